This design comes from an exercise in tuning for small area, a short achievable clock period and few clock cycles on the open sky130 flow, not from production work. The RTL was checked by simulation tests, not by an equivalence proof against the original design. Order is by start time. A run may have started before the one above it ended, and the first run may already hold edits. Not every run is shown, and edits may drop behaviour that the tests do not exercise. No activity file was given, so power comes from the tool's default toggle rates.

## design/flow/run.sh

```bash
#!/bin/bash
# synth_recipe.tcl (not shown) runs the flow's synth.tcl, then flattens the netlist and writes it again
# the make line also repeats each setting of config.mk as NAME=value (left out here)
make -C /OpenROAD-flow-scripts/flow DESIGN_CONFIG=/design/flow/config.mk WORK_HOME=/design/flow/orfs CLKGATE_MAP_FILE= SYNTH_SCRIPT=/design/flow/synth_recipe.tcl finish
```

## design/flow/config.mk

```make
export PLATFORM = sky130hd
export DESIGN_NAME = slim_top
export DESIGN_NICKNAME = slim_top
export VERILOG_FILES = /design/flow/design.v
export SDC_FILE = /design/flow/constraint.sdc
export NUM_CORES = 4
export LEC_CHECK = 0
export CAP_MARGIN = 20
export CORE_MARGIN = 2
export CORE_UTILIZATION = 40
export SLEW_MARGIN = 20
```

## design/flow/constraint.sdc

```tcl
create_clock -name core_clock -period 5.0 [get_ports {clk}]
set_input_delay 1.0000 -clock core_clock [delete_from_list [all_inputs] [get_ports {clk}]]
set_output_delay 1.0000 -clock core_clock [all_outputs]
set_load 0.01 [all_outputs]
```

## design/flow/design.v

```verilog
package slim_pkg;
  localparam int unsigned ListDepth = 32;
  localparam logic [1:0] REQ_INSERT_A = 2'd0;
  localparam logic [1:0] REQ_INSERT_B = 2'd1;
  localparam logic [1:0] REQ_MERGE    = 2'd2;
  localparam logic [1:0] STATUS_INSERTED = 2'd0;
  localparam logic [1:0] STATUS_FULL     = 2'd1;
  localparam logic [1:0] STATUS_MERGED   = 2'd2;
  localparam logic [1:0] STATUS_EMPTY    = 2'd3;
  localparam logic SOURCE_A = 1'b0;
  localparam logic SOURCE_B = 1'b1;
  typedef struct packed {
    logic [1:0]         req_type;
    logic signed [31:0] value;
  } slim_in_t;
  typedef struct packed {
    logic signed [31:0] value_out;
    logic               source;
    logic [1:0]         status;
    logic               last;
  } slim_out_t;
  typedef struct packed {
    logic               ins;
    logic               pop;
    logic signed [31:0] value;
  } slim_cmd_t;
  typedef struct packed {
    logic signed [31:0] data;
    logic               valid;
    logic               gt;
  } slim_link_t;
endpackage
module slim_cell (
  input  logic                clk,
  input  logic                rst_n,
  input  slim_pkg::slim_cmd_t cmd,
  input  slim_pkg::slim_link_t prev_link,
  input  slim_pkg::slim_link_t next_link,
  output slim_pkg::slim_link_t link
);
  logic signed [31:0] data_r;
  logic signed [31:0] data_nxt;
  logic               valid_r;
  logic               valid_nxt;
  logic               gt;
  assign gt = valid_r && (data_r > cmd.value);
  always_comb begin
    data_nxt  = data_r;
    valid_nxt = valid_r;
    if (cmd.ins) begin
      if (gt || (!valid_r && prev_link.valid)) begin
        data_nxt  = prev_link.gt ? prev_link.data : cmd.value;
        valid_nxt = 1'b1;
      end
    end else if (cmd.pop) begin
      data_nxt  = next_link.data;
      valid_nxt = next_link.valid;
    end
  end
  always_ff @(posedge clk) begin
    if (!rst_n) begin
      valid_r <= 1'b0;
    end else begin
      valid_r <= valid_nxt;
    end
  end
  always_ff @(posedge clk) begin
    data_r <= data_nxt;
  end
  assign link.data  = data_r;
  assign link.valid = valid_r;
  assign link.gt    = gt;
endmodule
module slim_list (
  input  logic                 clk,
  input  logic                 rst_n,
  input  slim_pkg::slim_cmd_t  cmd,
  output slim_pkg::slim_link_t head,
  output logic                 second_valid,
  output logic                 full
);
  localparam int unsigned Depth = slim_pkg::ListDepth;
  logic [Depth-1:0][31:0] link_data;
  logic [Depth-1:0]       link_valid;
  logic [Depth-1:0]       link_gt;
  for (genvar i = 0; i < Depth; i++) begin : g_cell
    slim_pkg::slim_link_t prev_l;
    slim_pkg::slim_link_t next_l;
    slim_pkg::slim_link_t own_l;
    if (i == 0) begin : g_first
      assign prev_l.data  = '0;
      assign prev_l.valid = 1'b1;
      assign prev_l.gt    = 1'b0;
    end else begin : g_mid_prev
      assign prev_l.data  = link_data[i-1];
      assign prev_l.valid = link_valid[i-1];
      assign prev_l.gt    = link_gt[i-1];
    end
    if (i == Depth - 1) begin : g_last
      assign next_l.data  = '0;
      assign next_l.valid = 1'b0;
      assign next_l.gt    = 1'b0;
    end else begin : g_mid_next
      assign next_l.data  = link_data[i+1];
      assign next_l.valid = link_valid[i+1];
      assign next_l.gt    = link_gt[i+1];
    end
    slim_cell u_cell (
      .clk       (clk),
      .rst_n     (rst_n),
      .cmd       (cmd),
      .prev_link (prev_l),
      .next_link (next_l),
      .link      (own_l)
    );
    assign link_data[i]  = own_l.data;
    assign link_valid[i] = own_l.valid;
    assign link_gt[i]    = own_l.gt;
  end
  assign head.data    = link_data[0];
  assign head.valid   = link_valid[0];
  assign head.gt      = link_gt[0];
  assign second_valid = link_valid[1];
  assign full         = link_valid[Depth - 1];
endmodule
module sorted_list_insert_merge_unit (
  input  logic                clk,
  input  logic                rst_n,
  input  logic                in_valid,
  output logic                in_ready,
  input  slim_pkg::slim_in_t  in_data,
  output logic                out_valid,
  input  logic                out_ready,
  output slim_pkg::slim_out_t out_data
);
  slim_pkg::slim_cmd_t  cmd_a;
  slim_pkg::slim_cmd_t  cmd_b;
  slim_pkg::slim_link_t head_a;
  slim_pkg::slim_link_t head_b;
  logic                 second_a;
  logic                 second_b;
  logic                 full_a;
  logic                 full_b;
  logic                 merging_r;
  logic                 merging_nxt;
  logic                 out_valid_r;
  logic                 out_valid_nxt;
  slim_pkg::slim_out_t  out_data_r;
  slim_pkg::slim_out_t  out_data_nxt;
  logic                 load_ok;
  logic                 in_xfer;
  logic                 take_a;
  assign load_ok  = !out_valid_r || out_ready;
  assign in_ready = !merging_r && load_ok;
  assign in_xfer  = in_valid && in_ready;
  assign take_a = head_a.valid && (!head_b.valid || (head_a.data <= head_b.data));
  always_comb begin
    cmd_a.ins   = 1'b0;
    cmd_a.pop   = 1'b0;
    cmd_a.value = in_data.value;
    cmd_b.ins   = 1'b0;
    cmd_b.pop   = 1'b0;
    cmd_b.value = in_data.value;
    merging_nxt   = merging_r;
    out_valid_nxt = out_valid_r && !out_ready;
    out_data_nxt  = out_data_r;
    if (merging_r && load_ok) begin
      out_valid_nxt          = 1'b1;
      out_data_nxt.status    = slim_pkg::STATUS_MERGED;
      if (take_a) begin
        cmd_a.pop              = 1'b1;
        out_data_nxt.value_out = head_a.data;
        out_data_nxt.source    = slim_pkg::SOURCE_A;
        out_data_nxt.last      = !second_a && !head_b.valid;
      end else begin
        cmd_b.pop              = 1'b1;
        out_data_nxt.value_out = head_b.data;
        out_data_nxt.source    = slim_pkg::SOURCE_B;
        out_data_nxt.last      = !second_b && !head_a.valid;
      end
      merging_nxt = !out_data_nxt.last;
    end else if (in_xfer) begin
      out_data_nxt.value_out = '0;
      out_data_nxt.source    = slim_pkg::SOURCE_A;
      out_data_nxt.last      = 1'b1;
      case (in_data.req_type)
        slim_pkg::REQ_INSERT_A: begin
          out_valid_nxt       = 1'b1;
          cmd_a.ins           = !full_a;
          out_data_nxt.status = full_a ? slim_pkg::STATUS_FULL : slim_pkg::STATUS_INSERTED;
        end
        slim_pkg::REQ_INSERT_B: begin
          out_valid_nxt       = 1'b1;
          cmd_b.ins           = !full_b;
          out_data_nxt.status = full_b ? slim_pkg::STATUS_FULL : slim_pkg::STATUS_INSERTED;
        end
        slim_pkg::REQ_MERGE: begin
          if (head_a.valid || head_b.valid) begin
            merging_nxt = 1'b1;
          end else begin
            out_valid_nxt       = 1'b1;
            out_data_nxt.status = slim_pkg::STATUS_EMPTY;
          end
        end
        default: begin
        end
      endcase
    end
  end
  always_ff @(posedge clk) begin
    if (!rst_n) begin
      merging_r   <= 1'b0;
      out_valid_r <= 1'b0;
    end else begin
      merging_r   <= merging_nxt;
      out_valid_r <= out_valid_nxt;
    end
  end
  always_ff @(posedge clk) begin
    out_data_r <= out_data_nxt;
  end
  slim_list u_list_a (
    .clk          (clk),
    .rst_n        (rst_n),
    .cmd          (cmd_a),
    .head         (head_a),
    .second_valid (second_a),
    .full         (full_a)
  );
  slim_list u_list_b (
    .clk          (clk),
    .rst_n        (rst_n),
    .cmd          (cmd_b),
    .head         (head_b),
    .second_valid (second_b),
    .full         (full_b)
  );
  assign out_valid = out_valid_r;
  assign out_data  = out_data_r;
endmodule
module slim_top (
  input  logic        clk,
  input  logic        rst_n,
  input  logic        in_valid,
  output logic        in_ready,
  input  logic [1:0]  in_req_type,
  input  logic [31:0] in_value,
  output logic        out_valid,
  input  logic        out_ready,
  output logic [31:0] out_value,
  output logic        out_source,
  output logic [1:0]  out_status,
  output logic        out_last
);
  slim_pkg::slim_in_t  in_data;
  slim_pkg::slim_out_t out_data;
  assign in_data.req_type = in_req_type;
  assign in_data.value    = in_value;
  sorted_list_insert_merge_unit u_unit (
    .clk       (clk),
    .rst_n     (rst_n),
    .in_valid  (in_valid),
    .in_ready  (in_ready),
    .in_data   (in_data),
    .out_valid (out_valid),
    .out_ready (out_ready),
    .out_data  (out_data)
  );
  assign out_value  = out_data.value_out;
  assign out_source = out_data.source;
  assign out_status = out_data.status;
  assign out_last   = out_data.last;
endmodule
```

==> metrics list, run 1 <==
* Result of the run: complete, no violations
- Ranked by total cell area, the synthesized netlist is headed by edfxtp_1 (42%), ha_1 (17%), o211ai_1 (6.4%).
- For the worst setup path, the data required time is ~5.5 ns.
- The worst register-to-register path ends at u_unit.u_list_a.g_cell[12].u_cell.data_r[22].
* Cell with the largest stage delay on the worst path: nor4_1
- In this run the static leakage power is 69.0 nW.
* Portion of netlist area occupied by mux cells: 5.59%
- Final worst hold slack: ~0.50 ns
- TritonCTS buffer count: 270
* Number of DRC markers in iteration 0: around 17000
- Summing every instance area after synthesis gives roughly 150000 sq um.
- First-pass DRT Iterations: 7
* Area fraction in and, or, nand and nor cells after synthesis: between 10% and 20%
* Clock tree from TritonCTS: done
* Routed wire length: slightly above 600000 um
- After detailed routing, the number of remaining DRC violations is 0.
- Cell row count: roughly 230
- Classification of the worst-slack hold path: flip-flop to flip-flop
- Longest Clk Path Bufs: 4
- Most area-hungry cell type in the Yosys netlist: edfxtp_1
- The cell count after synthesis came out at between 15000 and 20000.
* Sequential cell area in the final layout: 63900 sq um
* Fraction of layout instances using a drive strength above 1: about a tenth
- Final period util: between 90% and 100%
- The number of buffers and inverters on the critical path is 2.
- Mapped Avg Cell Area: between 9 and 10 sq um
* Min-delay src: u_unit.u_list_b.g_cell[31].u_cell.data_r[6]
- The most common cell in the synthesized netlist is nand2_1.
* Post-synthesis net count: around 17000
- Worst stage delay on the critical path: around 0.99 ns
* Top_reg_cell synth: edfxtp_1
- Number of hold-slack violations in the final timing report: 0
* Initial core utilization: 40.1%
- For hold timing, the worst endpoint is u_unit.u_list_b.g_cell[30].u_cell.data_r[6].
- Dominant combinational cell family by area after synthesis: adder cells
* Final slew viol count: 0
* Final Wtd Congestion: 0.959
* Maximum fanout count along the critical path: 32
- In this run the biggest area consumer among cell types represents 41.6% of the synthesized area.
- Area of the core: roughly 370000 sq um
- Die X-Extent: between 600 and 700 um
- Total power density per cell area: between 200 and 300 nW/um^2
* Start-to-end type of the worst setup path: flip-flop to flip-flop
- Netlist cell types: between 80 and 90
- Total number of clock tree sinks: about 2200
- Clock network latency to the later pin of the worst-skew pair: about 0.94 ns
- TNS Setup: 0 ns
* Overall routing resource usage: a little under a third
- Derived from the worst setup path, the maximum achievable clock frequency is ~210 MHz.
* Most frequent cells after synthesis: nand2_1 (2516), edfxtp_1 (2082), ha_1 (2020)
- Excluding fillers, the count of instances in the completed layout stands at 20300.
* Critical Path Start Type: flip-flop
* Reg-to-reg setup timing slack: around 0.18 ns
- Synthesis inferred about 2200 register bits.
- Maximum number of pins on one net before global-route repair: 210
- 76 I/O pins were placed.
* Slew of the pin with the lowest slew margin: 1.11 ns
* Final Net Count: roughly 17000
* Via density per instance: 6.39
* R2r startpoint: u_unit.u_list_b.g_cell[0].u_cell.data_r[21]
- Die footprint: approximately 380000 sq um
* Average detailed-routed wire length per instance: around 30 um
- The first global-routing pass estimated approximately 870000 um of wire.
- The count of nets left with antenna violations once routing finished came out at 0.
- Total instance count after detailed placement: ~20000
- Yosys printed 2 warnings.
- The layout has between 30000 and 40000 filler cells.
- Shortest clock period the worst path allows after layout: slightly below 5 ns
- Share of synthesized cell area in full adder, half adder and majority cells: between 10% and 20%
* Share of the synthesized area in compound gates (AO/OA/AOI/OAI): approximately 16%
- Synth async-reset ratio: 0%
* Critical path capture point type: flip-flop
- Count of buffers from port buffering: 75
* Overall overflow remaining after global route: 0
* Die Ht: 617 um
- The number of cells on the worst reg-to-reg path is 10.
- In this run the number of H-tree levels came out at 5.
* Cell depth of the worst min-delay path: 2
* Clock input transition at the sequential cells of the worst setup and hold paths: around 0.06 ns
* Setup clock skew after layout: 0.0500 ns
- Area Overhead vs Synth: 14.6%
- Worst path cell trace: inv_1, ha_1, a21oi_1, o21ai_0, a221oi_1, o211ai_1, nor4_1, nor3_4, buf_4, nor2_4
* Portion of the post-synthesis area used by sequential elements: between 40% and 50%
- Worst-case vdd ir drop: about 230 uV
* Clock root buffer: clkbuf_16
* Number of antenna violations at the first check in global routing: 19
- Synthesized-area fraction occupied by xor and xnor cells: 0%
* Data arrival time of the critical path: 5.35 ns
- Delay-heaviest family, CP: simple AND/OR/NAND/NOR gates
* Number of violations of the max-capacitance limit: 0
- Overall power: roughly 50 mW
* Area used by multi-input combinational logic: roughly 84000 sq um
- After routing the design area is 172000 sq um.
- Setup repair after global routing missed its margin: no
- Estimated wirelength of the detail-placed design: 439000 um
- Number of synthesized flops with an enable pin: 2082
- In this run the cell area measured after placement is roughly 160000 sq um.
- Via count of the first global-routing pass: ~120k
* Relative slew margins: about 26%
- The final route contains about 130k vias.
- Setup violations remaining at the end of the flow were counted as 0.
==> sequential cells by signal (all words and copies together) (netlist names) <==
name                                   flops
u_unit.u_list_a.g_cell.u_cell.data_r    1024
u_unit.out_valid_r                         1
u_unit.u_list_b.g_cell.u_cell.data_r    1024
u_unit.u_list_a.g_cell.u_cell.valid_r     32
u_unit.merging_r                           1
u_unit.u_list_b.g_cell.u_cell.valid_r     32
u_unit.out_data_r                         36
==> stage by stage <==
| stage | worst slack [ns] | utilization (%) |
|---|---|---|
| 2_1_floorplan | -0.261 | - |
| 3_3_place_gp | -0.0877 | 43.7 |
| 3_5_place_dp | -0.0967 | 43.7 |
| 4_1_cts | 0.304 | 45.9 |
| 5_1_grt | 0.000923 | 45.9 |
| 6_report | 0.180 | 45.9 |
==> what timing repair did <==
action,in CTS,in global routing
hold buffers,0,0
endpoints found under the setup margin,0,64
gates resized for setup,0,1
setup buffers,0,0
==> layer usage <==
metal / part of all wire, % / global-route usage, %
met1: 42 / 42.2
met2: 42 / 45.2
met3: 10 / 7.12
met4: 5.8 / 15.3
met5: 0.049 / 0.379
==> how the worst max path moves through the flow <==
stage                                                start                                      endpoint  depth (start not counted)
3_3_place_gp                                  in_value[14]   u_unit.u_list_b.g_cell[1].u_cell.data_r[24]                         15
5_1_grt        u_unit.u_list_b.g_cell[0].u_cell.data_r[21]  u_unit.u_list_a.g_cell[12].u_cell.data_r[22]                         10
6_report       u_unit.u_list_b.g_cell[0].u_cell.data_r[21]  u_unit.u_list_a.g_cell[12].u_cell.data_r[22]                         10
3_5_place_dp                                  in_value[14]   u_unit.u_list_b.g_cell[1].u_cell.data_r[24]                         15
2_1_floorplan                                 in_value[27]   u_unit.u_list_b.g_cell[10].u_cell.data_r[0]                         13
4_1_cts        u_unit.u_list_b.g_cell[0].u_cell.data_r[23]   u_unit.u_list_a.g_cell[28].u_cell.data_r[5]                         10
==> tightest hold or removal path: stages (launching register included) <==
cell and delay, ns:
edfxtp_1 0.32, nand2_1 0.04, o21ai_0 0.06
==> final cells by class <==
cell class              count  area share (%)
clock inverters            96           0.421
clock buffers             381            4.44
multi-input cells       11600            48.8
repair buffers            793            4.96
well taps                4994            3.63
diodes                      9          0.0131
flip-flops and latches   2150            37.1
inverters                 265           0.647
==> kinds of logic after synthesis <==
kind of cell / Yosys count
fa+ha+maj: 2020
mux: 833
simple gates: 5017
flops: 2150
compound gates: 3775
buf+inv: 1306
==> cell usage in the layout, fill, tap and decap left out, types with 44 or more instances in the layout <==
| cell type | count |
|---|---|
| nor2b_1 | 117 |
| dfxtp_1 | 68 |
| o21ai_0 | 934 |
| nor4_1 | 68 |
| clkbuf_16 | 282 |
| nand2b_1 | 46 |
| clkbuf_1 | 77 |
| ha_1 | 1900 |
| o31ai_1 | 48 |
| a21o_1 | 262 |
| edfxtp_1 | 2082 |
| buf_4 | 550 |
| nor2_1 | 235 |
| and3_1 | 47 |
| o211ai_1 | 1286 |
| mux2i_1 | 770 |
| nand2_2 | 56 |
| nand3_1 | 1403 |
| o21a_1 | 44 |
| buf_12 | 192 |
| a21oi_1 | 682 |
| o221ai_1 | 50 |
| nand2_1 | 2459 |
| nor3_1 | 82 |
| ha_4 | 114 |
| a211oi_1 | 60 |
| nand4_1 | 319 |
| a221oi_1 | 54 |
| and4_1 | 58 |
| inv_1 | 232 |
==> power breakdown <==
part	internal (mW)	total [mW]	switching [mW]
Combinational	2.96	8.35	5.39
Sequential	20.8	21.7	0.899
Clock	11.1	19.4	8.34
Testbench counts, summed over its fixed seeds: cycles 21,006.
==> run 2: changes to the inputs <==
==> design/flow/design.v (replaced) <==
package slim_pkg;
  localparam int unsigned ListDepth = 32;
  localparam logic [1:0] REQ_INSERT_A = 2'd0;
  localparam logic [1:0] REQ_INSERT_B = 2'd1;
  localparam logic [1:0] REQ_MERGE    = 2'd2;
  localparam logic [1:0] STATUS_INSERTED = 2'd0;
  localparam logic [1:0] STATUS_FULL     = 2'd1;
  localparam logic [1:0] STATUS_MERGED   = 2'd2;
  localparam logic [1:0] STATUS_EMPTY    = 2'd3;
  localparam logic SOURCE_A = 1'b0;
  localparam logic SOURCE_B = 1'b1;
  typedef struct packed {
    logic [1:0]         req_type;
    logic signed [31:0] value;
  } slim_in_t;
  typedef struct packed {
    logic signed [31:0] value_out;
    logic               source;
    logic [1:0]         status;
    logic               last;
  } slim_out_t;
  typedef struct packed {
    logic               ins;
    logic               pop;
    logic signed [31:0] value;
  } slim_cmd_t;
  typedef struct packed {
    logic signed [31:0] data;
    logic               valid;
    logic               gt;
  } slim_link_t;
endpackage
module slim_cmp_leaf (
  input  logic a,
  input  logic nb,     
  output logic ng,     
  output logic l       
);
  assign ng = !(a && nb);
  assign l  = !(a || nb);
endmodule
module slim_cmp_n1 (
  input  logic ng_h, l_h, ng_l, l_l,
  output logic g, nl
);
  assign g  = !(ng_h && (l_h || ng_l));
  assign nl = !(l_h || (ng_h && l_l));
endmodule
module slim_cmp_n2 (
  input  logic g_h, nl_h, g_l, nl_l,
  output logic ng, l
);
  assign ng = !(g_h || (nl_h && g_l));
  assign l  = !(nl_h && (g_h || nl_l));
endmodule
module slim_cell (
  input  logic [31:0] a,
  input  logic [31:0] nb,
  output logic        g,
  output logic        nl
);
  logic [31:0] ng1, l1;
  logic [15:0] g2, nl2;
  logic [7:0]  ng3, l3;
  logic [3:0]  g4, nl4;
  logic [1:0]  ng5, l5;
  for (genvar k = 0; k < 32; k++) begin : g_leaf
    slim_cmp_leaf u (.a(a[k]), .nb(nb[k]), .ng(ng1[k]), .l(l1[k]));
  end
  for (genvar k = 0; k < 16; k++) begin : g_l2
    slim_cmp_n1 u (.ng_h(ng1[2*k+1]), .l_h(l1[2*k+1]), .ng_l(ng1[2*k]), .l_l(l1[2*k]),
                   .g(g2[k]), .nl(nl2[k]));
  end
  for (genvar k = 0; k < 8; k++) begin : g_l3
    slim_cmp_n2 u (.g_h(g2[2*k+1]), .nl_h(nl2[2*k+1]), .g_l(g2[2*k]), .nl_l(nl2[2*k]),
                   .ng(ng3[k]), .l(l3[k]));
  end
  for (genvar k = 0; k < 4; k++) begin : g_l4
    slim_cmp_n1 u (.ng_h(ng3[2*k+1]), .l_h(l3[2*k+1]), .ng_l(ng3[2*k]), .l_l(l3[2*k]),
                   .g(g4[k]), .nl(nl4[k]));
  end
  for (genvar k = 0; k < 2; k++) begin : g_l5
    slim_cmp_n2 u (.g_h(g4[2*k+1]), .nl_h(nl4[2*k+1]), .g_l(g4[2*k]), .nl_l(nl4[2*k]),
                   .ng(ng5[k]), .l(l5[k]));
  end
  slim_cmp_n1 u_top (.ng_h(ng5[1]), .l_h(l5[1]), .ng_l(ng5[0]), .l_l(l5[0]), .g(g), .nl(nl));
endmodule
module sorted_list_insert_merge_unit (
  input  logic                clk,
  input  logic                rst_n,
  input  logic                in_valid,
  output logic                in_ready,
  input  slim_pkg::slim_in_t  in_data,
  output logic                out_valid,
  input  logic                out_ready,
  output slim_pkg::slim_out_t out_data
);
  localparam int unsigned N = 2 * slim_pkg::ListDepth;
  function automatic logic key_gt(input logic [32:0] a, input logic [32:0] b);
    logic [31:0] g1, l1;
    logic [15:0] g2, l2;
    logic [7:0]  g3, l3;
    logic [3:0]  g4, l4;
    logic [1:0]  g5, l5;
    logic        g6, l6;
    g1 = a[32:1] & ~b[32:1];
    l1 = ~a[32:1] & b[32:1];
    for (int k = 0; k < 16; k++) begin
      g2[k] = g1[2*k+1] | (!l1[2*k+1] & g1[2*k]);
      l2[k] = l1[2*k+1] | (!g1[2*k+1] & l1[2*k]);
    end
    for (int k = 0; k < 8; k++) begin
      g3[k] = g2[2*k+1] | (!l2[2*k+1] & g2[2*k]);
      l3[k] = l2[2*k+1] | (!g2[2*k+1] & l2[2*k]);
    end
    for (int k = 0; k < 4; k++) begin
      g4[k] = g3[2*k+1] | (!l3[2*k+1] & g3[2*k]);
      l4[k] = l3[2*k+1] | (!g3[2*k+1] & l3[2*k]);
    end
    for (int k = 0; k < 2; k++) begin
      g5[k] = g4[2*k+1] | (!l4[2*k+1] & g4[2*k]);
      l5[k] = l4[2*k+1] | (!g4[2*k+1] & l4[2*k]);
    end
    g6 = g5[1] | (!l5[1] & g5[0]);
    l6 = l5[1] | (!g5[1] & l5[0]);
    key_gt = g6 | (!l6 & a[0] & !b[0]);
  endfunction
  function automatic logic p_adv_f(input logic pv, input logic [1:0] pt, input logic sv,
                                   input logic empty, input logic last);
    p_adv_f = !pv || (pt == 2'd3) ||
              (!sv && (pt != slim_pkg::REQ_MERGE || empty || last));
  endfunction
  logic [31:0] d_r  [N];
  logic [N-1:0] tg_r;
  logic [5:0]   cnt_a_r, cnt_b_r;
  logic [6:0]   tot_r;
  logic [127:0] mask;
  logic [N-1:0] vld;
  assign mask = {128{1'b1}} << tot_r;
  assign vld  = ~mask[N-1:0];
  logic         p_v_r;
  logic [1:0]   p_t_r;
  logic [31:0]  p_val_r;
  logic [N-1:0] p_u_r;
  logic        o_v_r, s_v_r;
  slim_pkg::slim_out_t o_d_r, s_d_r;
  logic        in_ready_r;
  logic main_free, can_push, p_ins, p_full, ins_en, merge_go, push;
  logic empty, last;
  slim_pkg::slim_out_t push_d;
  assign main_free = !o_v_r || out_ready;
  assign can_push  = !s_v_r;
  assign p_ins     = !p_t_r[1];
  assign p_full    = p_t_r[0] ? cnt_b_r[5] : cnt_a_r[5];
  assign ins_en    = p_v_r && p_ins && !p_full && can_push;
  assign empty     = tot_r == 7'd0;
  assign last      = tot_r == 7'd1;
  assign merge_go  = p_v_r && (p_t_r == slim_pkg::REQ_MERGE) && !empty && can_push;
  assign push      = p_v_r && (p_t_r != 2'd3) && can_push;
  always_comb begin
    push_d.value_out = '0;
    push_d.source    = slim_pkg::SOURCE_A;
    push_d.last      = 1'b1;
    if (p_ins) begin
      push_d.status = p_full ? slim_pkg::STATUS_FULL : slim_pkg::STATUS_INSERTED;
    end else if (!empty) begin
      push_d.value_out = d_r[0];
      push_d.source    = tg_r[0];
      push_d.status    = slim_pkg::STATUS_MERGED;
      push_d.last      = last;
    end else begin
      push_d.status = slim_pkg::STATUS_EMPTY;
    end
  end
  logic [N-1:0] sel_h, sel_p, sel_v, sel_n;
  always_comb begin
    for (int i = 0; i < N; i++) begin
      logic up;
      up = (i == 0) ? 1'b0 : p_u_r[i-1];
      sel_p[i] = ins_en && up;
      sel_v[i] = ins_en && p_u_r[i] && !up;
      sel_n[i] = merge_go;
      sel_h[i] = !(sel_p[i] || sel_v[i] || sel_n[i]);
    end
  end
  logic [32:0] cell_nxt [N];
  always_comb begin
    for (int i = 0; i < N; i++) begin
      logic [32:0] own, prv, nxt;
      own = {d_r[i], tg_r[i]};
      prv = (i == 0) ? 33'd0 : {d_r[i-1], tg_r[i-1]};
      nxt = (i == N - 1) ? 33'd0 : {d_r[i+1], tg_r[i+1]};
      cell_nxt[i] = ({33{sel_h[i]}} & own) | ({33{sel_p[i]}} & prv) |
                    ({33{sel_v[i]}} & {p_val_r, p_t_r[0]}) | ({33{sel_n[i]}} & nxt);
    end
  end
  always_ff @(posedge clk) begin
    for (int i = 0; i < N; i++) begin
      d_r[i]  <= cell_nxt[i][32:1];
      tg_r[i] <= cell_nxt[i][0];
    end
  end
  logic ins_a, ins_b, merge_done;
  assign ins_a      = ins_en && !p_t_r[0];
  assign ins_b      = ins_en && p_t_r[0];
  assign merge_done = merge_go && last;
  always_ff @(posedge clk) begin
    if (!rst_n) begin
      cnt_a_r <= '0;
      cnt_b_r <= '0;
      tot_r   <= '0;
    end else begin
      if (merge_done)  cnt_a_r <= '0;
      else if (ins_a)  cnt_a_r <= cnt_a_r + 6'd1;
      if (merge_done)  cnt_b_r <= '0;
      else if (ins_b)  cnt_b_r <= cnt_b_r + 6'd1;
      if (ins_en)        tot_r <= tot_r + 7'd1;
      else if (merge_go) tot_r <= tot_r - 7'd1;
    end
  end
  logic [32:0] in_key, p_key;
  assign in_key = {~in_data.value[31], in_data.value[30:0], in_data.req_type[0]};
  assign p_key  = {~p_val_r[31], p_val_r[30:0], p_t_r[0]};
  logic [N:0]   uq;       
  logic         u_new;    
  logic [N-1:0] u_nxt;    
  logic [31:0]  in_nkey;
  logic [N:0]   cg, cnl;
  assign in_nkey = ~in_key[32:1];
  for (genvar i = 0; i <= N; i++) begin : g_cmp
    logic [31:0] a;
    if (i < N) begin : g_cell
      assign a = {~d_r[i][31], d_r[i][30:0]};
    end else begin : g_new
      assign a = p_key[32:1];
    end
    slim_cell u_cmp (.a(a), .nb(in_nkey), .g(cg[i]), .nl(cnl[i]));
  end
  always_comb begin
    for (int i = 0; i < N; i++) begin
      uq[i] = !vld[i] || cg[i] || (cnl[i] && tg_r[i] && !in_key[0]);
    end
    uq[N] = 1'b1;
    u_new = cg[N] || (cnl[N] && p_key[0] && !in_key[0]);
    for (int i = 0; i < N; i++) begin
      logic up;
      up = (i == 0) ? 1'b0 : uq[i-1];
      u_nxt[i] = (sel_p[i] & up) | (sel_v[i] & u_new) | (sel_n[i] & uq[i+1]) | (sel_h[i] & uq[i]);
    end
  end
  logic       p_v_nxt, s_v_nxt, empty_nxt, last_nxt;
  logic [1:0] p_t_nxt;
  logic       tot_is0, tot_is1, tot_is2;
  assign tot_is0   = tot_r == 7'd0;
  assign tot_is1   = tot_r == 7'd1;
  assign tot_is2   = tot_r == 7'd2;
  assign empty_nxt = ins_en ? 1'b0    : merge_go ? tot_is1 : tot_is0;
  assign last_nxt  = ins_en ? tot_is0 : merge_go ? tot_is2 : tot_is1;
  assign p_v_nxt   = in_ready_r ? in_valid : p_v_r;
  assign p_t_nxt   = in_ready_r ? in_data.req_type : p_t_r;
  assign s_v_nxt   = !main_free && (s_v_r || push);
  always_ff @(posedge clk) begin
    if (!rst_n) begin
      p_v_r      <= 1'b0;
      in_ready_r <= 1'b1;
    end else begin
      p_v_r      <= p_v_nxt;
      in_ready_r <= p_adv_f(p_v_nxt, p_t_nxt, s_v_nxt, empty_nxt, last_nxt);
    end
  end
  assign in_ready = in_ready_r;
  always_ff @(posedge clk) begin
    if (in_ready_r) begin
      p_t_r   <= in_data.req_type;
      p_val_r <= in_data.value;
      p_u_r   <= u_nxt;
    end
  end
  always_ff @(posedge clk) begin
    if (!rst_n) begin
      o_v_r <= 1'b0;
      s_v_r <= 1'b0;
    end else if (main_free) begin
      o_v_r <= s_v_r || push;
      s_v_r <= 1'b0;
    end else if (push) begin
      s_v_r <= 1'b1;
    end
  end
  always_ff @(posedge clk) begin
    if (!rst_n) begin
      o_d_r <= '0;
    end else if (main_free) begin
      o_d_r <= s_v_r ? s_d_r : push_d;
    end
  end
  always_ff @(posedge clk) begin
    if (!main_free && push) begin
      s_d_r <= push_d;
    end
  end
  assign out_valid = o_v_r;
  assign out_data  = o_d_r;
endmodule
module slim_top (
  input  logic        clk,
  input  logic        rst_n,
  input  logic        in_valid,
  output logic        in_ready,
  input  logic [1:0]  in_req_type,
  input  logic [31:0] in_value,
  output logic        out_valid,
  input  logic        out_ready,
  output logic [31:0] out_value,
  output logic        out_source,
  output logic [1:0]  out_status,
  output logic        out_last
);
  slim_pkg::slim_in_t  in_data;
  slim_pkg::slim_out_t out_data;
  assign in_data.req_type = in_req_type;
  assign in_data.value    = in_value;
  sorted_list_insert_merge_unit u_unit (
    .clk       (clk),
    .rst_n     (rst_n),
    .in_valid  (in_valid),
    .in_ready  (in_ready),
    .in_data   (in_data),
    .out_valid (out_valid),
    .out_ready (out_ready),
    .out_data  (out_data)
  );
  assign out_value  = out_data.value_out;
  assign out_source = out_data.source;
  assign out_status = out_data.status;
  assign out_last   = out_data.last;
endmodule
--- a/design/flow/config.mk
+++ b/design/flow/config.mk
@@ -8,4 +8,10 @@
 export CAP_MARGIN = 20
+export CELL_PAD_IN_SITES_DETAIL_PLACEMENT = 2
+export CELL_PAD_IN_SITES_GLOBAL_PLACEMENT = 2
 export CORE_MARGIN = 2
-export CORE_UTILIZATION = 40
+export CORE_UTILIZATION = 30
+export PLACE_DENSITY = 0.4
+export SETUP_SLACK_MARGIN = 2.3
 export SLEW_MARGIN = 20
+export SYNTH_HIERARCHICAL = 1
+export SYNTH_MINIMUM_KEEP_SIZE = 0
==> metrics list, run 2 <==
- Final period util: 63.7% (was 96.4%)
* Relative slew margins: 23.3% (was 25.6%)
- The maximum number of buffers from clock root to sink is 4 (unchanged).
- The category of the most critical setup path is input port to flip-flop (was flip-flop to flip-flop).
- The post-place setup slack came to 0.197 ns (was -0.0967 ns).
* Summed instance area of the synthesized netlist: 159000 sq um (was 150000 sq um)
- The startpoint of the lowest-slack hold path is in_value[11] (was u_unit.u_list_b.g_cell[31].u_cell.data_r[6]).
- End point of the most critical hold path: u_unit.p_val_r[11] (was u_unit.u_list_b.g_cell[30].u_cell.data_r[6])
- The register with the most flip-flops in the layout has just over 2000 of them.
- Routed wire length: 1040000 um (was 606000 um)
- The most instantiated library cell after synthesis was nor2_1 (was nand2_1).
- The maximum number of pins on one net before global-route repair came to 119 (was 210).
* Total power density per cell area: 577 nW/um^2 (was 287 nW/um^2)
- Number of hold-repair buffers added at the cts stage: 0 (unchanged)
- The clock insertion delay at the later pin of the skew report is 1.01 ns (was 0.94 ns).
- Post-synthesis net count: 23100 (was 17200)
- The accumulated negative setup slack was 0 ns (unchanged).
- u_unit.d_r holds more flip-flops than any other register.
- Reg-to-reg setup timing slack: 1.84 ns (was 0.18 ns)
* TritonCTS buffer count: 322 (was 270)
- Total number of clock tree sinks: 2305 (was 2150)
* Overall power: 114 mW (was 49.5 mW)
- Clock root buffer: clkbuf_16 (unchanged)
* Global-route wire length before repair: 1440000 um (was 872000 um)
* Number of hold-slack violations in the final timing report: 0 (unchanged)
- Most frequent cells in the layout: nor2_1 (5335), nand2_1 (3708), dfxtp_1 (2125) (was nand2_1 (2459), edfxtp_1 (2082), ha_1 (1900))
- The I/O pin count came to 76 (unchanged).
- The share of flip-flops with an asynchronous set or reset after synthesis was 0% (unchanged).
- Average detailed-routed wire length per instance: 34.1 um (was 29.8 um)
- Setup repair after global routing missed its margin: yes (was no).
- The max-capacitance violation count was 0 (unchanged).
- The cell with the largest stage delay on the worst path was a221o_1 (was nor4_1).
* First-pass DRT Iterations: 7 (unchanged)
* Most area-hungry cell type in the Yosys netlist: dfxtp_1 (was edfxtp_1)
- The final setup skew came to 0.0438 ns (was 0.0500 ns).
- The most common library cell in the layout ignoring fill and taps was nor2_1 (was nand2_1).
* Count of buffers from port buffering: 75 (unchanged)
- The highest clock rate was 314 MHz (was 207 MHz).
- Area used by multi-input combinational logic: 110000 sq um (was 84000 sq um)
- The delay of the slowest cell on the worst path is 0.35 ns (was 0.99 ns).
- The number of enable flip-flop cells after synthesis is 132 (was 2082).
- The worst supply voltage drop on vdd is 316 uV (was 226 uV).
- The routing usage on met1 is 44.0% (was 42.2%).
- Post-route antenna net violation count: 0 (unchanged)
- Portion of the post-synthesis area used by sequential elements: 29.8% (was 42.5%)
- CTS HTree Levels: 5 (unchanged)
- The detailed placer's ending HPWL was 643000 um (was 439000 um).
* Number of remaining DRC errors: 0 (unchanged)
* Cell row count: 267 (was 225)
- The final-report max-slew violation count was 0 (unchanged).
- Area Overhead vs Synth: 24.0% (was 14.6%)
* Via count of the first global-routing pass: 191000 (was 123000)
* Final setup violating endpoints: 0 (unchanged)
* Met3 demand-to-capacity share in global routing: 4.62% (was 7.12%)
* Area of the core: 528000 sq um (was 375000 sq um)
* Clock tree from TritonCTS: done (unchanged)
- Final standard cell utilization of the core: 37.3% (was 45.9%)
* Sequential cell area in the final layout: 47600 sq um (was 63900 sq um)
- Post-Syn Instances: 23000 (was 15100)
- Number of antenna violations at the first check in global routing: 79 (was 19)
- Largest registers ranked by flip-flop count: u_unit.d_r: 2048 flops, u_unit.p_u_r: 64 flops, u_unit.tg_r: 64 flops (was u_unit.u_list_a.g_cell.u_cell.data_r: 1024 flops, u_unit.u_list_b.g_cell.u_cell.data_r: 1024 flops, u_unit.out_data_r: 36 flops)
- The element type at the critical path start is an input port (was flip-flop).
* Worst endpoint required time: 5.75 ns (was 5.53 ns)
- The top cell type's share of synthesized area came to 27.3% (was 41.6%).
- Slew of the pin with the lowest slew margin: 1.15 ns (was 1.11 ns)
* Final worst slack: 1.81 ns (was 0.180 ns)
* Classification of the worst-slack hold path: input port to flip-flop (was flip-flop to flip-flop)
- The worst reg2reg path startpoint is u_unit.p_val_r[8] (was u_unit.u_list_b.g_cell[0].u_cell.data_r[21]).
- The global placer's final weighted congestion was 0.864 (was 0.959).
- Yosys warning count: 9 (was 2)
- The minimum period implied by the final worst setup slack is 3.19 ns (was 4.82 ns).
- The cell depth of the worst hold path came to 1 (was 2).
* Fill cells: 60800 (was 35100)
- Die Ht: 732 um (was 617 um)
- The worst reg2reg path depth was 12 (was 10).
- Mapped Avg Cell Area: 6.91 sq um (was 9.95 sq um)
- Result of the run: complete, no violations (unchanged).
* Placement-stage cell area: 168000 sq um (was 164000 sq um)
- The fraction of final layout cells with drive strength greater than 1 was 22.8% (was 10.2%).
- Die footprint: 536000 sq um (was 380000 sq um)
* Static leakage: 72.1 nW (was 69.0 nW)
- Via Count: 187000 (was 130000)
- The via-per-instance ratio was 6.14 (was 6.39).
* Global-route track usage on met2: 60.9% (was 45.2%)
* Overall routing resource usage: 36.3% (was 30.7%)
* Data arrival time of the critical path: 3.93 ns (was 5.35 ns)
* Routing layer with the top usage in global route: met2 (unchanged)
* Netlist cell types: 70 (was 86)
- Critical path capture point type: flip-flop (unchanged)
- Most frequent cells after synthesis: nor2_1 (5728), nand2_1 (3839), dfxtp_1 (2173) (was nand2_1 (2516), edfxtp_1 (2082), ha_1 (2020))
* Maximum fanout count along the critical path: 7 (was 32)
- The clock-pin slew on the worst setup and hold paths came to 0.06 ns (about the same).
* Number of DRC markers in iteration 0: 14500 (was 17400)
* Worst path cell trace: buf_6, buf_12, clkinvlp_4, buf_12, buf_16, buf_16, nor2_4, o21ai_2, a21oi_2, o21ai_2, o21ai_2, a21oi_2, a31o_4, buf_12, buf_12, buf_8, nand2_2, mux2i_1, a221o_1 (was inv_1, ha_1, a21oi_1, o21ai_0, a221oi_1, o211ai_1, nor4_1, nor3_4, buf_4, nor2_4)
- The net count of the finished layout was 23200 (was 17200).
* Initial core utilization: 30.1% (was 40.1%)
- The number of synthesized register bits was 2305 (was 2150).
- The most used flip-flop cell after synthesis was dfxtp_1 (was edfxtp_1).
- Cells taking the most area after synthesis: dfxtp_1 (27%), nor2_1 (14%), a221o_1 (13%) (was edfxtp_1 (42%), ha_1 (17%), o211ai_1 (6.4%)).
- The finished layout cell area came to 197000 sq um (was 172000 sq um).
- The end of the worst register-to-register path was u_unit.p_u_r[51] (was u_unit.u_list_a.g_cell[12].u_cell.data_r[22]).
* Overall overflow remaining after global route: 0 (unchanged)
* Most Frequent Cell on Critical Path: buf_12
- Die X-Extent: 732 um (was 617 um)
run 2: cell types whose count changed after synthesis, moves of 1274 or more:
cell / delta
nand3_1: -1384
ha_1: -2008
o211ai_1: -1274
a221o_1: +2010
a21oi_2: +2056
nand2_1: +1323
nor2_1: +5464
dfxtp_1: +2105
edfxtp_1: -1950
a21oi_1: +1328
o21ai_1: +1983
run 2: cell type report:
| type | count | share of cell area, % |
|---|---|---|
| multi-input cells | 18900 | 55.8 |
| flip-flops and latches | 2305 | 24.1 |
| repair buffers | 1457 | 9.91 |
| clock buffers | 502 | 4.87 |
| well taps | 6994 | 4.44 |
| clock inverters | 80 | 0.443 |
| inverters | 155 | 0.360 |
| diodes | 37 | 0.0469 |
run 2: modules after synthesis (local to each module, per instance), excerpt:
module | copies in the design | cells inside | cell area (sq um) | flip-flops and latches
sorted_list_insert_merge_unit | 1 | 14800 | 116000 | 2305
slim_cmp_n2 | 650 | 2 | 13.8 | 0
slim_cmp_leaf | 2080 | 2 | 7.51 | 0
slim_cmp_n1 | 1365 | 2 | 13.8 | 0
run 2: logic make-up after synthesis:
group	Yosys count	synth area share [%]
DFF	2305	29.8
xor gates and xnor gates	10	0.0550
buffers and inverters	1811	5.53
AOI/OAI and AO/OA	8578	38.9
and+or+nand+nor	10300	25.4
adders and majority gates	12	0.0944
muxes	23	0.153
run 2: stage by stage:
| step | hold slack, ns | std cells |
|---|---|---|
| after floorplan | 0.431 | 23000 |
| after global placement | 0.449 | 29100 |
| after detailed placement | 0.463 | 29100 |
| after CTS | 0.117 | 30200 |
| after global routing | 0.169 | 30400 |
| final | 0.205 | 30400 |
run 2: how the worst max path moves through the flow:
stage,startpoint,to,slack [ns],cells after the start
2_1_floorplan,in_value[15],u_unit.p_u_r[15],0.48,13
3_3_place_gp,in_value[2],u_unit.p_u_r[18],0.22,14
3_5_place_dp,in_value[15],u_unit.p_u_r[35],0.20,15
4_1_cts,in_value[15],u_unit.p_u_r[19],1.89,18
5_1_grt,u_unit.p_val_r[8],u_unit.p_u_r[35],1.80,12
6_report,in_value[13],u_unit.p_u_r[57],1.81,19
run 2: where the power goes:
group	leakage, nW	switching [mW]	internal, mW
registers	19.2	16.5	26.6
logic	47.8	27.3	19.2
clock network	5.14	10.2	13.9
total	72.1	54.0	59.7
run 2: layer usage:
layer	part of all wire [%]	up-vias
met5	0.0098	-
met3	4.9	1924
met2	47	5169
met1	41	97100
met4	7.3	16
li1	-	82600
run 2: repair_timing:
| item | CTS | global route |
|---|---|---|
| endpoints found under the setup margin | 2257 | 1539 |
| pin swaps | 437 | 299 |
| setup buffers | 436 | 108 |
| hold endpoints to repair | 0 | 0 |
| gates resized for setup | 1981 | 525 |
| gates cloned | 114 | 51 |
run 2: critical path, delay by kind of cell:
family          cells  cell delay (ns)
mux                 1             0.08
compound gates      7             1.26
simple gates        2             0.19
buf+inv             9             1.33
Testbench counts for the RTL of run 2, summed over its fixed seeds: cycles 20,704.
==> run 3: changes to the inputs <==
==> design/flow/design.v (replaced) <==
package slim_pkg;
  localparam int unsigned ListDepth = 32;
  localparam logic [1:0] REQ_INSERT_A = 2'd0;
  localparam logic [1:0] REQ_INSERT_B = 2'd1;
  localparam logic [1:0] REQ_MERGE    = 2'd2;
  localparam logic [1:0] STATUS_INSERTED = 2'd0;
  localparam logic [1:0] STATUS_FULL     = 2'd1;
  localparam logic [1:0] STATUS_MERGED   = 2'd2;
  localparam logic [1:0] STATUS_EMPTY    = 2'd3;
  localparam logic SOURCE_A = 1'b0;
  localparam logic SOURCE_B = 1'b1;
  typedef struct packed {
    logic [1:0]         req_type;
    logic signed [31:0] value;
  } slim_in_t;
  typedef struct packed {
    logic signed [31:0] value_out;
    logic               source;
    logic [1:0]         status;
    logic               last;
  } slim_out_t;
  typedef struct packed {
    logic               ins;
    logic               pop;
    logic signed [31:0] value;
  } slim_cmd_t;
  typedef struct packed {
    logic signed [31:0] data;
    logic               valid;
    logic               gt;
  } slim_link_t;
endpackage
module slim_list (
  input  logic [31:0] a,
  input  logic [31:0] b,
  output logic        gt
);
  logic [31:0] ua, ub;
  logic [31:0] g1, l1;
  logic [15:0] g2, l2;
  logic [7:0]  g3, l3;
  logic [3:0]  g4, l4;
  logic [1:0]  g5, l5;
  always_comb begin
    ua = {~a[31], a[30:0]};
    ub = {~b[31], b[30:0]};
    g1 = ua & ~ub;
    l1 = ~ua & ub;
    for (int k = 0; k < 16; k++) begin
      g2[k] = g1[2*k+1] | (!l1[2*k+1] & g1[2*k]);
      l2[k] = l1[2*k+1] | (!g1[2*k+1] & l1[2*k]);
    end
    for (int k = 0; k < 8; k++) begin
      g3[k] = g2[2*k+1] | (!l2[2*k+1] & g2[2*k]);
      l3[k] = l2[2*k+1] | (!g2[2*k+1] & l2[2*k]);
    end
    for (int k = 0; k < 4; k++) begin
      g4[k] = g3[2*k+1] | (!l3[2*k+1] & g3[2*k]);
      l4[k] = l3[2*k+1] | (!g3[2*k+1] & l3[2*k]);
    end
    for (int k = 0; k < 2; k++) begin
      g5[k] = g4[2*k+1] | (!l4[2*k+1] & g4[2*k]);
      l5[k] = l4[2*k+1] | (!g4[2*k+1] & l4[2*k]);
    end
    gt = g5[1] | (!l5[1] & g5[0]);
  end
endmodule
module sorted_list_insert_merge_unit (
  input  logic                clk,
  input  logic                rst_n,
  input  logic                in_valid,
  output logic                in_ready,
  input  slim_pkg::slim_in_t  in_data,
  output logic                out_valid,
  input  logic                out_ready,
  output slim_pkg::slim_out_t out_data
);
  localparam int unsigned N = slim_pkg::ListDepth;
  function automatic logic sgt(input logic [31:0] a, input logic [31:0] b);
    logic [31:0] g1, l1;
    logic [15:0] g2, l2;
    logic [7:0]  g3, l3;
    logic [3:0]  g4, l4;
    logic [1:0]  g5, l5;
    logic [31:0] ua, ub;
    ua = {~a[31], a[30:0]};
    ub = {~b[31], b[30:0]};
    g1 = ua & ~ub;
    l1 = ~ua & ub;
    for (int k = 0; k < 16; k++) begin
      g2[k] = g1[2*k+1] | (!l1[2*k+1] & g1[2*k]);
      l2[k] = l1[2*k+1] | (!g1[2*k+1] & l1[2*k]);
    end
    for (int k = 0; k < 8; k++) begin
      g3[k] = g2[2*k+1] | (!l2[2*k+1] & g2[2*k]);
      l3[k] = l2[2*k+1] | (!g2[2*k+1] & l2[2*k]);
    end
    for (int k = 0; k < 4; k++) begin
      g4[k] = g3[2*k+1] | (!l3[2*k+1] & g3[2*k]);
      l4[k] = l3[2*k+1] | (!g3[2*k+1] & l3[2*k]);
    end
    for (int k = 0; k < 2; k++) begin
      g5[k] = g4[2*k+1] | (!l4[2*k+1] & g4[2*k]);
      l5[k] = l4[2*k+1] | (!g4[2*k+1] & l4[2*k]);
    end
    sgt = g5[1] | (!l5[1] & g5[0]);
  endfunction
  function automatic logic p_adv_f(input logic pv, input logic [1:0] pt, input logic sv,
                                   input logic empty, input logic last);
    p_adv_f = !pv || (pt == 2'd3) ||
              (!sv && (pt != slim_pkg::REQ_MERGE || empty || last));
  endfunction
  logic [31:0] da_r [N];
  logic [31:0] db_r [N];
  logic [5:0]   cnt_a_r, cnt_b_r;    
  logic [N-1:0] va_r, vb_r;          
  logic [63:0] mask_a, mask_b;
  assign mask_a = {64{1'b1}} << cnt_a_r;
  assign mask_b = {64{1'b1}} << cnt_b_r;
  assign va_r   = ~mask_a[N-1:0];
  assign vb_r   = ~mask_b[N-1:0];
  logic        p_v_r;
  logic [1:0]  p_t_r;
  logic [31:0] p_val_r;
  logic [N-1:0] p_u_r;
  logic        o_v_r, s_v_r;
  slim_pkg::slim_out_t o_d_r, s_d_r;
  logic        in_ready_r;
  logic main_free, can_push, p_ins, p_full, ins_a, ins_b, merge_go, take_a, last;
  logic pop_a, pop_b, push, p_adv, empty;
  slim_pkg::slim_out_t push_d;
  assign main_free = !o_v_r || out_ready;
  assign can_push  = !s_v_r;
  assign p_ins     = !p_t_r[1];
  assign p_full    = p_t_r[0] ? cnt_b_r[5] : cnt_a_r[5];
  assign ins_a     = p_v_r && (p_t_r == slim_pkg::REQ_INSERT_A) && !cnt_a_r[5] && can_push;
  assign ins_b     = p_v_r && (p_t_r == slim_pkg::REQ_INSERT_B) && !cnt_b_r[5] && can_push;
  assign empty     = !va_r[0] && !vb_r[0];
  logic take_a_r;
  assign take_a    = take_a_r;
  assign last      = (va_r[0] ^ vb_r[0]) && !va_r[1] && !vb_r[1];   
  assign merge_go  = p_v_r && (p_t_r == slim_pkg::REQ_MERGE) && !empty && can_push;
  assign pop_a     = merge_go && take_a;
  assign pop_b     = merge_go && !take_a;
  assign push      = p_v_r && (p_t_r != 2'd3) && can_push;
  assign p_adv     = p_adv_f(p_v_r, p_t_r, s_v_r, empty, last);
  always_comb begin
    push_d.value_out = '0;
    push_d.source    = slim_pkg::SOURCE_A;
    push_d.last      = 1'b1;
    if (p_ins) begin
      push_d.status = p_full ? slim_pkg::STATUS_FULL : slim_pkg::STATUS_INSERTED;
    end else if (!empty) begin
      push_d.value_out = take_a ? da_r[0] : db_r[0];
      push_d.source    = take_a ? slim_pkg::SOURCE_A : slim_pkg::SOURCE_B;
      push_d.status    = slim_pkg::STATUS_MERGED;
      push_d.last      = last;
    end else begin
      push_d.status = slim_pkg::STATUS_EMPTY;
    end
  end
  logic [N-1:0] sa_p, sa_v, sa_n, sa_h, sb_p, sb_v, sb_n, sb_h;
  always_comb begin
    for (int i = 0; i < N; i++) begin
      logic up, uc;
      up = (i == 0) ? 1'b0 : p_u_r[i-1];
      uc = p_u_r[i];
      sa_p[i] = ins_a && up;
      sa_v[i] = ins_a && uc && !up;
      sa_n[i] = pop_a;
      sa_h[i] = !(sa_p[i] || sa_v[i] || sa_n[i]);
      sb_p[i] = ins_b && up;
      sb_v[i] = ins_b && uc && !up;
      sb_n[i] = pop_b;
      sb_h[i] = !(sb_p[i] || sb_v[i] || sb_n[i]);
    end
  end
  logic [31:0]  da_nxt [N];
  logic [31:0]  db_nxt [N];
  always_comb begin
    for (int i = 0; i < N; i++) begin
      logic [31:0] ap, an, bp, bn;
      ap  = (i == 0) ? 32'd0 : da_r[i-1];
      an  = (i == N - 1) ? 32'd0 : da_r[i+1];
      bp  = (i == 0) ? 32'd0 : db_r[i-1];
      bn  = (i == N - 1) ? 32'd0 : db_r[i+1];
      da_nxt[i] = ({32{sa_h[i]}} & da_r[i]) | ({32{sa_p[i]}} & ap) |
                  ({32{sa_v[i]}} & p_val_r) | ({32{sa_n[i]}} & an);
      db_nxt[i] = ({32{sb_h[i]}} & db_r[i]) | ({32{sb_p[i]}} & bp) |
                  ({32{sb_v[i]}} & p_val_r) | ({32{sb_n[i]}} & bn);
    end
  end
  always_ff @(posedge clk) begin
    for (int i = 0; i < N; i++) begin
      da_r[i] <= da_nxt[i];
      db_r[i] <= db_nxt[i];
    end
  end
  logic [5:0] cnt_a_nxt, cnt_b_nxt;
  assign cnt_a_nxt = cnt_a_r + {5'd0, ins_a} - {5'd0, pop_a};
  assign cnt_b_nxt = cnt_b_r + {5'd0, ins_b} - {5'd0, pop_b};
  logic take_a_nxt, gt_pb0, gt_a0p, gt_a1b0, gt_a0b1;
  slim_list u_gt_pb0  (.a(p_val_r),  .b(db_r[0]),  .gt(gt_pb0));
  slim_list u_gt_a0p  (.a(da_r[0]),  .b(p_val_r),  .gt(gt_a0p));
  slim_list u_gt_a1b0 (.a(da_r[1]),  .b(db_r[0]),  .gt(gt_a1b0));
  slim_list u_gt_a0b1 (.a(da_r[0]),  .b(db_r[1]),  .gt(gt_a0b1));
  always_comb begin
    if (ins_a && sa_v[0])      take_a_nxt = !vb_r[0] || !gt_pb0;
    else if (ins_b && sb_v[0]) take_a_nxt = va_r[0] && !gt_a0p;
    else if (pop_a)            take_a_nxt = va_r[1] && (!vb_r[0] || !gt_a1b0);
    else if (pop_b)            take_a_nxt = va_r[0] && (!vb_r[1] || !gt_a0b1);
    else                       take_a_nxt = take_a_r;
  end
  logic [6:0] tot_r, tot_nxt;
  assign tot_nxt = tot_r + {6'd0, ins_a || ins_b} - {6'd0, merge_go};
  always_ff @(posedge clk) begin
    if (!rst_n) begin
      cnt_a_r <= '0;
      cnt_b_r <= '0;
      tot_r   <= '0;
      take_a_r <= 1'b0;
    end else begin
      take_a_r <= take_a_nxt;
      cnt_a_r <= cnt_a_nxt;
      cnt_b_r <= cnt_b_nxt;
      tot_r   <= tot_nxt;
    end
  end
  logic [N:0]   uq;       
  logic         u_new;    
  logic [N-1:0] u_nxt;    
  always_comb begin
    for (int i = 0; i < N; i++) begin
      logic [31:0] x;
      logic        vx;
      x     = in_data.req_type[0] ? db_r[i] : da_r[i];
      vx    = in_data.req_type[0] ? vb_r[i] : va_r[i];
      uq[i] = !vx || sgt(x, in_data.value);
    end
    uq[N] = 1'b1;
    u_new = sgt(p_val_r, in_data.value);
    for (int i = 0; i < N; i++) begin
      logic sp, sv, sn, sh, up;
      sp = in_data.req_type[0] ? sb_p[i] : sa_p[i];
      sv = in_data.req_type[0] ? sb_v[i] : sa_v[i];
      sn = in_data.req_type[0] ? sb_n[i] : sa_n[i];
      sh = in_data.req_type[0] ? sb_h[i] : sa_h[i];
      up = (i == 0) ? 1'b0 : uq[i-1];
      u_nxt[i] = (sp & up) | (sv & u_new) | (sn & uq[i+1]) | (sh & uq[i]);
    end
  end
  logic       p_v_nxt, s_v_nxt, empty_nxt, last_nxt;
  logic [1:0] p_t_nxt;
  assign p_v_nxt    = in_ready_r ? in_valid : p_v_r;
  assign p_t_nxt    = in_ready_r ? in_data.req_type : p_t_r;
  assign s_v_nxt    = !main_free && (s_v_r || push);
  logic tot_is0, tot_is1, tot_is2, ins_any;
  assign tot_is0   = tot_r == 7'd0;
  assign tot_is1   = tot_r == 7'd1;
  assign tot_is2   = tot_r == 7'd2;
  assign ins_any   = ins_a || ins_b;
  assign empty_nxt = ins_any ? 1'b0    : merge_go ? tot_is1 : tot_is0;
  assign last_nxt  = ins_any ? tot_is0 : merge_go ? tot_is2 : tot_is1;
  always_ff @(posedge clk) begin
    if (!rst_n) begin
      p_v_r      <= 1'b0;
      in_ready_r <= 1'b1;
    end else begin
      p_v_r      <= p_v_nxt;
      in_ready_r <= p_adv_f(p_v_nxt, p_t_nxt, s_v_nxt, empty_nxt, last_nxt);
    end
  end
  assign in_ready = in_ready_r;
  always_ff @(posedge clk) begin
    if (in_ready_r) begin
      p_t_r   <= in_data.req_type;
      p_val_r <= in_data.value;
      p_u_r   <= u_nxt;
    end
  end
  always_ff @(posedge clk) begin
    if (!rst_n) begin
      o_v_r <= 1'b0;
      s_v_r <= 1'b0;
    end else if (main_free) begin
      o_v_r <= s_v_r || push;
      s_v_r <= 1'b0;
    end else if (push) begin
      s_v_r <= 1'b1;
    end
  end
  always_ff @(posedge clk) begin
    if (!rst_n) begin
      o_d_r <= '0;
    end else if (main_free) begin
      o_d_r <= s_v_r ? s_d_r : push_d;
    end
  end
  always_ff @(posedge clk) begin
    if (!main_free && push) begin
      s_d_r <= push_d;
    end
  end
  assign out_valid = o_v_r;
  assign out_data  = o_d_r;
endmodule
module slim_top (
  input  logic        clk,
  input  logic        rst_n,
  input  logic        in_valid,
  output logic        in_ready,
  input  logic [1:0]  in_req_type,
  input  logic [31:0] in_value,
  output logic        out_valid,
  input  logic        out_ready,
  output logic [31:0] out_value,
  output logic        out_source,
  output logic [1:0]  out_status,
  output logic        out_last
);
  slim_pkg::slim_in_t  in_data;
  slim_pkg::slim_out_t out_data;
  assign in_data.req_type = in_req_type;
  assign in_data.value    = in_value;
  sorted_list_insert_merge_unit u_unit (
    .clk       (clk),
    .rst_n     (rst_n),
    .in_valid  (in_valid),
    .in_ready  (in_ready),
    .in_data   (in_data),
    .out_valid (out_valid),
    .out_ready (out_ready),
    .out_data  (out_data)
  );
  assign out_value  = out_data.value_out;
  assign out_source = out_data.source;
  assign out_status = out_data.status;
  assign out_last   = out_data.last;
endmodule
--- a/design/flow/config.mk
+++ b/design/flow/config.mk
@@ -13,5 +13,3 @@
 export PLACE_DENSITY = 0.4
-export SETUP_SLACK_MARGIN = 2.3
+export SETUP_SLACK_MARGIN = 1.8
 export SLEW_MARGIN = 20
-export SYNTH_HIERARCHICAL = 1
-export SYNTH_MINIMUM_KEEP_SIZE = 0
==> metrics list, run 3 <==
- The TritonCTS sink count was 2210 (was 2305).
* First-pass DRT Iterations: 10 (was 7)
- CTS HTree Levels: 5 (unchanged)
* TNS Setup: 0 ns (unchanged)
- TritonCTS buffer count: 297 (was 322)
- Global-route wire length before repair: 1210000 um (was 1440000 um)
- Setup repair after global routing missed its margin: yes (unchanged)
* Critical Path Start Type: flip-flop (was input port)
- Result of the run: complete, no violations (unchanged).
* Most common library cell in the layout ignoring fill and taps: dfxtp_1 (was nor2_1)
- Largest registers ranked by flip-flop count: u_unit.da_r: 1024 flops, u_unit.db_r: 1024 flops (was u_unit.d_r: 2048 flops, u_unit.p_u_r: 64 flops, u_unit.tg_r: 64 flops).
* Global-route track usage on met2: 58.0% (was 60.9%)
* Dominant cell by count in the synthesized netlist: dfxtp_1 (was nor2_1)
* Number of hold-repair buffers added at the cts stage: 0 (unchanged)
* Final instance area: 167000 sq um (was 197000 sq um)
- The final setup skew was 0.0373 ns (was 0.0438 ns).
* Clock root buffer: clkbuf_16 (unchanged)
- The I/O pin count came to 76 (unchanged).
* Reg-to-reg endpoint: u_unit.p_u_r[22] (was u_unit.p_u_r[51])
* Number of antenna violations at the first check in global routing: 48 (was 79)
* Average detailed-routed wire length per instance: 45.7 um (was 34.1 um)
- The cell with the largest stage delay on the worst path is or3_4 (was a221o_1).
- The overall overflow remaining after global route is 0 (unchanged).
* Critical path capture point type: flip-flop (unchanged)
- The top cell type's share of synthesized area is 33.1% (was 27.3%).
- The number of nets with antenna violations after detailed routing was 0 (unchanged).
- The worst supply voltage drop on vdd came to 267 uV (was 316 uV).
- The final worst slack came to 1.25 ns (was 1.81 ns).
* Summed instance area of the synthesized netlist: 128000 sq um (was 159000 sq um)
- The maximum number of pins on one net before global-route repair was 72 (was 119).
- The busiest metal layer after global routing is met2 (unchanged).
- The setup slack of the most critical reg-to-reg path came to 1.25 ns (was 1.84 ns).
- Die X-Extent: 656 um (was 732 um)
* Count of buffers from port buffering: 75 (unchanged)
- The via-per-instance ratio was 7.06 (was 6.14).
- The clock insertion delay at the later pin of the skew report is 0.98 ns (was 1.01 ns).
- Shortest clock period the worst path allows after layout: 3.75 ns (was 3.19 ns)
- The routing usage on met1 is 54.5% (was 44.0%).
- The hold slack is 0.476 ns (was 0.205 ns).
* Mapped Avg Cell Area: 9.40 sq um (was 6.91 sq um)
* Number of register bits inferred by synthesis: 2210 (was 2305)
- Total power density per cell area: 580 nW/um^2 (was 577 nW/um^2)
- Longest Clk Path Bufs: 4 (unchanged)
- The post-place setup slack came to -0.0614 ns (was 0.197 ns).
- The combined global-route utilization of all metal layers came to 39.5% (was 36.3%).
* Final setup violating endpoints: 0 (unchanged)
- The number of failing hold endpoints at the final stage is 0 (unchanged).
* Yosys warning count: 10 (was 9)
- Fill cells: 43900 (was 60800)
- Fraction of layout instances using a drive strength above 1: 19.4% (was 22.8%)
* Portion of the post-synthesis area used by sequential elements: 35.5% (was 29.8%)
* Post-synthesis net count: 13700 (was 23100)
* Static leakage: 66.1 nW (was 72.1 nW)
- The endpoint required time on the critical path was 5.71 ns (was 5.75 ns).
- Start-to-end type of the worst setup path: flip-flop to flip-flop (was input port to flip-flop)
* Min-delay src: in_value[5] (was in_value[11])
- The clock-pin slew on the worst setup and hold paths is 0.06 ns (about the same).
* Post-Layout Cell Count: 19900 (was 30400)
- Die Ht: 656 um (was 732 um)
- Most frequent cells in the layout: dfxtp_1 (2090), a221o_1 (1903), a22o_1 (1858) (was nor2_1 (5335), nand2_1 (3708), dfxtp_1 (2125)).
- Post-Syn Instances: 13600 (was 23000)
* Slew of the pin with the lowest slew margin: 1.33 ns (was 1.15 ns)
- The kind of path behind the tightest hold check is input port to flip-flop (unchanged).
* Data arrival time of the critical path: 4.46 ns (was 3.93 ns)
- The met3 track utilization from global routing is 6.73% (was 4.62%).
- The number of enable flip-flop cells after synthesis came to 100 (was 132).
- The number of remaining DRC errors was 0 (unchanged).
- Worst path cell trace: nor3_4, nand2_2, buf_12, clkinvlp_4, ha_4, nand2b_4, or3_4, buf_6, nor2_4, buf_12, buf_16, buf_12, buf_16, buf_6, buf_12, nor3_4, buf_12, mux2i_4, o32ai_2, a211o_1 (was buf_6, buf_12, clkinvlp_4, buf_12, buf_16, buf_16, nor2_4, o21ai_2, a21oi_2, o21ai_2, o21ai_2, a21oi_2, a31o_4, buf_12, buf_12, buf_8, nand2_2, mux2i_1, a221o_1).
* Cells taking the most area after synthesis: dfxtp_1 (33%), a221o_1 (15%), a22o_1 (13%) (was dfxtp_1 (27%), nor2_1 (14%), a221o_1 (13%))
- The total cell area at the placement stage was 136000 sq um (was 168000 sq um).
- The area enclosed by the die boundary is 431000 sq um (was 536000 sq um).
* Final period util: 74.9% (was 63.7%)
- Critical Path Source: u_unit.cnt_b_r[1] (was in_value[13])
- The placed cell count is 18400 (was 29100).
- Capturing instance or port of the critical path: u_unit.p_u_r[22] (was u_unit.p_u_r[57])
* Clock tree from TritonCTS: done (unchanged)
- The cell row count came to 239 (was 267).
* Most frequent cells after synthesis: dfxtp_1 (2110), a221o_1 (1903), a22o_1 (1858) (was nor2_1 (5728), nand2_1 (3839), dfxtp_1 (2173))
* Final Net Count: 14000 (was 23200)
* Via Count: 141000 (was 187000)
- The worst reg2reg path depth came to 20 (was 12).
- Final Wtd Congestion: 0.893 (was 0.864)
- Maximum fanout count along the critical path: 7 (unchanged)
- Synth async-reset ratio: 0% (unchanged)
- Top_reg_cell synth: dfxtp_1 (unchanged)
- The detailed placer's ending HPWL was 596000 um (was 643000 um).
- The highest clock rate was 267 MHz (was 314 MHz).
- R2r startpoint: u_unit.cnt_b_r[1] (was u_unit.p_val_r[8])
- The final design utilization is 39.5% (was 37.3%).
* Final slew viol count: 0 (unchanged)
- Overall power: 97.1 mW (was 114 mW)
- Number of violations of the max-capacitance limit: 0 (unchanged)
- Routed wire length: 908000 um (was 1040000 um)
* Area of the core: 424000 sq um (was 528000 sq um)
- The tightest slew margin relative to the limit was 11.7% (was 23.3%).
* Netlist cell types: 103 (was 70)
- Worst stage delay on the critical path: 0.49 ns (was 0.35 ns)
* Via count of the first global-routing pass: 139000 (was 191000)
* Initial core utilization: 30.1% (about the same)
* Most area-hungry cell type in the Yosys netlist: dfxtp_1 (unchanged)
* Most Frequent Cell on Critical Path: buf_12 (unchanged)
- The number of violations reported at the end of detailed-routing iteration 0 is 18600 (was 14500).
- The growth of design area from synthesis to finish came to 31.1% (was 24.0%).
run 3: cell families after synthesis:
logic type | count (synthesis) | share of synthesized area, %
adders and majority gates | 399 | 3.23
DFF | 2210 | 35.5
and+or+nand+nor | 2157 | 7.46
muxes | 1089 | 8.65
buffers and inverters | 1835 | 6.11
AOI/OAI and AO/OA | 5883 | 39.0
xor gates and xnor gates | 11 | 0.0755
run 3: worst max-delay path, delay by kind of cell (launching register included):
| family | cells | cell delay (ns) |
|---|---|---|
| DFF | 1 | 0.36 |
| AOI/OAI and AO/OA | 2 | 0.35 |
| adders and majority gates | 1 | 0.19 |
| buffers and inverters | 10 | 1.44 |
| muxes | 1 | 0.18 |
| and+or+nand+nor | 6 | 0.89 |
run 3: final cells by class:
type	count	area, sq um	area share [%]
flip-flops and latches	2210	45300	27.1
well taps	5663	7090	4.23
inverters	231	922	0.551
repair buffers	1682	27000	16.1
multi-input cells	9539	77100	46.1
clock inverters	84	981	0.586
diodes	34	85.1	0.0509
clock buffers	452	8860	5.29
run 3: how the worst min path moves through the flow:
stage	endpoint	slack, ns	depth (start not counted)
after floorplan	u_unit.da_r[1][11]	0.44	2
after global placement	u_unit.da_r[1][11]	0.46	2
after detailed placement	u_unit.da_r[1][11]	0.48	2
after CTS	u_unit.p_val_r[5]	0.41	2
after global routing	u_unit.p_val_r[5]	0.44	2
final	u_unit.p_val_r[5]	0.48	2
run 3: report_power, final:
part           internal (mW)  switching (mW)
Clock                   13.1            9.47
Sequential              24.9            16.1
Combinational           15.4            18.1
Total                   53.4            43.7
run 3: timing repair:
item                        CTS  global route
setup endpoints to repair  2101          2077
pin swaps                  1047           644
gates cloned                337            63
setup buffers               383           119
gates resized for setup    1188           368
run 3: per-layer routing:
metal / routed length [um] / vias up / part of all wire (%)
met2: 380000 / 7620 / 42
met4: 59200 / 10 / 6.5
li1: - / 56100 / -
met5: 69 / - / 0.0076
met3: 73400 / 1872 / 8.1
met1: 395000 / 74900 / 44
Testbench counts for the RTL of run 3, summed over its fixed seeds: cycles 20,704.
==> run 4: changes to the inputs <==
--- a/design/flow/design.v
+++ b/design/flow/design.v
@@ -177,21 +177,10 @@
   end
-  logic [31:0]  da_nxt [N];
-  logic [31:0]  db_nxt [N];
-  always_comb begin
-    for (int i = 0; i < N; i++) begin
-      logic [31:0] ap, an, bp, bn;
-      ap  = (i == 0) ? 32'd0 : da_r[i-1];
-      an  = (i == N - 1) ? 32'd0 : da_r[i+1];
-      bp  = (i == 0) ? 32'd0 : db_r[i-1];
-      bn  = (i == N - 1) ? 32'd0 : db_r[i+1];
-      da_nxt[i] = ({32{sa_h[i]}} & da_r[i]) | ({32{sa_p[i]}} & ap) |
-                  ({32{sa_v[i]}} & p_val_r) | ({32{sa_n[i]}} & an);
-      db_nxt[i] = ({32{sb_h[i]}} & db_r[i]) | ({32{sb_p[i]}} & bp) |
-                  ({32{sb_v[i]}} & p_val_r) | ({32{sb_n[i]}} & bn);
-    end
-  end
   always_ff @(posedge clk) begin
     for (int i = 0; i < N; i++) begin
-      da_r[i] <= da_nxt[i];
-      db_r[i] <= db_nxt[i];
+      if (sa_p[i])      da_r[i] <= da_r[i-1];
+      else if (sa_v[i]) da_r[i] <= p_val_r;
+      else if (sa_n[i]) da_r[i] <= (i == N - 1) ? da_r[i] : da_r[i+1];
+      if (sb_p[i])      db_r[i] <= db_r[i-1];
+      else if (sb_v[i]) db_r[i] <= p_val_r;
+      else if (sb_n[i]) db_r[i] <= (i == N - 1) ? db_r[i] : db_r[i+1];
     end
--- a/design/flow/config.mk
+++ b/design/flow/config.mk
@@ -13,3 +13,3 @@
 export PLACE_DENSITY = 0.4
-export SETUP_SLACK_MARGIN = 1.8
+export SETUP_SLACK_MARGIN = 1.5
 export SLEW_MARGIN = 20
==> metrics list, run 4 <==
- Result of the run: complete, no violations (unchanged).
- Top-level port count: 76 (unchanged)
- Netlist cell types: 95 (was 103)
* Setup repair after global routing missed its margin: yes (unchanged)
* Number of hold-repair buffers added at the cts stage: 0 (unchanged)
* Most Frequent Cell on Critical Path: ha_4 (was buf_12)
- Worst stage delay on the critical path: 0.51 ns (was 0.49 ns)
* R2R cell count: 18 (was 20)
- The startpoint of the lowest-slack hold path was in_value[1] (was in_value[5]).
* Most common library cell in the layout ignoring fill and taps: edfxtp_1 (was dfxtp_1)
* Met1 routed wirelength after detailed routing: 417000 um (was 395000 um)
- The cell with the largest stage delay on the worst path is or4_4 (was or3_4).
* First-pass DRT Iterations: 6 (was 10)
- Most area-hungry cell type in the Yosys netlist: edfxtp_1 (was dfxtp_1)
* Number of antenna violations at the first check in global routing: 66 (was 48)
* Via Count: 150000 (was 141000)
- Fill cells: 52000 (was 43900)
* CTS HTree Levels: 5 (unchanged)
- Total power density per cell area: 412 nW/um^2 (was 580 nW/um^2)
- The number of synthesized register bits was 2210 (unchanged).
- The port buffer count came to 75 (unchanged).
- Cell depth of the worst min-delay path: 1 (was 2)
- Number of synthesized flops with an enable pin: 2148 (was 100)
* R2r startpoint: u_unit.cnt_a_r[0] (was u_unit.cnt_b_r[1])
* Global-route wire length before repair: 1270000 um (was 1210000 um)
- Die Ht: 698 um (was 656 um)
- Mapped Avg Cell Area: 9.21 sq um (was 9.40 sq um)
- Post-Syn Instances: 15700 (was 13600)
- The type of element capturing the critical path is a flip-flop (unchanged).
- The worst-margin pin slew was 1.29 ns (was 1.33 ns).
- Classification of the worst-slack hold path: input port to flip-flop (unchanged)
* TritonCTS buffer count: 309 (was 297)
* Cell row count: 254 (was 239)
- Worst-case vdd ir drop: 296 uV (was 267 uV)
- Dominant cell by count in the synthesized netlist: edfxtp_1 (was dfxtp_1)
- The category of the most critical setup path was flip-flop to flip-flop (unchanged).
- Yosys warning count: 6 (was 10)
* Area of the core: 479000 sq um (was 424000 sq um)
- The area enclosed by the die boundary is 488000 sq um (was 431000 sq um).
- Reg-to-reg setup timing slack: 1.36 ns (was 1.25 ns)
- Clock input transition at the sequential cells of the worst setup and hold paths: 0.06 ns (about the same)
- Most frequent cells after synthesis: edfxtp_1 (2148), o22ai_1 (1960), nand2_1 (1887) (was dfxtp_1 (2110), a221o_1 (1903), a22o_1 (1858)).
- NetSw: 27.3 mW (was 43.7 mW)
- Data arrival time of the critical path: 4.53 ns (was 4.46 ns)
* TNS Setup: 0 ns (unchanged)
- Initial core utilization: 30.2% (was 30.1%)
- Setup clock skew after layout: 0.0692 ns (was 0.0373 ns)
* Number of hold-slack violations in the final timing report: 0 (unchanged)
* Largest registers ranked by flip-flop count: u_unit.da_r: 1024 flops, u_unit.db_r: 1024 flops (unchanged)
- Reg-to-reg endpoint: u_unit.cnt_b_r[4] (was u_unit.p_u_r[22])
- Summed instance area of the synthesized netlist: 145000 sq um (was 128000 sq um)
- The share of total power in the clock network was 32.2% (was 23.2%).
- Final setup violating endpoints: 0 (unchanged)
- Number of remaining DRC errors: 0 (unchanged)
* Clock root buffer: clkbuf_16 (unchanged)
* Fmax achieved: 275 MHz (was 267 MHz)
* Final period util: 72.8% (was 74.9%)
* Final worst hold slack: 0.281 ns (was 0.476 ns)
- The number of global-route vias before repair is 149000 (was 139000).
- Cells taking the most area after synthesis: edfxtp_1 (45%), o22ai_1 (8.5%), mux2i_1 (6.8%) (was dfxtp_1 (33%), a221o_1 (15%), a22o_1 (13%))
- Overall routing resource usage: 36.5% (was 39.5%)
- The die width is 698 um (was 656 um).
- The share of flip-flops with an asynchronous set or reset after synthesis came to 0% (unchanged).
* Top routing layer in use: met5 (unchanged)
* Worst path cell trace: nor2_4, nand2_4, or4_4, inv_4, ha_4, nand2b_4, or3_4, inv_8, nand2b_4, clkinvlp_4, ha_4, inv_2, ha_4, fa_2, a21oi_2, nor2_1, or3_1, a21oi_2 (was nor3_4, nand2_2, buf_12, clkinvlp_4, ha_4, nand2b_4, or3_4, buf_6, nor2_4, buf_12, buf_16, buf_12, buf_16, buf_6, buf_12, nor3_4, buf_12, mux2i_4, o32ai_2, a211o_1)
* Clock network latency to the later pin of the worst-skew pair: 1.02 ns (was 0.98 ns)
* Post-route antenna net violation count: 0 (unchanged)
- The share of synthesized area occupied by flip-flops and latches is 45.5% (was 35.5%).
* Top cell type's share of synthesized area: 44.6% (was 33.1%)
* Sw frac: 39.6% (was 45.0%)
- The growth of design area from synthesis to finish is 15.9% (was 31.1%).
- The final-report max-slew violation count came to 0 (unchanged).
* Final Net Count: 15400 (was 14000)
- The maximum fanout along the worst path came to 6 (was 7).
- The TritonCTS clock tree is done (unchanged).
- Met2 WL: 389000 um (was 380000 um)
- Critical Path Start Type: flip-flop (unchanged)
- Critical Path Source: u_unit.cnt_a_r[0] (was u_unit.cnt_b_r[1])
- Average detailed-routed wire length per instance: 42.3 um (was 45.7 um)
- The tightest slew margin relative to the limit is 13.4% (was 11.7%).
- Longest Clk Path Bufs: 4 (unchanged)
* Static leakage: 58.5 nW (was 66.1 nW)
- The fraction of final layout cells with drive strength greater than 1 is 12.7% (was 19.4%).
* Worst endpoint required time: 5.89 ns (was 5.71 ns)
- The via-per-instance ratio came to 6.80 (was 7.06).
* Most frequent cells in the layout: edfxtp_1 (2148), o22ai_1 (1959), nand2_1 (1813) (was dfxtp_1 (2090), a221o_1 (1903), a22o_1 (1858))
* Top_reg_cell synth: edfxtp_1 (was dfxtp_1)
- Overall overflow remaining after global route: 0 (unchanged)
- The post-synthesis net count came to 15800 (was 13700).
* Design internal power: 41.6 mW (was 53.4 mW)
* Final Wtd Congestion: 0.908 (was 0.893)
- The maximum number of pins on one net before global-route repair was 180 (was 72).
- Number of violations of the max-capacitance limit: 0 (unchanged)
- Routed wire length: 933000 um (was 908000 um)
- The minimum period implied by the final worst setup slack was 3.64 ns (was 3.75 ns).
- Routed length on met3: 78400 um (was 73400 um)
* End point of the most critical hold path: u_unit.p_val_r[1] (was u_unit.p_val_r[5])
- Number of DRC markers in iteration 0: 17800 (was 18600)
* Estimated wirelength of the detail-placed design: 677000 um (was 596000 um)
- The TritonCTS sink count came to 2210 (unchanged).
- Register share of total power: 36.7% (was 42.2%)
- Combinational group share of total power: 31.1% (was 34.6%)
## run 4: cells by family after synthesis
logic type      synth area share (%)
compound gates                  29.6
xor+xnor                      0.0606
simple gates                    9.45
buf+inv                         5.30
fa+ha+maj                       2.41
mux                             7.76
flops                           45.5
## run 4: per-layer routing
| layer | vias up | GRT usage (%) |
|---|---|---|
| met4 | 22 | 17.0 |
| met1 | 80000 | 52.8 |
| met5 | - | 0 |
| li1 | 60800 | - |
| met3 | 1438 | 6.10 |
| met2 | 7680 | 52.6 |
## run 4: worst max-delay path, delay by kind of cell, from the launching register on
| kind | cells | cell delay, ns |
|---|---|---|
| AND/OR/NAND/NOR | 8 | 1.47 |
| adder cells (fa/ha/maj) | 4 | 1.00 |
| buffers and inverters | 4 | 0.41 |
| flip-flops | 1 | 0.38 |
| AO/OA/AOI/OAI | 2 | 0.26 |
## run 4: final cells by class
class | instances | area [sq um] | share of cell area, %
sequential | 2210 | 65800 | 39.3
antenna | 53 | 133 | 0.0792
inverter | 196 | 808 | 0.482
timing repair inverter | 2 | 22.5 | 0.0134
clock buffer | 402 | 8330 | 4.97
clock inverter | 153 | 1220 | 0.730
timing repair buffer | 1002 | 9920 | 5.92
tap | 6400 | 8010 | 4.78
multi-input combinational | 11600 | 73300 | 43.8
## run 4: what timing repair did
| action | 4_1_cts | 5_1_grt |
|---|---|---|
| gates resized for setup | 129 | 224 |
| gates cloned | 9 | 11 |
| hold endpoints to repair | 0 | 0 |
| setup buffers | 50 | 30 |
| pin swaps | 28 | 38 |
| endpoints found under the setup margin | 2603 | 413 |
## run 4: metrics by stage
stage,worst slack (ns),cell area [sq um],power (mW),utilization (%),std cells
2_1_floorplan,1.28,146000,36.0,-,15700
3_3_place_gp,-0.286,155000,45.2,32.4,21300
3_5_place_dp,0.00400,155000,45.9,32.4,21300
4_1_cts,1.33,166000,68.4,34.6,22000
5_1_grt,1.28,167000,71.0,34.9,22000
6_report,1.36,168000,69.0,35.0,22100
## run 4: power groups by stage
stage / logic (mW) / registers [mW] / clock network (mW)
3_3_place_gp: 19.8 / 25.4 / 0
6_report: 21.5 / 25.3 / 22.2
3_5_place_dp: 20.4 / 25.5 / 0
5_1_grt: 22.6 / 25.3 / 23.1
2_1_floorplan: 12.1 / 23.9 / 0
4_1_cts: 20.8 / 25.1 / 22.5
## run 4: worst max-delay path by stage
stage                   endpoint  cells after the start
6_report       u_unit.cnt_b_r[4]                     18
5_1_grt        u_unit.cnt_b_r[5]                     20
4_1_cts        u_unit.cnt_b_r[4]                     18
3_5_place_dp    u_unit.p_u_r[17]                     12
3_3_place_gp    u_unit.p_u_r[15]                      9
2_1_floorplan   u_unit.p_u_r[13]                     14
Testbench counts for the RTL of run 4, summed over its fixed seeds: cycles 20,704.
==> run 5: changes to the inputs <==
--- a/design/flow/design.v
+++ b/design/flow/design.v
@@ -137,6 +137,7 @@
   assign ins_b     = p_v_r && (p_t_r == slim_pkg::REQ_INSERT_B) && !cnt_b_r[5] && can_push;
-  assign empty     = !va_r[0] && !vb_r[0];
+  logic empty_r, last_r;
+  assign empty     = empty_r;
   logic take_a_r;
   assign take_a    = take_a_r;
-  assign last      = (va_r[0] ^ vb_r[0]) && !va_r[1] && !vb_r[1];   
+  assign last      = last_r;
   assign merge_go  = p_v_r && (p_t_r == slim_pkg::REQ_MERGE) && !empty && can_push;
@@ -177,10 +178,21 @@
   end
+  logic [31:0]  da_nxt [N];
+  logic [31:0]  db_nxt [N];
+  always_comb begin
+    for (int i = 0; i < N; i++) begin
+      logic [31:0] ap, an, bp, bn;
+      ap  = (i == 0) ? 32'd0 : da_r[i-1];
+      an  = (i == N - 1) ? 32'd0 : da_r[i+1];
+      bp  = (i == 0) ? 32'd0 : db_r[i-1];
+      bn  = (i == N - 1) ? 32'd0 : db_r[i+1];
+      da_nxt[i] = ({32{sa_h[i]}} & da_r[i]) | ({32{sa_p[i]}} & ap) |
+                  ({32{sa_v[i]}} & p_val_r) | ({32{sa_n[i]}} & an);
+      db_nxt[i] = ({32{sb_h[i]}} & db_r[i]) | ({32{sb_p[i]}} & bp) |
+                  ({32{sb_v[i]}} & p_val_r) | ({32{sb_n[i]}} & bn);
+    end
+  end
   always_ff @(posedge clk) begin
     for (int i = 0; i < N; i++) begin
-      if (sa_p[i])      da_r[i] <= da_r[i-1];
-      else if (sa_v[i]) da_r[i] <= p_val_r;
-      else if (sa_n[i]) da_r[i] <= (i == N - 1) ? da_r[i] : da_r[i+1];
-      if (sb_p[i])      db_r[i] <= db_r[i-1];
-      else if (sb_v[i]) db_r[i] <= p_val_r;
-      else if (sb_n[i]) db_r[i] <= (i == N - 1) ? db_r[i] : db_r[i+1];
+      da_r[i] <= da_nxt[i];
+      db_r[i] <= db_nxt[i];
     end
@@ -256,2 +268,4 @@
       in_ready_r <= 1'b1;
+      empty_r    <= 1'b1;
+      last_r     <= 1'b0;
     end else begin
@@ -259,2 +273,4 @@
       in_ready_r <= p_adv_f(p_v_nxt, p_t_nxt, s_v_nxt, empty_nxt, last_nxt);
+      empty_r    <= empty_nxt;
+      last_r     <= last_nxt;
     end
--- a/design/flow/config.mk
+++ b/design/flow/config.mk
@@ -13,3 +13,3 @@
 export PLACE_DENSITY = 0.4
-export SETUP_SLACK_MARGIN = 1.5
+export SETUP_SLACK_MARGIN = 1.8
 export SLEW_MARGIN = 20
==> metrics list, run 5 <==
- Top cell type's share of synthesized area: 33.7% (was 44.6%)
* Portion of the post-synthesis area used by sequential elements: 36.1% (was 45.5%)
- Most frequent cells after synthesis: nand2_1 (4645), dfxtp_1 (2112), a222oi_1 (1993) (was edfxtp_1 (2148), o22ai_1 (1960), nand2_1 (1887))
- The H-tree depth came to 5 (unchanged).
- Number of antenna violations at the first check in global routing: 44 (was 66)
* Reg-to-reg endpoint: u_unit.p_u_r[30] (was u_unit.cnt_b_r[4])
- Relative slew margins: 17.6% (was 13.4%)
- Worst endpoint required time: 5.79 ns (was 5.89 ns)
- The setup slack of the most critical reg-to-reg path was 1.30 ns (was 1.36 ns).
* Data arrival time of the critical path: 4.55 ns (was 4.53 ns)
- Fill cells: 46200 (was 52000)
- Overall overflow remaining after global route: 0 (unchanged)
- Cell depth of the worst min-delay path: 1 (unchanged)
- End point of the most critical hold path: u_unit.p_val_r[24] (was u_unit.p_val_r[1])
* Number of violations of the max-capacitance limit: 0 (unchanged)
- Number of synthesized flops with an enable pin: 100 (was 2148)
* Count of buffers from port buffering: 75 (unchanged)
- The first-pass detailed-route iteration total came to 14 (was 6).
* Slew of the pin with the lowest slew margin: 1.24 ns (was 1.29 ns)
- The final wirelength came to 870000 um (was 933000 um).
* Setup repair after global routing missed its margin: yes (unchanged)
- Estimated wirelength of the detail-placed design: 631000 um (was 677000 um)
- Largest registers ranked by flip-flop count: u_unit.da_r: 1024 flops, u_unit.db_r: 1024 flops (unchanged).
* Total number of clock tree sinks: 2212 (was 2210)
- Placement-stage cell area: 134000 sq um (was 155000 sq um)
- The share of synthesized area spent on multiplexers was 8.66% (was 7.76%).
- The maximum fanout along the worst path came to 18 (was 6).
- The clock-pin slew on the worst setup and hold paths came to 0.06 ns (about the same).
- Die X-Extent: 650 um (was 698 um)
- The post-synthesis compound-gate area fraction is 26.7% (was 29.6%).
* Shortest clock period the worst path allows after layout: 3.76 ns (was 3.64 ns)
- Critical Path Start Type: input port (was flip-flop)
* Yosys warning count: 10 (was 6)
- The hold slack came to 0.364 ns (was 0.281 ns).
* Most frequent cells in the layout: nand2_1 (4642), dfxtp_1 (2104), a222oi_1 (1993) (was edfxtp_1 (2148), o22ai_1 (1959), nand2_1 (1813))
* Final Wtd Congestion: 0.914 (was 0.908)
- The most instantiated library cell after synthesis is nand2_1 (was edfxtp_1).
- The most common library cell in the layout ignoring fill and taps is nand2_1 (was edfxtp_1).
- The final clock period utilization by the worst path is 75.2% (was 72.8%).
* Clock tree from TritonCTS: done (unchanged)
- Final instance area: 146000 sq um (was 168000 sq um)
* Via Count: 143000 (was 150000)
- The average footprint of a synthesized cell was 8.10 sq um (was 9.21 sq um).
- Static leakage: 61.4 nW (was 58.5 nW)
- Final standard cell utilization of the core: 35.1% (was 35.0%)
* Number of register bits inferred by synthesis: 2212 (was 2210)
- Post-route antenna net violation count: 0 (unchanged)
- The startpoint of the lowest-slack hold path is in_value[24] (was in_value[1]).
- Longest Clk Path Bufs: 4 (unchanged)
- The combined global-route utilization of all metal layers was 39.0% (was 36.5%).
- The number of remaining DRC errors came to 0 (unchanged).
- Maximum number of pins on one net before global-route repair: 151 (was 180)
* R2r startpoint: u_unit.p_val_r[0] (was u_unit.cnt_a_r[0])
- Initial core utilization: 30.1% (was 30.2%)
* Top-level port count: 76 (unchanged)
- Fmax achieved: 266 MHz (was 275 MHz)
- The growth of design area from synthesis to finish came to 16.5% (was 15.9%).
- Cells taking the most area after synthesis: dfxtp_1 (34%), a222oi_1 (16%), nand2_1 (14%) (was edfxtp_1 (45%), o22ai_1 (8.5%), mux2i_1 (6.8%)).
- Area of the core: 416000 sq um (was 479000 sq um)
- Clock root buffer: clkbuf_16 (unchanged)
- The category of the most critical setup path is input port to flip-flop (was flip-flop to flip-flop).
* TritonCTS buffer count: 299 (was 309)
- Worst path cell trace: buf_16, buf_16, buf_12, buf_4, mux2i_1, o22ai_1, o31ai_1, maj3_1, o21ai_1, and3_1, o21ai_1, a21oi_1, nand2_1, o221ai_2 (was nor2_4, nand2_4, or4_4, inv_4, ha_4, nand2b_4, or3_4, inv_8, nand2b_4, clkinvlp_4, ha_4, inv_2, ha_4, fa_2, a21oi_2, nor2_1, or3_1, a21oi_2).
- Netlist cell types: 93 (was 95)
* Fraction of layout instances using a drive strength above 1: 11.5% (was 12.7%)
* Die Ht: 650 um (was 698 um)
* Cell row count: 237 (was 254)
- The origin of the worst setup path is in_req_type[0] (was u_unit.cnt_a_r[0]).
* Top_reg_cell synth: dfxtp_1 (was edfxtp_1)
- The worst supply voltage drop on vdd came to 305 uV (was 296 uV).
- The total standard cell area after synthesis is 125000 sq um (was 145000 sq um).
- The power density of the placed cells was 656 nW/um^2 (was 412 nW/um^2).
* Worst stage delay on the critical path: 0.53 ns (was 0.51 ns)
* Number of DRC markers in iteration 0: 25800 (was 17800)
- Clock network latency to the later pin of the worst-skew pair: 0.99 ns (was 1.02 ns)
* Most area-hungry cell type in the Yosys netlist: dfxtp_1 (was edfxtp_1)
- The accumulated negative setup slack was 0 ns (unchanged).
- Final Net Count: 15100 (was 15400)
- Critical path capture point type: flip-flop (unchanged)
* Area fraction in and, or, nand and nor cells after synthesis: 18.9% (was 9.45%)
- Synthesized-area fraction occupied by xor and xnor cells: 0.0978% (was 0.0606%)
* Die footprint: 423000 sq um (was 488000 sq um)
- The wire length per cell after detailed routing was 41.8 um (was 42.3 um).
- Final setup violating endpoints: 0 (unchanged)
* Dominant combinational cell family by area after synthesis: compound AO/OA/AOI/OAI gates (unchanged)
- The cell with the largest stage delay on the worst path was and3_1 (was or4_4).
- Via count of the first global-routing pass: 145000 (was 149000)
* Via density per instance: 6.90 (was 6.80)
* Global-route wire length before repair: 1190000 um (was 1270000 um)
- Post-synthesis net count: 15600 (was 15800)
- Classification of the worst-slack hold path: input port to flip-flop (unchanged)
- R2R cell count: 15 (was 18)
- Result of the run: complete, no violations (unchanged).
- Synth async-reset ratio: 0% (unchanged)
- Post-Syn Instances: 15500 (was 15700)
- Setup clock skew after layout: 0.0524 ns (was 0.0692 ns)
* Share of synthesized cell area in full adder, half adder and majority cells: 3.50% (was 2.41%)
- The number of failing hold endpoints at the final stage is 0 (unchanged).
- The final-report max-slew violation count was 0 (unchanged).
## run 5: cell type report
| type | instances | area (sq um) | share of cell area, % |
|---|---|---|---|
| timing repair buffer | 853 | 8690 | 5.95 |
| sequential | 2212 | 45300 | 31.0 |
| antenna | 19 | 47.5 | 0.0326 |
| clock inverter | 88 | 1060 | 0.727 |
| tap | 5497 | 6880 | 4.71 |
| multi-input combinational | 11500 | 74100 | 50.8 |
| clock buffer | 451 | 9080 | 6.21 |
| inverter | 224 | 868 | 0.594 |
## run 5: worst max-delay path by stage
stage                            end  slack (ns)  cells after the start
floorplan           u_unit.p_u_r[13]        1.33                     13
global placement    u_unit.p_u_r[26]       -0.33                     14
detailed placement  u_unit.p_u_r[17]       -0.16                     13
CTS                  u_unit.take_a_r        1.24                     12
global route        u_unit.p_u_r[30]        1.16                     15
finish               u_unit.p_u_r[0]        1.24                     14
## run 5: metrics by stage
stage,setup WS [ns],cells,power [mW]
after floorplan,1.33,15500,50.4
after global placement,-0.333,20200,68.7
after detailed placement,-0.156,20200,70.5
after CTS,1.24,20800,94.1
after global routing,1.16,20800,99.0
final,1.24,20800,95.9
## run 5: routing by layer
metal | track usage (%) | wire length [um]
met5 | 0 | 229
met4 | 18.7 | 47700
met3 | 7.46 | 78500
met2 | 60.9 | 381000
met1 | 51.6 | 363000
## run 5: logic make-up after synthesis
group	Yosys count
AND/OR/NAND/NOR	5912
AO/OA/AOI/OAI	4036
XOR/XNOR	14
adder cells (fa/ha/maj)	425
multiplexers	1075
buffers and inverters	1804
flip-flops	2212
## run 5: power breakdown
group / switching [mW] / internal [mW] / leakage [nW]
sequential: 17.4 / 25.6 / 18.3
combinational: 19.0 / 10.8 / 38.1
clock: 9.52 / 13.6 / 5.01
total: 45.9 / 50.0 / 61.4
## run 5: repair_timing
action / 4_1_cts / 5_1_grt
pin swaps: 49 / 39
cloned: 8 / 6
endpoints found under the setup margin: 1552 / 444
hold buffers: 0 / 0
endpoints found under the hold margin: 0 / 0
setup buffers: 38 / 21
resized for setup: 146 / 116
## run 5: critical path: cells and delay by family
kind                     cells  cell delay, ns
multiplexers                 1            0.16
buffers and inverters        4            0.92
AO/OA/AOI/OAI                6            1.38
adder cells (fa/ha/maj)      1            0.36
AND/OR/NAND/NOR              2            0.66
Testbench counts for the RTL of run 5, summed over its fixed seeds: cycles 20,704.

[static timing again, ports no longer ideal]
The flow's constraints put no driver on any port. The routed layouts listed below were extracted and timed again, unchanged, in two steps.
Step 1 assumes that a clkbuf_16 drives the clock port and a buf_2 every other input.
Step 2 times the ports against the registers' clock, not the clock port: input delays grow and output delays shrink by t, the midpoint of the rising clock arrivals with the driver on.
Slacks: ideal ports / drivers / drivers and shift; pairs: ideal ports / drivers.
| run | t, ns | setup slack, ns | worst setup path after step 2 |
|---|---|---|---|
| run 1 | 1.018 | 0.180 / 0.180 / -0.443 | input to register |
| run 2 | 1.114 | 1.813 / 1.840 / 0.793 | input to register |
| run 3 | 1.092 | 1.253 / 1.006 / -0.086 | input to register |
| run 4 | 1.104 | 1.362 / 1.205 / 0.101 | input to register |
| run 5 | 1.088 | 1.238 / 1.074 / -0.014 | input to register |
With both steps, setup timing fails in run 1, run 3 and run 5, where it was met with ideal ports. For run 3, which loses most, drivers alone change the setup slack by -0.247 ns; drivers and shift together by -1.339 ns.
